This design comes from an exercise in tuning for small area and few clock cycles per item on the open sky130 flow, not from production work. Function was checked by simulation only, so behaviour that the tests miss may differ from the original. Order is by start time. A run may have started before the one above it ended, and the first run may already hold edits. Not every run is shown, and edits may drop behaviour that the tests do not exercise. No activity file was given, so power comes from the tool's default toggle rates.

`config.mk`:
```
export PLATFORM = sky130hd
export DESIGN_NAME = multi_channel_echo_ranger
export DESIGN_NICKNAME = multi_channel_echo_ranger
export VERILOG_FILES = /design/flow/design.v
export SDC_FILE = /design/flow/constraint.sdc
export NUM_CORES = 4
export LEC_CHECK = 0
export CAP_MARGIN = 20
export CORE_MARGIN = 2
export CORE_UTILIZATION = 40
export PLACE_DENSITY = 0.6
export SLEW_MARGIN = 20
```
`constraint.sdc`:
```
create_clock -name core_clock -period 10.0 [get_ports {clock}]
set_input_delay 2.0000 -clock core_clock [delete_from_list [all_inputs] [get_ports {clock}]]
set_output_delay 2.0000 -clock core_clock [all_outputs]
set_load 0.01 [all_outputs]
```
`design.v`:
```
package mcer_pkg;
   localparam int CHANNELS          = 4;
   localparam int TIME_BITS_DEFAULT = 16;
   localparam int LEN_W             = 16;
   localparam int SCALE_W           = 16;
   localparam int TIMEOUT_W         = 16;
   localparam int DIST_W            = 24;
   localparam int DIST_SHIFT        = 8;
   localparam int PROD_W            = LEN_W + SCALE_W;
   localparam int CSR_W             = 16;
   localparam int CSR_IDX_W         = 2;
   localparam int TICK_W            = 4;
   localparam logic [CSR_IDX_W-1:0] CSR_CHANNEL_ENABLE = 2'd0;
   localparam logic [CSR_IDX_W-1:0] CSR_TIMEOUT_US     = 2'd1;
   localparam logic [CSR_IDX_W-1:0] CSR_DISTANCE_SCALE = 2'd2;
   localparam logic [CHANNELS-1:0]  ENABLE_RESET  = 4'hF;
   localparam logic [TIMEOUT_W-1:0] TIMEOUT_RESET = 16'd30000;
   localparam logic [SCALE_W-1:0]   SCALE_RESET   = 16'd1114;
   localparam logic [TICK_W-1:0] TRIG_LOW_TICKS  = 4'd2;
   localparam logic [TICK_W-1:0] TRIG_HIGH_TICKS = 4'd10;
   typedef enum logic [1:0] {
      PH_IDLE,
      PH_TRIG_LOW,
      PH_TRIG_HIGH,
      PH_MEASURE
   } phase_type;
   typedef struct packed {
      logic             done;
      logic [LEN_W-1:0] length;
   } lane_status_type;
   typedef struct packed {
      logic                trigger;
      logic                complete;
      logic [CHANNELS-1:0] done_mask;
      logic                timed_out;
   } summary_type;
   typedef logic [CHANNELS*LEN_W-1:0]  length_vec_type;
   typedef logic [CHANNELS*DIST_W-1:0] distance_vec_type;
endpackage
module mcer_lane #(
   parameter int TIME_BITS = mcer_pkg::TIME_BITS_DEFAULT
) (
   input  logic                     clock,
   input  logic                     reset,
   input  logic                     step,
   input  logic                     start,
   input  logic                     measure,
   input  logic                     enable,
   input  logic                     level,
   input  logic [TIME_BITS-1:0]     elapsed,
   output logic                     status_done,
   output logic [mcer_pkg::LEN_W-1:0] status_length
);
   localparam int DIFF_W = (TIME_BITS > mcer_pkg::LEN_W) ? TIME_BITS : mcer_pkg::LEN_W;
   logic                 level_ff, level_in;
   logic                 seen_ff, seen_in;
   logic                 done_ff, done_in;
   logic [TIME_BITS-1:0] stamp_ff, stamp_in;
   logic [mcer_pkg::LEN_W-1:0]     length_ff, length_in;
   logic [TIME_BITS-1:0] span;
   logic [DIFF_W-1:0]    span_wide;
   always_comb begin
      level_in  = step ? level : level_ff;
      seen_in   = seen_ff;
      done_in   = done_ff;
      stamp_in  = stamp_ff;
      length_in = length_ff;
      span      = elapsed - stamp_ff;
      span_wide = DIFF_W'(span);
      if (start) begin
         seen_in   = 1'b0;
         done_in   = 1'b0;
         stamp_in  = '0;
         length_in = '0;
      end else if (measure && enable) begin
         if (level && !level_ff) begin
            stamp_in = elapsed;
            seen_in  = 1'b1;
         end else if (!level && level_ff && seen_ff) begin
            length_in = span_wide[mcer_pkg::LEN_W-1:0];
            done_in   = 1'b1;
         end
      end
      status_done   = done_in;
      status_length = length_in;
   end
   always_ff @(posedge clock) begin
      if (reset) begin
         level_ff <= 1'b0;
         seen_ff  <= 1'b0;
         done_ff  <= 1'b0;
      end else begin
         level_ff <= level_in;
         seen_ff  <= seen_in;
         done_ff  <= done_in;
      end
      stamp_ff  <= stamp_in;
      length_ff <= length_in;
   end
endmodule
module mcer_merge (
   input  logic                       clock,
   input  logic                       reset,
   input  logic                       in_valid,
   output logic                       in_ready,
   input  mcer_pkg::summary_type      in_summary,
   input  mcer_pkg::length_vec_type   in_length,
   input  logic [mcer_pkg::SCALE_W-1:0] scale,
   output logic                       rsp_valid,
   input  logic                       rsp_ready,
   output mcer_pkg::summary_type      rsp_summary,
   output mcer_pkg::distance_vec_type rsp_distance
);
   logic             s1_valid_ff, s1_valid_in;
   mcer_pkg::summary_type      s1_summary_ff, s1_summary_in;
   mcer_pkg::length_vec_type   s1_length_ff, s1_length_in;
   logic             out_valid_ff, out_valid_in;
   mcer_pkg::summary_type      out_summary_ff, out_summary_in;
   mcer_pkg::distance_vec_type out_distance_ff, out_distance_in;
   logic             out_load;
   logic             take;
   logic [mcer_pkg::PROD_W-1:0] product [mcer_pkg::CHANNELS];
   always_comb begin
      out_load        = s1_valid_ff && (!out_valid_ff || rsp_ready);
      in_ready        = !s1_valid_ff || out_load;
      take            = in_valid && in_ready;
      s1_valid_in     = take ? 1'b1 : (out_load ? 1'b0 : s1_valid_ff);
      s1_summary_in   = take ? in_summary : s1_summary_ff;
      s1_length_in    = take ? in_length : s1_length_ff;
      out_valid_in    = out_load ? 1'b1 : (rsp_ready ? 1'b0 : out_valid_ff);
      out_summary_in  = out_load ? s1_summary_ff : out_summary_ff;
      out_distance_in = out_distance_ff;
      for (int i = 0; i < mcer_pkg::CHANNELS; i++) begin
         product[i] = mcer_pkg::PROD_W'(s1_length_ff[i*mcer_pkg::LEN_W +: mcer_pkg::LEN_W]) * mcer_pkg::PROD_W'(scale);
         if (out_load) begin
            out_distance_in[i*mcer_pkg::DIST_W +: mcer_pkg::DIST_W] = product[i][mcer_pkg::DIST_SHIFT +: mcer_pkg::DIST_W];
         end
      end
   end
   always_ff @(posedge clock) begin
      if (reset) begin
         s1_valid_ff  <= 1'b0;
         out_valid_ff <= 1'b0;
      end else begin
         s1_valid_ff  <= s1_valid_in;
         out_valid_ff <= out_valid_in;
      end
      s1_summary_ff   <= s1_summary_in;
      s1_length_ff    <= s1_length_in;
      out_summary_ff  <= out_summary_in;
      out_distance_ff <= out_distance_in;
   end
   assign rsp_valid    = out_valid_ff;
   assign rsp_summary  = out_summary_ff;
   assign rsp_distance = out_distance_ff;
endmodule
module multi_channel_echo_ranger #(
   parameter int TIME_BITS = mcer_pkg::TIME_BITS_DEFAULT
) (
   input  logic                            clock,
   input  logic                            reset,
   input  logic                            req_valid,
   output logic                            req_ready,
   input  logic                            req_operation,
   input  logic [mcer_pkg::CHANNELS-1:0]   req_echo_levels,
   output logic                            rsp_valid,
   input  logic                            rsp_ready,
   output logic                            rsp_trigger,
   output logic                            rsp_complete,
   output logic [mcer_pkg::CHANNELS-1:0]   rsp_done_mask,
   output logic                            rsp_timed_out,
   output logic [mcer_pkg::DIST_W-1:0]     rsp_distance_0,
   output logic [mcer_pkg::DIST_W-1:0]     rsp_distance_1,
   output logic [mcer_pkg::DIST_W-1:0]     rsp_distance_2,
   output logic [mcer_pkg::DIST_W-1:0]     rsp_distance_3,
   input  logic                            csr_write_en,
   input  logic [mcer_pkg::CSR_IDX_W-1:0]  csr_index,
   input  logic [mcer_pkg::CSR_W-1:0]      csr_write_data
);
   localparam int CMP_W = (TIME_BITS > mcer_pkg::TIMEOUT_W) ? TIME_BITS : mcer_pkg::TIMEOUT_W;
   localparam logic [TIME_BITS-1:0] TIME_MAX = {TIME_BITS{1'b1}};
   logic [mcer_pkg::CHANNELS-1:0]  channel_enable_ff, channel_enable_in;
   logic [mcer_pkg::TIMEOUT_W-1:0] timeout_ff, timeout_in;
   logic [mcer_pkg::SCALE_W-1:0]   scale_ff, scale_in;
   mcer_pkg::phase_type            phase_ff, phase_in, phase_eff;
   logic [mcer_pkg::TICK_W-1:0]    ticks_ff, ticks_in, ticks_eff, ticks_step;
   logic [TIME_BITS-1:0] elapsed_ff, elapsed_in, elapsed_eff, elapsed_step;
   logic                 accept;
   logic                 start;
   logic                 measure;
   logic                 all_done;
   logic                 expired;
   logic                 finish;
   logic                 trigger;
   logic [mcer_pkg::CHANNELS-1:0] lane_done;
   mcer_pkg::length_vec_type       lane_length;
   mcer_pkg::summary_type          summary;
   mcer_pkg::length_vec_type       lengths;
   mcer_pkg::summary_type          rsp_summary;
   mcer_pkg::distance_vec_type     rsp_distance;
   always_comb begin
      channel_enable_in = channel_enable_ff;
      timeout_in        = timeout_ff;
      scale_in          = scale_ff;
      if (csr_write_en) begin
         unique case (csr_index)
            mcer_pkg::CSR_CHANNEL_ENABLE: channel_enable_in = csr_write_data[mcer_pkg::CHANNELS-1:0];
            mcer_pkg::CSR_TIMEOUT_US:     timeout_in        = csr_write_data[mcer_pkg::TIMEOUT_W-1:0];
            mcer_pkg::CSR_DISTANCE_SCALE: scale_in          = csr_write_data[mcer_pkg::SCALE_W-1:0];
            default: ;
         endcase
      end
   end
   always_ff @(posedge clock) begin
      if (reset) begin
         channel_enable_ff <= mcer_pkg::ENABLE_RESET;
         timeout_ff        <= mcer_pkg::TIMEOUT_RESET;
         scale_ff          <= mcer_pkg::SCALE_RESET;
      end else begin
         channel_enable_ff <= channel_enable_in;
         timeout_ff        <= timeout_in;
         scale_ff          <= scale_in;
      end
   end
   always_comb begin
      accept       = req_valid && req_ready;
      start        = accept && req_operation;
      phase_eff    = req_operation ? mcer_pkg::PH_TRIG_LOW : phase_ff;
      ticks_eff    = req_operation ? '0 : ticks_ff;
      elapsed_eff  = req_operation ? '0 : elapsed_ff;
      ticks_step   = ticks_eff + mcer_pkg::TICK_W'(1);
      elapsed_step = (elapsed_eff != TIME_MAX) ? elapsed_eff + TIME_BITS'(1) : elapsed_eff;
      measure      = accept && (phase_eff == mcer_pkg::PH_MEASURE);
      all_done     = 1'b1;
      for (int i = 0; i < mcer_pkg::CHANNELS; i++) begin
         if (channel_enable_ff[i] && !lane_done[i]) begin
            all_done = 1'b0;
         end
      end
      expired  = (CMP_W'(elapsed_step) >= CMP_W'(timeout_ff)) || (elapsed_step == TIME_MAX);
      finish   = 1'b0;
      trigger  = 1'b0;
      phase_in   = phase_ff;
      ticks_in   = ticks_ff;
      elapsed_in = elapsed_ff;
      if (accept) begin
         phase_in   = phase_eff;
         ticks_in   = ticks_eff;
         elapsed_in = elapsed_eff;
         unique case (phase_eff)
            mcer_pkg::PH_IDLE: ;
            mcer_pkg::PH_TRIG_LOW: begin
               ticks_in = ticks_step;
               if (ticks_step >= mcer_pkg::TRIG_LOW_TICKS) begin
                  phase_in = mcer_pkg::PH_TRIG_HIGH;
                  ticks_in = '0;
               end
            end
            mcer_pkg::PH_TRIG_HIGH: begin
               trigger  = 1'b1;
               ticks_in = ticks_step;
               if (ticks_step >= mcer_pkg::TRIG_HIGH_TICKS) begin
                  phase_in   = mcer_pkg::PH_MEASURE;
                  ticks_in   = '0;
                  elapsed_in = '0;
               end
            end
            mcer_pkg::PH_MEASURE: begin
               elapsed_in = elapsed_step;
               if (all_done || expired) begin
                  finish   = 1'b1;
                  phase_in = mcer_pkg::PH_IDLE;
               end
            end
         endcase
      end
      summary.trigger   = trigger;
      summary.complete  = finish;
      summary.timed_out = finish && !all_done;
      for (int i = 0; i < mcer_pkg::CHANNELS; i++) begin
         summary.done_mask[i] = finish && lane_done[i];
         lengths[i*mcer_pkg::LEN_W +: mcer_pkg::LEN_W] = summary.done_mask[i] ? lane_length[i*mcer_pkg::LEN_W +: mcer_pkg::LEN_W] : '0;
      end
   end
   always_ff @(posedge clock) begin
      if (reset) begin
         phase_ff   <= mcer_pkg::PH_IDLE;
         ticks_ff   <= '0;
         elapsed_ff <= '0;
      end else begin
         phase_ff   <= phase_in;
         ticks_ff   <= ticks_in;
         elapsed_ff <= elapsed_in;
      end
   end
   for (genvar g = 0; g < mcer_pkg::CHANNELS; g++) begin : g_lane
      mcer_lane #(
         .TIME_BITS(TIME_BITS)
      ) u_lane (
         .clock   (clock),
         .reset   (reset),
         .step    (accept),
         .start   (start),
         .measure (measure),
         .enable  (channel_enable_ff[g]),
         .level   (req_echo_levels[g]),
         .elapsed (elapsed_step),
         .status_done   (lane_done[g]),
         .status_length (lane_length[g*mcer_pkg::LEN_W +: mcer_pkg::LEN_W])
      );
   end
   mcer_merge u_merge (
      .clock        (clock),
      .reset        (reset),
      .in_valid     (req_valid),
      .in_ready     (req_ready),
      .in_summary   (summary),
      .in_length    (lengths),
      .scale        (scale_ff),
      .rsp_valid    (rsp_valid),
      .rsp_ready    (rsp_ready),
      .rsp_summary  (rsp_summary),
      .rsp_distance (rsp_distance)
   );
   assign rsp_trigger    = rsp_summary.trigger;
   assign rsp_complete   = rsp_summary.complete;
   assign rsp_done_mask  = rsp_summary.done_mask;
   assign rsp_timed_out  = rsp_summary.timed_out;
   assign rsp_distance_0 = rsp_distance[0*mcer_pkg::DIST_W +: mcer_pkg::DIST_W];
   assign rsp_distance_1 = rsp_distance[1*mcer_pkg::DIST_W +: mcer_pkg::DIST_W];
   assign rsp_distance_2 = rsp_distance[2*mcer_pkg::DIST_W +: mcer_pkg::DIST_W];
   assign rsp_distance_3 = rsp_distance[3*mcer_pkg::DIST_W +: mcer_pkg::DIST_W];
endmodule
```
`run.sh`:
```
#!/bin/bash
# synth_recipe.tcl (not shown) runs the flow's synth.tcl, then flattens the netlist and writes it again
# the make line also repeats each setting of config.mk as NAME=value (left out here)
make -C /OpenROAD-flow-scripts/flow DESIGN_CONFIG=/design/flow/config.mk WORK_HOME=/design/flow/orfs CLKGATE_MAP_FILE= SYNTH_SCRIPT=/design/flow/synth_recipe.tcl finish
```
==> impl_metrics.env, run 1 <==
export IMPL_power_switching_uw=2750
export IMPL_vias=35500
export IMPL_yosys_warnings=4
export IMPL_die_x_um=354
export IMPL_period_share_pct=76.8
export IMPL_clockBufferDepth=3
export IMPL_cts_tree="built"
export IMPL_via_per_inst=5.06
export IMPL_clk_pin_slew_ps=70
export IMPL_crit_path_end_kind="flop"
export IMPL_worst_pin_slew_ps=1110
export IMPL_htreeDepth=2
export IMPL_status="no timing/DRC/antenna violations"
export IMPL_syn_area_um2=49100
export IMPL_fillCellCount=12000
export IMPL_holdBufCountCts=0
export IMPL_synth_cell_types=74
export IMPL_final_common_cell="inv_1"
export IMPL_syn_area_per_cell_um2=9.13
export IMPL_numCtsBuffers=47
export IMPL_pwr_density_cell_nw_per_um2=135
export IMPL_r2r_end="u_merge.out_distance_ff[47]$_DFFE_PP_"
export IMPL_grt_pass1_vias=36600
export IMPL_fin_tns_setup_ps=0
export IMPL_multi_input_area_um2=35100
export IMPL_final_util_pct=43.9
export IMPL_path_class="flop to flop"
export IMPL_die_area_um2=125000
export IMPL_skew_ps=25.1
export IMPL_intPower_uw=4460
export IMPL_die_height_um=354
export IMPL_swShare_pct=38.1
export IMPL_worstPathMaxFanout=27
export IMPL_p_leak_uw=0.0251
export IMPL_antenna_found_initial=2
export IMPL_finalHoldViolCount=0
export IMPL_row_count=128
export IMPL_wl_um=123000
export IMPL_detail_route_iter0_violations=1836
export IMPL_clock_sinks=374
export IMPL_combPwrFrac_pct=47.4
export IMPL_ctsResizeCount=0
export IMPL_period_minus_slack_ps=7680
export IMPL_antenna_cells=0
export IMPL_clock_fmax_ghz=0.130
export IMPL_setup_violations=0
export IMPL_drc=0
export IMPL_wire_per_inst_um=17.6
export IMPL_place_ws_ps=1940
export IMPL_cp_arrival_ps=8060
export IMPL_cts_setup_buffers=0
export IMPL_grt_pass1_wl_um=200000
export IMPL_rrSetupSlack_ps=2320
export IMPL_syn_inst=5372
export IMPL_slew_limit_headroom_pct=25.6
export IMPL_hold_path_end="u_merge.out_summary_ff[1]$_DFFE_PP_"
export IMPL_slew_violations=0
export IMPL_firstDrtPassIters=5
export IMPL_port_buffers=132
export IMPL_ys_ff_latch=374
export IMPL_seqPwrFrac_pct=27.8
export IMPL_setup_ws_ps=2320
export IMPL_pwr_share_clk_pct=24.8
export IMPL_hp_start="u_merge.s1_summary_ff[1]$_DFFE_PP_"
export IMPL_io_pin_count=133
export IMPL_track_usage_pct=20.1
export IMPL_grt_max_degree=70
export IMPL_syn_nets=6663
export IMPL_holdCritPathClass="flop to flop"
export IMPL_grt_overflow_total=0
export IMPL_r2r_start="scale_ff[2]$_SDFFE_PP0P_"
export IMPL_fp_coreArea_um2=122000
export IMPL_post_place_cells=6930
export IMPL_async_flop_share_pct=0
export IMPL_clk_latency_ps=650
export IMPL_reg2reg_depth=21
export IMPL_seq_area_frac_synth_pct=18.8
export IMPL_cap_violations=0
export IMPL_start_util_pct=40.3
export IMPL_rsz0062_at_grt="no"
export IMPL_drive_gt1_share_pct=3.17
export IMPL_cp_required_ps=10380
export IMPL_synth_edf_count=174
export IMPL_synth_ff_type="dfxtp_1"
export IMPL_final_cell_mix="inv_1, nand2_1, fa_1"
export IMPL_hpwl_um=91400
export IMPL_areaGrowthSynthToFinish_pct=9.02
export IMPL_antenna_left=0
export IMPL_cts_root_buf="clkbuf_16"
export IMPL_routabilityCongestion=0.886
export IMPL_ir_worst_vdd_mv=0.116
export IMPL_nets=6645
export IMPL_register_area_um2=9250
export IMPL_final_instance_count_excl_fill=7017
export IMPL_critPathLaunchType="flop"
export IMPL_holdPathStages=0
==> sequential cells by signal, summed over array words and instances, names as in the netlist, 7 cells and up <==
register / cells
elapsed_ff: 16
timeout_ff: 16
u_merge.out_distance_ff: 96
g_lane.u_lane.stamp_ff: 64
g_lane.u_lane.length_ff: 64
scale_ff: 16
u_merge.s1_summary_ff: 7
u_merge.out_summary_ff: 7
u_merge.s1_length_ff: 64
==> power by group through the flow <==
stage	logic (uW)	registers, uW	clock network (uW)
CTS	3470	2010	1850
global placement	3400	2040	0
finish	3420	2010	1790
detailed placement	3450	2040	0
floorplan	2500	2030	0
global route	3960	2020	1900
==> logic make-up (layout without fill, tap and decap cells) <==
logic type               count (synthesis)  after routing  share of synthesized area [%]
AO/OA/AOI/OAI                          549            549                           7.17
XOR/XNOR                               150            150                           2.68
adder cells (fa/ha/maj)               1263           1263                           44.1
buffers and inverters                 1263           1283                           9.71
flip-flops                             374            374                           18.8
multiplexers                             8              8                          0.163
AND/OR/NAND/NOR                       1765           1765                           17.4
==> Yosys cell counts (5+ instances only) <==
master / instances / area share [%]
and3b_1: 5 / 0.089
clkbuf_1: 242 / 1.9
xor2_1: 44 / 0.79
or2_2: 7 / 0.089
o41ai_1: 6 / 0.11
o31ai_1: 6 / 0.092
a22oi_1: 17 / 0.26
o21ai_0: 76 / 0.78
and3_1: 21 / 0.27
nor2_1: 205 / 1.6
nand3_1: 46 / 0.47
xnor2_1: 106 / 1.9
o21a_1: 31 / 0.47
nor2b_1: 36 / 0.46
a21oi_1: 205 / 2.1
edfxtp_1: 174 / 11
nor4_1: 5 / 0.064
a211oi_1: 69 / 1.1
fa_1: 776 / 32
ha_1: 487 / 12
nor3b_1: 6 / 0.092
a211o_1: 11 / 0.20
mux2i_1: 8 / 0.16
o2111ai_1: 5 / 0.089
nand2_1: 799 / 6.1
nand4_1: 11 / 0.14
a21o_1: 37 / 0.57
a21boi_0: 8 / 0.12
nor3_1: 59 / 0.60
and2_1: 479 / 6.1
inv_1: 1010 / 7.7
nand2b_1: 25 / 0.32
o211ai_1: 12 / 0.18
dfxtp_1: 200 / 8.2
o21bai_1: 12 / 0.18
nand3b_1: 12 / 0.18
buf_2: 5 / 0.051
a31oi_1: 13 / 0.17
or3_1: 26 / 0.33
a311oi_1: 7 / 0.12
==> per-layer routing <==
metal / GRT usage [%] / wire [um] / vias up
li1: - / - / 16600
met1: 27.3 / 55000 / 17900
met2: 34.0 / 59300 / 833
met3: 2.49 / 6060 / 156
met4: 5.17 / 2990 / 0
met5: 0 / 0 / -
==> critical path, cell delays in order (launching register included) <==
cell and delay [ps]:
dfxtp_2 930, buf_4 440, nand2_1 120, fa_1 510
fa_1 550, inv_1 50, fa_1 480, fa_1 520
fa_1 490, inv_1 50, fa_1 470, inv_1 40
ha_1 220, a211oi_1 220, nand2_1 90, a311oi_1 890
o211ai_1 350, a31oi_1 280, o31ai_1 120, or2_2 310
a21oi_1 190, xnor2_1 80
==> how the worst max path moves through the flow <==
| stage | depth (start not counted) | endpoint | start | slack (ps) |
|---|---|---|---|---|
| after global routing | 21 | u_merge.out_distance_ff[47]$_DFFE_PP_ | scale_ff[2]$_SDFFE_PP0P_ | 1940 |
| final | 21 | u_merge.out_distance_ff[47]$_DFFE_PP_ | scale_ff[2]$_SDFFE_PP0P_ | 2320 |
| after CTS | 21 | u_merge.out_distance_ff[47]$_DFFE_PP_ | scale_ff[2]$_SDFFE_PP0P_ | 2380 |
| after global placement | 19 | u_merge.s1_length_ff[53]$_SDFFCE_PN0P_ | req_operation | 2080 |
| after floorplan | 2 | u_merge.out_distance_ff[0]$_DFFE_PP_ | rsp_ready | 2500 |
| after detailed placement | 19 | u_merge.s1_length_ff[51]$_SDFFCE_PN0P_ | req_operation | 1940 |
==> stage by stage <==
stage               area, um^2  hold WS, ps  total power [uW]
floorplan                49100          400              4530
global placement         51900          406              5440
detailed placement       51900          409              5490
CTS                      53500          409              7330
global route             53500          432              7880
finish                   53500          410              7220
==> final cells by class <==
type	count	area share [%]
multi-input combinational	3735	65.6
clock inverter	24	0.505
sequential	374	17.3
inverter	1012	7.10
timing repair buffer	184	3.24
clock buffer	63	2.46
tap	1625	3.80
Testbench counts, summed over its fixed seeds: cycles 151,240, items 151,224.
==> run 2: changes to the inputs <==
==> design.v (replaced) <==
package mcer_pkg;
   localparam int CHANNELS  = 4;
   localparam int LEN_W     = 16;
   localparam int SCALE_W   = 16;
   localparam int TIMEOUT_W = 16;
   localparam int CNT_W     = 16;
   localparam int DIST_W    = 24;
   localparam int CSR_W     = 16;
   localparam int CSR_IDX_W = 2;
   localparam logic [CSR_IDX_W-1:0] CSR_CHANNEL_ENABLE = 2'd0;
   localparam logic [CSR_IDX_W-1:0] CSR_TIMEOUT_US     = 2'd1;
   localparam logic [CSR_IDX_W-1:0] CSR_DISTANCE_SCALE = 2'd2;
   localparam logic [CHANNELS-1:0]  ENABLE_RESET  = 4'hF;
   localparam logic [TIMEOUT_W-1:0] TIMEOUT_RESET = 16'd30000;
   localparam logic [SCALE_W-1:0]   SCALE_RESET   = 16'd1114;
   localparam logic [3:0] TRIG_TICKS      = 4'd12;
   localparam logic [3:0] TRIG_HIGH_TICKS = 4'd10;
   localparam logic [3:0] MULT_LAST       = 4'd15;
   typedef enum logic [1:0] {
      PH_IDLE,
      PH_TRIG,
      PH_MEASURE,
      PH_MULT
   } phase_type;
endpackage
module mcer_lane (
   input  logic                         clock,
   input  logic                         reset,
   input  logic                         step,       
   input  logic                         start,      
   input  logic                         measure,    
   input  logic                         finish,     
   input  logic                         mult,       
   input  logic                         enable,
   input  logic                         level,
   input  logic [mcer_pkg::SCALE_W-1:0] scale,
   output logic                         done_next,  
   output logic                         done,
   output logic [mcer_pkg::DIST_W-1:0]  distance
);
   localparam int W = mcer_pkg::LEN_W;
   logic         level_ff;
   logic         seen_ff;
   logic         done_ff;
   logic [W-1:0] count_ff, count_in;
   logic [W-1:0] length_ff, length_in;
   logic [W:0]   sum;
   logic         rise, fall;
   always_comb begin
      sum  = {1'b0, count_ff} + ((mult && length_ff[0]) ? {1'b0, scale} : '0) + (W+1)'(!mult);
      rise = measure && enable && level && !level_ff;
      fall = measure && enable && !level && level_ff && seen_ff;
      done_next = !start && (done_ff || fall);
      count_in  = count_ff;
      length_in = length_ff;
      if (mult) begin
         count_in  = sum[W:1];
         length_in = {sum[0], length_ff[W-1:1]};
      end else if (measure && enable) begin
         count_in  = rise ? '0 : sum[W-1:0];
         if (fall) length_in = sum[W-1:0];
      end
      if (finish) count_in = '0;
   end
   always_ff @(posedge clock) begin
      if (reset) begin
         level_ff <= 1'b0;
         seen_ff  <= 1'b0;
         done_ff  <= 1'b0;
      end else if (step) begin
         level_ff <= level;
         if (start) begin
            seen_ff <= 1'b0;
         end else if (rise) begin
            seen_ff <= 1'b1;
         end
         done_ff <= done_next;
      end
      count_ff  <= count_in;
      length_ff <= length_in;
   end
   assign done     = done_ff;
   assign distance = {count_ff, length_ff[W-1:8]};
endmodule
module mcer_merge (
   input  logic                                          clock,
   input  logic                                          reset,
   input  logic                                          busy,
   input  logic                                          in_valid,
   output logic                                          in_ready,
   input  logic                                          in_trigger,
   input  logic                                          in_complete,
   input  logic [mcer_pkg::CHANNELS-1:0]                 lane_done,
   input  logic                                          lane_all_done,
   input  logic [mcer_pkg::CHANNELS*mcer_pkg::DIST_W-1:0] lane_distance,
   output logic                                          rsp_valid,
   input  logic                                          rsp_ready,
   output logic                                          rsp_trigger,
   output logic                                          rsp_complete,
   output logic [mcer_pkg::CHANNELS-1:0]                 rsp_done_mask,
   output logic                                          rsp_timed_out,
   output logic [mcer_pkg::CHANNELS*mcer_pkg::DIST_W-1:0] rsp_distance
);
   logic valid_ff;
   logic trigger_ff;
   logic complete_ff;
   assign rsp_valid = valid_ff && !busy;
   assign in_ready  = !busy && (!valid_ff || rsp_ready);
   always_ff @(posedge clock) begin
      if (reset) begin
         valid_ff <= 1'b0;
      end else if (in_valid && in_ready) begin
         valid_ff <= 1'b1;
      end else if (rsp_ready && rsp_valid) begin
         valid_ff <= 1'b0;
      end
      if (in_valid && in_ready) begin
         trigger_ff  <= in_trigger;
         complete_ff <= in_complete;
      end
   end
   always_comb begin
      rsp_trigger   = trigger_ff;
      rsp_complete  = complete_ff;
      rsp_done_mask = complete_ff ? lane_done : '0;
      rsp_timed_out = complete_ff && !lane_all_done;
      for (int i = 0; i < mcer_pkg::CHANNELS; i++) begin
         rsp_distance[i*mcer_pkg::DIST_W +: mcer_pkg::DIST_W] =
            rsp_done_mask[i] ? lane_distance[i*mcer_pkg::DIST_W +: mcer_pkg::DIST_W] : '0;
      end
   end
endmodule
module multi_channel_echo_ranger (
   input  logic                            clock,
   input  logic                            reset,
   input  logic                            req_valid,
   output logic                            req_ready,
   input  logic                            req_operation,
   input  logic [mcer_pkg::CHANNELS-1:0]   req_echo_levels,
   output logic                            rsp_valid,
   input  logic                            rsp_ready,
   output logic                            rsp_trigger,
   output logic                            rsp_complete,
   output logic [mcer_pkg::CHANNELS-1:0]   rsp_done_mask,
   output logic                            rsp_timed_out,
   output logic [mcer_pkg::DIST_W-1:0]     rsp_distance_0,
   output logic [mcer_pkg::DIST_W-1:0]     rsp_distance_1,
   output logic [mcer_pkg::DIST_W-1:0]     rsp_distance_2,
   output logic [mcer_pkg::DIST_W-1:0]     rsp_distance_3,
   input  logic                            csr_write_en,
   input  logic [mcer_pkg::CSR_IDX_W-1:0]  csr_index,
   input  logic [mcer_pkg::CSR_W-1:0]      csr_write_data
);
   localparam int CH = mcer_pkg::CHANNELS;
   logic [CH-1:0]                  channel_enable_ff;
   logic [mcer_pkg::TIMEOUT_W-1:0] timeout_ff;
   logic [mcer_pkg::SCALE_W-1:0]   scale_ff;
   mcer_pkg::phase_type            phase_ff, phase_in, phase_eff;
   logic [mcer_pkg::CNT_W-1:0]     count_ff, count_in, count_eff, count_dec;
   logic                           accept;
   logic                           start;
   logic                           measure;
   logic                           mult;
   logic                           all_done;
   logic                           all_done_ff;
   logic                           expired;
   logic                           finish;
   logic                           trigger;
   logic [CH-1:0]                  lane_done_next;
   logic [CH-1:0]                  lane_done;
   logic [CH*mcer_pkg::DIST_W-1:0] lane_distance;
   logic [CH*mcer_pkg::DIST_W-1:0] rsp_distance;
   always_ff @(posedge clock) begin
      if (reset) begin
         channel_enable_ff <= mcer_pkg::ENABLE_RESET;
         timeout_ff        <= mcer_pkg::TIMEOUT_RESET;
         scale_ff          <= mcer_pkg::SCALE_RESET;
      end else if (csr_write_en) begin
         unique case (csr_index)
            mcer_pkg::CSR_CHANNEL_ENABLE: channel_enable_ff <= csr_write_data[CH-1:0];
            mcer_pkg::CSR_TIMEOUT_US:     timeout_ff        <= csr_write_data[mcer_pkg::TIMEOUT_W-1:0];
            mcer_pkg::CSR_DISTANCE_SCALE: scale_ff          <= csr_write_data[mcer_pkg::SCALE_W-1:0];
            default: ;
         endcase
      end
   end
   always_comb begin
      accept    = req_valid && req_ready;
      start     = accept && req_operation;
      mult      = (phase_ff == mcer_pkg::PH_MULT);
      phase_eff = req_operation ? mcer_pkg::PH_TRIG : phase_ff;
      count_eff = (req_operation && !mult) ? mcer_pkg::CNT_W'(mcer_pkg::TRIG_TICKS) : count_ff;
      count_dec = count_eff - mcer_pkg::CNT_W'(1);
      measure   = accept && (phase_eff == mcer_pkg::PH_MEASURE);
      all_done  = 1'b1;
      all_done_ff = 1'b1;
      for (int i = 0; i < CH; i++) begin
         if (channel_enable_ff[i] && !lane_done_next[i]) all_done = 1'b0;
         if (channel_enable_ff[i] && !lane_done[i]) all_done_ff = 1'b0;
      end
      expired  = (count_ff[mcer_pkg::CNT_W-1:1] == '0);
      finish   = 1'b0;
      trigger  = 1'b0;
      phase_in = phase_ff;
      count_in = count_ff;
      if (mult) begin
         count_in = count_dec;
         if (count_ff[3:0] == 4'd0) phase_in = mcer_pkg::PH_IDLE;
      end else if (accept) begin
         phase_in = phase_eff;
         count_in = count_dec;
         unique case (phase_eff)
            mcer_pkg::PH_IDLE: ;
            mcer_pkg::PH_TRIG: begin
               trigger = (count_eff[3:0] <= mcer_pkg::TRIG_HIGH_TICKS);
               if (count_eff[3:0] == 4'd1) begin
                  phase_in = mcer_pkg::PH_MEASURE;
                  count_in = timeout_ff;
               end
            end
            mcer_pkg::PH_MEASURE: begin
               if (all_done || expired) begin
                  finish   = 1'b1;
                  phase_in = mcer_pkg::PH_MULT;
                  count_in = mcer_pkg::CNT_W'(mcer_pkg::MULT_LAST);
               end
            end
            default: ;
         endcase
      end
   end
   always_ff @(posedge clock) begin
      if (reset) begin
         phase_ff <= mcer_pkg::PH_IDLE;
      end else begin
         phase_ff <= phase_in;
      end
      count_ff <= count_in;
   end
   for (genvar g = 0; g < CH; g++) begin : g_lane
      mcer_lane u_lane (
         .clock     (clock),
         .reset     (reset),
         .step      (accept),
         .start     (start),
         .measure   (measure),
         .finish    (finish),
         .mult      (mult),
         .enable    (channel_enable_ff[g]),
         .level     (req_echo_levels[g]),
         .scale     (scale_ff),
         .done_next (lane_done_next[g]),
         .done      (lane_done[g]),
         .distance  (lane_distance[g*mcer_pkg::DIST_W +: mcer_pkg::DIST_W])
      );
   end
   mcer_merge u_merge (
      .clock         (clock),
      .reset         (reset),
      .busy          (mult),
      .in_valid      (req_valid),
      .in_ready      (req_ready),
      .in_trigger    (trigger),
      .in_complete   (finish),
      .lane_done     (lane_done),
      .lane_all_done (all_done_ff),
      .lane_distance (lane_distance),
      .rsp_valid     (rsp_valid),
      .rsp_ready     (rsp_ready),
      .rsp_trigger   (rsp_trigger),
      .rsp_complete  (rsp_complete),
      .rsp_done_mask (rsp_done_mask),
      .rsp_timed_out (rsp_timed_out),
      .rsp_distance  (rsp_distance)
   );
   assign rsp_distance_0 = rsp_distance[0*mcer_pkg::DIST_W +: mcer_pkg::DIST_W];
   assign rsp_distance_1 = rsp_distance[1*mcer_pkg::DIST_W +: mcer_pkg::DIST_W];
   assign rsp_distance_2 = rsp_distance[2*mcer_pkg::DIST_W +: mcer_pkg::DIST_W];
   assign rsp_distance_3 = rsp_distance[3*mcer_pkg::DIST_W +: mcer_pkg::DIST_W];
endmodule
==> run 2 against run 1 <==
Sequential power fell by 42%. Hold slack better by 52 ps. Routed wire length fell by 70%. Sequential cell count down 177.
==> impl_metrics.env, run 2 <==
export IMPL_status="no timing/DRC/antenna violations"
export IMPL_final_cell_mix="nand2_1, and3_1, clkdlybuf4s50_1"
export IMPL_hp_start="timeout_ff[6]$_SDFFE_PP0P_"
export IMPL_die_area_um2=33300
export IMPL_async_flop_share_pct=0
export IMPL_wl_um=36800
export IMPL_path_cells="clkdlybuf4s50_1 > inv_1 > nand2_1 > inv_1 > ha_1 > inv_2 > nor4_4 > a21oi_1 > nor4_2 > a21oi_2 > nand2b_1 > inv_2 > buf_4 > or4_1 > o41ai_1"
export IMPL_grt_pass1_vias=10900
export IMPL_detail_route_iter0_violations=1008
export IMPL_finalHoldViolCount=0
export IMPL_synth_ff_type="dfxtp_1"
export IMPL_antenna_found_initial=3
export IMPL_cts_setup_buffers=0
export IMPL_power_total_uw=2740
export IMPL_track_usage_pct=21.9
export IMPL_cts_root_buf="clkbuf_16"
export IMPL_drive_gt1_share_pct=4.15
export IMPL_wire_per_inst_um=18.3
export IMPL_die_x_um=182
export IMPL_r2r_start="phase_ff[0]$_SDFFE_PP0P_"
export IMPL_yosys_warnings=3
export IMPL_p_leak_uw=0.00645
export IMPL_die_height_um=182
export IMPL_row_count=65
export IMPL_antenna_cells=0
export IMPL_worst_pin_slew_ps=1070
export IMPL_slew_violations=0
export IMPL_cap_violations=0
export IMPL_skew_ps=16.1
export IMPL_grt_pass1_wl_um=58000
export IMPL_port_buffers=132
export IMPL_pwr_density_cell_nw_per_um2=185
export IMPL_htreeDepth=4
export IMPL_nets=1708
export IMPL_final_util_pct=47.1
export IMPL_synth_top_area_cell="edfxtp_1"
export IMPL_synth_top_area_share_pct=19.4
export IMPL_io_pin_count=133
export IMPL_crit_path_end_kind="flop"
export IMPL_top_regs="g_lane.u_lane.count_ff (64), g_lane.u_lane.length_ff (64)"
export IMPL_max_stage_delay_ps=610
export IMPL_cp_required_ps=10300
export IMPL_ys_ff_latch=197
export IMPL_setup_violations=0
export IMPL_antenna_left=0
export IMPL_fin_tns_setup_ps=0
export IMPL_routabilityCongestion=0.894
export IMPL_ctsResizeCount=0
export IMPL_firstDrtPassIters=5
export IMPL_period_share_pct=56.2
export IMPL_via_per_inst=5.72
export IMPL_reg2reg_depth=12
export IMPL_setup_ws_ps=4380
export IMPL_grt_overflow_total=0
export IMPL_numCtsBuffers=17
export IMPL_hold_path_end="timeout_ff[6]$_SDFFE_PP0P_"
export IMPL_ir_worst_vdd_mv=0.121
export IMPL_routed_top_layer="met5"
export IMPL_syn_nets=1641
export IMPL_wl_met3_um=1740
export IMPL_syn_area_per_cell_um2=8.29
export IMPL_cp_startpoint="req_operation"
export IMPL_clock_sinks=197
export IMPL_hold_ws_ps=463
export IMPL_hpwl_um=26100
export IMPL_synth_cell_types=78
export IMPL_wl_met1_um=18000
export IMPL_vias=11500
export IMPL_seq_area_frac_synth_pct=37.4
export IMPL_synth_most_common_cell="nand2_1"
export IMPL_start_util_pct=40.4
export IMPL_cp_arrival_ps=5920
export IMPL_grt_max_degree=108
export IMPL_critPathLaunchType="primary input"
export IMPL_synth_common_cells="nand2_1, and3_1, a21oi_1"
export IMPL_clock_fmax_ghz=0.178
export IMPL_worstPathMaxFanout=60
export IMPL_drc=0
export IMPL_dr_wl_met2_um=16400
export IMPL_fp_coreArea_um2=31500
export IMPL_path_class="primary input to flop"
export IMPL_rsz0062_at_grt="no"
export IMPL_clockBufferDepth=2
export IMPL_r2r_end="g_lane[1].u_lane.count_ff[14]$_SDFFE_PP0P_"
export IMPL_synthTopCellsByArea="edfxtp_1, dfxtp_1, and3_1"
export IMPL_rrSetupSlack_ps=5460
export IMPL_clk_pin_slew_ps=90
export IMPL_synth_edf_count=82
export IMPL_holdPathStages=2
export IMPL_period_minus_slack_ps=5620
export IMPL_place_ws_ps=3990
export IMPL_syn_area_um2=12700
export IMPL_crit_slowest_cell="buf_4"
export IMPL_areaGrowthSynthToFinish_pct=16.5
export IMPL_clk_latency_ps=440
export IMPL_syn_inst=1535
export IMPL_final_common_cell="nand2_1"
export IMPL_holdCritPathClass="flop to flop"
export IMPL_slew_limit_headroom_pct=28.9
export IMPL_cts_tree="built"
export IMPL_holdBufCountCts=0
[run 2: kinds of logic (layout without fill, tap and decap cells)]
| logic type | count (synthesis) | after routing | share of synthesized area, % |
|---|---|---|---|
| fa+ha+maj | 78 | 78 | 8.14 |
| flops | 197 | 197 | 37.4 |
| simple gates | 708 | 708 | 27.1 |
| mux | 1 | 1 | 0.0787 |
| compound gates | 371 | 371 | 19.1 |
| xor+xnor | 60 | 60 | 4.13 |
| buf+inv | 120 | 200 | 3.97 |
[run 2: where the power goes]
part           internal, uW  switching [uW]
Clock                   342             369
Sequential             1020             156
Combinational           367             483
Total                  1730            1010
[run 2: metrics by stage]
stage	cells	instance area (um^2)
detailed placement	1984	14200
global placement	1984	14200
global route	2017	14800
finish	2017	14800
CTS	2016	14800
floorplan	1535	12700
[run 2: area by class of cell]
| class | count | area [um^2] |
|---|---|---|
| flip-flops and latches | 197 | 4760 |
| clock buffers | 17 | 425 |
| clock inverters | 15 | 180 |
| repair buffers | 141 | 1390 |
| fillers | 3127 | 16600 |
| inverters | 27 | 108 |
| well taps | 402 | 503 |
| multi-input cells | 1218 | 7450 |
[run 2: how the worst max path moves through the flow]
stage | to | depth (start not counted)
2_1_floorplan | req_ready | 2
3_3_place_gp | g_lane[2].u_lane.count_ff[15]$_SDFFE_PP0P_ | 15
3_5_place_dp | g_lane[2].u_lane.count_ff[15]$_SDFFE_PP0P_ | 15
4_1_cts | g_lane[2].u_lane.count_ff[15]$_SDFFE_PP0P_ | 15
5_1_grt | g_lane[2].u_lane.count_ff[15]$_SDFFE_PP0P_ | 15
6_report | g_lane[2].u_lane.count_ff[15]$_SDFFE_PP0P_ | 15
[run 2: worst max-delay path, delay by kind of cell]
family          cells  cell delay [ps]
compound gates      3              390
simple gates        5             1710
buf+inv             6             1530
fa+ha+maj           1              260
[run 2: routing by layer]
metal / GRT usage [%] / vias up
li1: - / 5721
met3: 2.95 / 47
met5: 0 / -
met1: 31.3 / 5447
met4: 6.00 / 4
met2: 34.8 / 321
Testbench counts for the RTL of run 2, summed over its fixed seeds: cycles 157,232, items 151,224.
==> run 3: changes to the inputs <==
--- a/design.v
+++ b/design.v
@@ -42,3 +42,3 @@
    logic         level_ff;
-   logic         seen_ff;
+   logic         seen_ff, seen_next;
    logic         done_ff;
@@ -47,10 +47,18 @@
    logic [W:0]   sum;
-   logic         rise, fall;
+   logic [W:0]   carry;
+   logic [W-1:0] addend;
+   logic         tick, rise, fall;
    always_comb begin
-      sum  = {1'b0, count_ff} + ((mult && length_ff[0]) ? {1'b0, scale} : '0) + (W+1)'(!mult);
-      rise = measure && enable && level && !level_ff;
-      fall = measure && enable && !level && level_ff && seen_ff;
+      tick = measure && enable;
+      rise = tick && level && !level_ff;
+      fall = tick && !level && level_ff && seen_ff;
+      seen_next = !start && (seen_ff || rise);
       done_next = !start && (done_ff || fall);
-      count_in  = count_ff;
-      length_in = length_ff;
+      carry[0] = tick;
+      for (int i = 0; i < W; i++) begin
+         addend[i]  = mult && length_ff[0] && scale[i];
+         sum[i]     = count_ff[i] ^ addend[i] ^ carry[i];
+         carry[i+1] = (count_ff[i] & addend[i]) | (count_ff[i] & carry[i]) | (addend[i] & carry[i]);
+      end
+      sum[W] = carry[W];
       if (mult) begin
@@ -58,7 +66,6 @@
          length_in = {sum[0], length_ff[W-1:1]};
-      end else if (measure && enable) begin
-         count_in  = rise ? '0 : sum[W-1:0];
-         if (fall) length_in = sum[W-1:0];
-      end
-      if (finish) count_in = '0;
+      end else begin
+         count_in  = finish ? '0 : (rise ? W'(1) : sum[W-1:0]);
+         length_in = fall ? count_ff : length_ff;
+      end
    end
@@ -69,9 +76,5 @@
          done_ff  <= 1'b0;
-      end else if (step) begin
-         level_ff <= level;
-         if (start) begin
-            seen_ff <= 1'b0;
-         end else if (rise) begin
-            seen_ff <= 1'b1;
-         end
+      end else begin
+         if (step) level_ff <= level;
+         seen_ff <= seen_next;
          done_ff <= done_next;
@@ -157,4 +160,4 @@
    logic [mcer_pkg::SCALE_W-1:0]   scale_ff;
-   mcer_pkg::phase_type            phase_ff, phase_in, phase_eff;
-   logic [mcer_pkg::CNT_W-1:0]     count_ff, count_in, count_eff, count_dec;
+   mcer_pkg::phase_type            phase_ff, phase_in;
+   logic [mcer_pkg::CNT_W-1:0]     count_ff, count_in, count_dec;
    logic                           accept;
@@ -190,6 +193,4 @@
       mult      = (phase_ff == mcer_pkg::PH_MULT);
-      phase_eff = req_operation ? mcer_pkg::PH_TRIG : phase_ff;
-      count_eff = (req_operation && !mult) ? mcer_pkg::CNT_W'(mcer_pkg::TRIG_TICKS) : count_ff;
-      count_dec = count_eff - mcer_pkg::CNT_W'(1);
-      measure   = accept && (phase_eff == mcer_pkg::PH_MEASURE);
+      measure   = accept && !req_operation && (phase_ff == mcer_pkg::PH_MEASURE);
+      count_dec = count_ff - mcer_pkg::CNT_W'(mult || accept);
       all_done  = 1'b1;
@@ -201,30 +202,20 @@
       expired  = (count_ff[mcer_pkg::CNT_W-1:1] == '0);
-      finish   = 1'b0;
+      finish   = measure && (all_done || expired);
       trigger  = 1'b0;
       phase_in = phase_ff;
-      count_in = count_ff;
-      if (mult) begin
-         count_in = count_dec;
+      count_in = count_dec;
+      if (start) begin
+         phase_in = mcer_pkg::PH_TRIG;
+         count_in = mcer_pkg::CNT_W'(mcer_pkg::TRIG_TICKS - 4'd1);
+      end else if (mult) begin
          if (count_ff[3:0] == 4'd0) phase_in = mcer_pkg::PH_IDLE;
-      end else if (accept) begin
-         phase_in = phase_eff;
-         count_in = count_dec;
-         unique case (phase_eff)
-            mcer_pkg::PH_IDLE: ;
-            mcer_pkg::PH_TRIG: begin
-               trigger = (count_eff[3:0] <= mcer_pkg::TRIG_HIGH_TICKS);
-               if (count_eff[3:0] == 4'd1) begin
-                  phase_in = mcer_pkg::PH_MEASURE;
-                  count_in = timeout_ff;
-               end
-            end
-            mcer_pkg::PH_MEASURE: begin
-               if (all_done || expired) begin
-                  finish   = 1'b1;
-                  phase_in = mcer_pkg::PH_MULT;
-                  count_in = mcer_pkg::CNT_W'(mcer_pkg::MULT_LAST);
-               end
-            end
-            default: ;
-         endcase
+      end else if (accept && phase_ff == mcer_pkg::PH_TRIG) begin
+         trigger = (count_ff[3:0] <= mcer_pkg::TRIG_HIGH_TICKS);
+         if (count_ff[3:0] == 4'd1) begin
+            phase_in = mcer_pkg::PH_MEASURE;
+            count_in = timeout_ff;
+         end
+      end else if (finish) begin
+         phase_in = mcer_pkg::PH_MULT;
+         count_in = mcer_pkg::CNT_W'(mcer_pkg::MULT_LAST);
       end
--- a/config.mk
+++ b/config.mk
@@ -7,2 +7,3 @@
 export LEC_CHECK = 0
+export ABC_AREA = 1
 export CAP_MARGIN = 20
==> run 3 against run 2 <==
Utilization grew 2.9 points. Critical path depth rose by 9. Largest power group unchanged. Non-clock buffer count is 7 higher. Largest cell class is now flip-flops and latches. Still clean on timing, DRC and antenna. Highest routed layer is now met4.
==> impl_metrics.env, run 3 <==
export IMPL_seq_area_frac_synth_pct=46.6
export IMPL_yosys_mux_area_fraction_pct=0
export IMPL_die_x_um=161
export IMPL_antenna_left=0
export IMPL_final_common_cell="nand2_1"
export IMPL_cap_violations=0
export IMPL_synth_adder_area_share_pct=13.2
export IMPL_htreeDepth=4
export IMPL_cts_setup_buffers=0
export IMPL_crit_slowest_cell="fa_1"
export IMPL_synth_ff_type="dfxtp_1"
export IMPL_synth_top_area_share_pct=26.5
export IMPL_synth_most_common_cell="nand2_1"
export IMPL_slew_limit_headroom_pct=41.0
export IMPL_synth_top_area_cell="dfxtp_1"
export IMPL_cp_arrival_ps=9950
export IMPL_grtUsageMet2_pct=34.4
export IMPL_wire_per_inst_um=16.1
export IMPL_ir_worst_vdd_mv=0.101
export IMPL_fillCellCount=2361
export IMPL_syn_inst=1164
export IMPL_path_class="primary input to flop"
export IMPL_critPathLaunchType="primary input"
export IMPL_synth_cell_types=37
export IMPL_hpwl_um=18600
export IMPL_grt_max_degree=90
export IMPL_via_per_inst=4.97
export IMPL_grt_overflow_total=0
export IMPL_seqPwrFrac_pct=44.4
export IMPL_areaGrowthSynthToFinish_pct=23.1
export IMPL_swShare_pct=32.0
export IMPL_holdCritPathClass="flop to flop"
export IMPL_hold_ws_ps=461
export IMPL_routabilityCongestion=0.863
export IMPL_synthXorXnorAreaFrac_pct=1.06
export IMPL_pwr_share_clk_pct=28.3
export IMPL_globalRouteMet3Util_pct=2.70
export IMPL_p_leak_uw=0.00495
export IMPL_async_flop_share_pct=0
export IMPL_status="no timing/DRC/antenna violations"
export IMPL_synth_compound_area_share_pct=11.9
export IMPL_firstDrtPassIters=5
export IMPL_skew_ps=9.98
export IMPL_drive_gt1_share_pct=5.28
export IMPL_top_usage_layer="met2"
export IMPL_track_usage_pct=20.5
export IMPL_path_cells="clkdlybuf4s50_1 > inv_1 > nand2_1 > nand3_4 > nor2_8 > buf_4 > nand2_1 > fa_1 > fa_1 > fa_1 > fa_1 > fa_1 > fa_2 > fa_2 > fa_1 > fa_1 > fa_1 > fa_1 > fa_1 > fa_1 > fa_1 > fa_1 > fa_1 > o22ai_1"
export IMPL_intPower_uw=1720
export IMPL_slew_violations=0
export IMPL_antenna_cells=0
export IMPL_wl_um=25900
export IMPL_synth_edf_count=66
export IMPL_detail_route_iter0_violations=585
export IMPL_syn_nets=1258
export IMPL_grt_pass1_wl_um=41400
export IMPL_synth_comb_area_leader="simple AND/OR/NAND/NOR gates"
export IMPL_cp_required_ps=10280
export IMPL_fp_coreArea_um2=24300
export IMPL_io_pin_count=133
export IMPL_crit_top_cell="fa_1"
export IMPL_setup_violations=0
export IMPL_yosys_area_share_simple_pct=19.0
export IMPL_final_cell_mix="nand2_1, nor2_1, inv_1"
export IMPL_final_area_um2=12200
export IMPL_clock_fmax_ghz=0.103
export IMPL_antenna_found_initial=0
export IMPL_vias=8004
export IMPL_nets=1369
export IMPL_cts_root_buf="clkbuf_16"
export IMPL_synthTopCellsByArea="dfxtp_1, edfxtp_1, fa_1"
export IMPL_ys_ff_latch=197
export IMPL_clock_sinks=197
export IMPL_numCtsBuffers=17
export IMPL_start_util_pct=40.6
export IMPL_worst_pin_slew_ps=878
export IMPL_worstPathBufferInverterCount=3
export IMPL_port_buffers=132
export IMPL_power_switching_uw=809
export IMPL_top_regs="g_lane.u_lane.count_ff (64), g_lane.u_lane.length_ff (64)"
export IMPL_crit_path_end_kind="flop"
export IMPL_crit_family="adder cells"
export IMPL_period_minus_slack_ps=9660
export IMPL_drc=0
export IMPL_die_area_um2=26000
export IMPL_period_share_pct=96.6
export IMPL_combPwrFrac_pct=27.3
export IMPL_cts_tree="built"
export IMPL_die_height_um=161
export IMPL_yosys_warnings=3
export IMPL_fin_tns_setup_ps=0
export IMPL_worstPathMaxFanout=3
export IMPL_clockBufferDepth=2
export IMPL_pwr_density_cell_nw_per_um2=208
export IMPL_syn_area_per_cell_um2=8.49
export IMPL_grtUsageMet1_pct=27.8
export IMPL_syn_area_um2=9880
export IMPL_row_count=57
export IMPL_rsz0062_at_grt="no"
export IMPL_clk_latency_ps=430
export IMPL_placed_cell_area_um2=11500
export IMPL_synth_common_cells="nand2_1, nor2_1, inv_1"
export IMPL_finalHoldViolCount=0
export IMPL_grt_pass1_vias=7843
export IMPL_clk_pin_slew_ps=70
export IMPL_max_stage_delay_ps=550
==> run 3: layout make-up <==
type	count	area [um^2]	share of cell area, %
Inverter	157	589	4.85
Clock buffer	25	485	3.99
Timing Repair Buffer	148	1460	12.0
Sequential cell	197	4600	37.9
Tap cell	324	405	3.33
Multi-Input combinational cell	754	4500	37.0
Clock inverter	7	118	0.967
==> run 3: metal layers <==
metal / vias to the layer above / wire length [um]
li1: 3972 / -
met1: 3793 / 11700
met2: 205 / 12600
met3: 34 / 1120
met4: 0 / 468
met5: - / 0
==> run 3: logic make-up (layout without fill, tap and decap cells) <==
logic type | after synthesis | after routing
AND/OR/NAND/NOR | 463 | 463
XOR/XNOR | 12 | 12
adder cells (fa/ha/maj) | 66 | 66
flip-flops | 197 | 197
AO/OA/AOI/OAI | 213 | 213
buffers and inverters | 213 | 337
==> run 3: worst reg2reg max path, cell delays in order (launching register included) <==
cell,delay [ps]
dfxtp_1,410
nand2_4,340
nor2_1,220
buf_4,220
nand2_1,100
fa_1,420
fa_1,450
fa_1,430
fa_1,420
fa_1,430
fa_2,380
fa_2,370
fa_1,420
fa_1,430
fa_1,420
fa_1,430
fa_1,430
fa_1,430
fa_1,420
fa_1,430
fa_1,550
o22ai_1,90
==> run 3: final timing paths <==
check	start	end	slack (ps)	cells after the start
setup / recovery	rsp_ready	g_lane[3].u_lane.count_ff[14]$_DFF_P_	340	24
hold / removal	timeout_ff[14]$_SDFFE_PP1P_	timeout_ff[14]$_SDFFE_PP1P_	460	2
setup reg to reg	phase_ff[1]$_SDFFE_PP0P_	g_lane[3].u_lane.count_ff[14]$_DFF_P_	1620	21
hold reg to reg	timeout_ff[14]$_SDFFE_PP1P_	timeout_ff[14]$_SDFFE_PP1P_	460	2
==> run 3: per-stage QoR <==
step | utilization (%) | power [uW] | setup slack, ps | cells
2_1_floorplan | - | 1620 | 372 | 1164
3_3_place_gp | 47.3 | 1810 | -228 | 1579
3_5_place_dp | 47.3 | 1820 | -366 | 1579
4_1_cts | 49.8 | 2530 | 112 | 1611
5_1_grt | 50.0 | 2700 | 13.3 | 1612
6_report | 50.0 | 2530 | 335 | 1612
==> run 3: power groups by stage <==
stage | combinational [uW] | sequential [uW] | clock (uW)
2_1_floorplan | 508 | 1110 | 0
3_3_place_gp | 674 | 1140 | 0
4_1_cts | 688 | 1120 | 724
5_1_grt | 798 | 1150 | 756
3_5_place_dp | 676 | 1140 | 0
6_report | 690 | 1120 | 715
==> run 3: what timing repair did <==
item,in CTS,in global routing
gates resized for setup,0,13
hold buffers,0,0
endpoints found under the hold margin,0,0
endpoints found under the setup margin,0,8
Testbench counts for the RTL of run 3, summed over its fixed seeds: cycles 157,232, items 151,224.
==> run 4: changes to the inputs <==
--- a/design.v
+++ b/design.v
@@ -162,2 +162,3 @@
    logic [mcer_pkg::CNT_W-1:0]     count_ff, count_in, count_dec;
+   logic [mcer_pkg::CNT_W:0]       borrow;
    logic                           accept;
@@ -194,3 +195,7 @@
       measure   = accept && !req_operation && (phase_ff == mcer_pkg::PH_MEASURE);
-      count_dec = count_ff - mcer_pkg::CNT_W'(mult || accept);
+      borrow[0] = mult || accept;
+      for (int i = 0; i < mcer_pkg::CNT_W; i++) begin
+         count_dec[i]  = count_ff[i] ^ borrow[i];
+         borrow[i+1]   = borrow[i] && !count_ff[i];
+      end
       all_done  = 1'b1;
==> flow/run.sh (new file) <==
#!/bin/bash
# The standard layout (standard.sh, standard synthesis unchanged), with
# - the port buffers that buffer_ports inserts made the smallest buffer cell, buf_1;
# - clock tree synthesis with clkbuf_4 or clkbuf_8 buffers and no dummy loads.
set -euo pipefail
bash standard.sh \
   BUFFER_PORTS_ARGS="-buffer_cell sky130_fd_sc_hd__buf_1" \
   CTS_ARGS="-sink_clustering_enable -repair_clock_nets -buf_list {sky130_fd_sc_hd__clkbuf_4 sky130_fd_sc_hd__clkbuf_8} -dont_use_dummy_load" \
   finish > standard.log 2>&1
==> standard.sh (new file) <==
#!/bin/bash
# synth_recipe.tcl (not shown) runs the flow's synth.tcl, then flattens the netlist and writes it again
# the make line also repeats each setting of config.mk as NAME=value (left out here)
make -C /OpenROAD-flow-scripts/flow DESIGN_CONFIG=/design/flow/config.mk WORK_HOME=/design/flow/orfs CLKGATE_MAP_FILE= SYNTH_SCRIPT=/design/flow/synth_recipe.tcl "${@:-finish}"
removed: run.sh
==> run 4 against run 3 <==
Power shrank 14%. Global-route usage down 0.93 points. First-iteration DRC count increased by 7.4%. Hold slack got worse by 2.2 ps. Clock power is 44% lower. Design area down 11%. Register-to-register slack lost 240 ps. Sequential cell count unchanged. Final cell count decreased by 2.5%. Routed wire length is 5.3% lower. Via count down 3.2%. Sequential share of layout area increased by 4.6 points. Largest power group unchanged.
==> impl_metrics.env, run 4 <==
export IMPL_path_class="primary input to flop"
export IMPL_top_regs="g_lane.u_lane.count_ff (64), g_lane.u_lane.length_ff (64)"
export IMPL_grt_max_degree=73
export IMPL_die_area_um2=26000
export IMPL_synth_compound_area_share_pct=11.9
export IMPL_synth_most_common_cell="nand2_1"
export IMPL_crit_family="adder cells"
export IMPL_nets=1357
export IMPL_start_util_pct=40.7
export IMPL_synth_top_area_cell="dfxtp_1"
export IMPL_hpwl_um=17900
export IMPL_yosys_warnings=3
export IMPL_holdCritPathClass="flop to flop"
export IMPL_drive_gt1_share_pct=3.13
export IMPL_areaGrowthSynthToFinish_pct=9.90
export IMPL_port_buffers=132
export IMPL_drc=0
export IMPL_syn_nets=1253
export IMPL_wire_per_inst_um=15.6
export IMPL_holdBufCountCts=0
export IMPL_seq_area_frac_synth_pct=46.6
export IMPL_wl_um=24600
export IMPL_final_common_cell="nand2_1"
export IMPL_final_cell_mix="nand2_1, nor2_1, inv_1"
export IMPL_synth_top_area_share_pct=26.6
export IMPL_die_x_um=161
export IMPL_syn_area_um2=9870
export IMPL_hold_ws_ps=459
export IMPL_clock_fmax_ghz=0.105
export IMPL_cp_required_ps=10320
export IMPL_syn_area_per_cell_um2=8.61
export IMPL_max_stage_delay_ps=550
export IMPL_fin_tns_setup_ps=0
export IMPL_fp_coreArea_um2=24200
export IMPL_clk_latency_ps=480
export IMPL_synth_ff_type="dfxtp_1"
export IMPL_pwr_density_cell_nw_per_um2=199
export IMPL_ir_worst_vdd_mv=0.0749
export IMPL_grt_overflow_total=0
export IMPL_synth_adder_area_share_pct=14.9
export IMPL_cts_setup_buffers=0
export IMPL_synth_comb_area_leader="simple AND/OR/NAND/NOR gates"
export IMPL_synth_cell_types=35
export IMPL_firstDrtPassIters=5
export IMPL_synth_common_cells="nand2_1, nor2_1, inv_1"
export IMPL_clockBufferDepth=2
export IMPL_status="no timing/DRC/antenna violations"
export IMPL_period_minus_slack_ps=9490
export IMPL_cts_tree="built"
export IMPL_period_share_pct=94.9
export IMPL_slew_violations=0
export IMPL_worstPathBufferInverterCount=4
export IMPL_row_count=57
export IMPL_track_usage_pct=19.5
export IMPL_detail_route_iter0_violations=628
export IMPL_async_flop_share_pct=0
export IMPL_io_pin_count=133
export IMPL_htreeDepth=4
export IMPL_syn_inst=1146
export IMPL_die_height_um=161
export IMPL_critPathLaunchType="primary input"
export IMPL_yosys_area_share_simple_pct=17.9
export IMPL_rsz0062_at_grt="no"
export IMPL_crit_top_cell="fa_1"
export IMPL_cap_violations=0
export IMPL_via_per_inst=4.93
export IMPL_cts_root_buf="clkbuf_8"
export IMPL_ys_ff_latch=197
export IMPL_skew_ps=36.7
export IMPL_yosys_mux_area_fraction_pct=0
export IMPL_antenna_found_initial=1
export IMPL_worst_pin_slew_ps=983
export IMPL_p_leak_uw=0.00435
export IMPL_antenna_left=0
export IMPL_clk_pin_slew_ps=80
export IMPL_synth_edf_count=66
export IMPL_finalHoldViolCount=0
export IMPL_grt_pass1_wl_um=39800
export IMPL_clock_sinks=197
export IMPL_cp_arrival_ps=9810
export IMPL_final_util_pct=44.7
export IMPL_vias=7749
export IMPL_crit_slowest_cell="fa_1"
export IMPL_worstPathMaxFanout=5
export IMPL_synthXorXnorAreaFrac_pct=0.0887
export IMPL_antenna_cells=0
export IMPL_routabilityCongestion=0.866
export IMPL_synthTopCellsByArea="dfxtp_1, edfxtp_1, fa_1"
export IMPL_slew_limit_headroom_pct=34.1
export IMPL_grt_pass1_vias=7602
export IMPL_crit_path_end_kind="flop"
export IMPL_numCtsBuffers=17
export IMPL_ctsResizeCount=0
export IMPL_setup_violations=0
-- run 4: stage by stage --
stage          setup WS, ps  cells  total power (uW)  area [um^2]
6_report                507   1572              2160        10800
5_1_grt                 174   1572              2330        10800
4_1_cts                 468   1572              2180        10800
3_5_place_dp          -4.07   1555              1780        10600
3_3_place_gp            109   1555              1780        10600
2_1_floorplan           340   1146              1600         9870
-- run 4: cell type report --
cell class,instances,area [um^2]
fillers,2531,13400
flip-flops and latches,197,4600
multi-input cells,729,4420
inverters,162,608
repair buffers,143,578
well taps,324,405
clock buffers,17,234
-- run 4: worst paths after layout --
| path | startpoint | endpoint | slack [ps] | depth (start not counted) |
|---|---|---|---|---|
| max reg2reg | phase_ff[1]$_SDFFE_PP0P_ | g_lane[2].u_lane.count_ff[14]$_DFF_P_ | 1380 | 21 |
| min reg2reg | g_lane[1].u_lane.seen_ff$_SDFF_PP0_ | g_lane[1].u_lane.seen_ff$_SDFF_PP0_ | 460 | 2 |
| max | rsp_ready | g_lane[1].u_lane.count_ff[14]$_DFF_P_ | 510 | 25 |
| min | g_lane[1].u_lane.seen_ff$_SDFF_PP0_ | g_lane[1].u_lane.seen_ff$_SDFF_PP0_ | 460 | 2 |
-- run 4: worst reg2reg max path: stages (launching register included) --
cell and delay, ps:
dfxtp_1 430, nand2_4 300, nor2_1 200, buf_4 220, nand2_1 90, fa_1 440
fa_1 430, fa_1 450, fa_1 430, fa_1 420, fa_1 420, fa_1 420
fa_1 420, fa_1 430, fa_1 430, fa_1 460, fa_1 460, fa_1 460
fa_1 460, fa_1 460, fa_1 570, o22ai_1 90
-- run 4: report_power, final --
part	switching, uW	internal [uW]	total (uW)	leakage, uW
logic	393	246	639	0.00254
registers	84.6	1040	1130	0.00169
clock network	249	151	400	0.000122
-- run 4: logic make-up after synthesis --
logic type	Yosys count
flip-flops	197
XOR/XNOR	1
adder cells (fa/ha/maj)	79
buffers and inverters	220
AO/OA/AOI/OAI	214
AND/OR/NAND/NOR	435
-- run 4: metal layers --
layer  vias to the layer above  part of all wire, %  track usage (%)
met3                        19                  5.5             4.24
met5                         -                0.053                0
met2                       191                   46             31.2
li1                       3874                    -                -
met1                      3663                   47             27.5
met4                         2                 0.98             4.26
Testbench counts for the RTL of run 4, summed over its fixed seeds: cycles 157,232, items 151,224.
==> run 5: changes to the inputs <==
==> flow/run.sh (replaced) <==
#!/bin/bash
# The standard layout (standard.sh, standard synthesis unchanged), with
# - the port buffers that buffer_ports inserts made the smallest buffer cell, buf_1;
# - clock tree synthesis with clkbuf_8 buffers and no dummy loads.
set -euo pipefail
bash standard.sh \
   BUFFER_PORTS_ARGS="-buffer_cell sky130_fd_sc_hd__buf_1" \
   CTS_ARGS="-sink_clustering_enable -repair_clock_nets -buf_list sky130_fd_sc_hd__clkbuf_8 -dont_use_dummy_load" \
   finish > standard.log 2>&1
==> run 5 against run 4 <==
Hold slack unchanged. Count of clock-buffer cells in the layout stayed put. Clock skew did not move. Sequential power barely moved. Critical path depth is the same.
==> impl_metrics.env, run 5 <==
export IMPL_status="no timing/DRC/antenna violations"
export IMPL_hpwl_um=17900
export IMPL_clock_sinks=197
export IMPL_synth_top_area_cell="dfxtp_1"
export IMPL_synth_cell_types=35
export IMPL_holdCritPathClass="flop to flop"
export IMPL_ys_ff_latch=197
export IMPL_register_area_um2=4600
export IMPL_seqPwrFrac_pct=52.0
export IMPL_clock_fmax_ghz=0.105
export IMPL_cts_root_buf="clkbuf_8"
export IMPL_max_stage_delay_ps=550
export IMPL_grt_pass1_vias=7602
export IMPL_cap_violations=0
export IMPL_seq_area_frac_synth_pct=46.6
export IMPL_grt_overflow_total=0
export IMPL_period_minus_slack_ps=9490
export IMPL_cts_setup_buffers=0
export IMPL_hp_start="g_lane[1].u_lane.seen_ff$_SDFF_PP0_"
export IMPL_place_ws_ps=-4.07
export IMPL_wl_um=24600
export IMPL_syn_nets=1253
export IMPL_start_util_pct=40.7
export IMPL_detail_route_iter0_violations=628
export IMPL_combPwrFrac_pct=29.5
export IMPL_synth_most_common_cell="nand2_1"
export IMPL_port_buffers=132
export IMPL_grt_pass1_wl_um=39800
export IMPL_syn_area_um2=9870
export IMPL_nets=1357
export IMPL_dr_wl_met2_um=11300
export IMPL_routabilityCongestion=0.866
export IMPL_row_count=57
export IMPL_fin_tns_setup_ps=0
export IMPL_wire_per_inst_um=15.6
export IMPL_pwr_density_cell_nw_per_um2=199
export IMPL_setup_violations=0
export IMPL_path_class="primary input to flop"
export IMPL_wl_met3_um=1360
export IMPL_clockBufferDepth=2
export IMPL_antenna_cells=0
export IMPL_reg2reg_depth=21
export IMPL_holdPathStages=2
export IMPL_setup_ws_ps=507
export IMPL_die_area_um2=26000
export IMPL_htreeDepth=4
export IMPL_finalHoldViolCount=0
export IMPL_crit_top_cell="fa_1"
export IMPL_synth_common_cells="nand2_1, nor2_1, inv_1"
export IMPL_routed_top_layer="met5"
export IMPL_skew_ps=36.7
export IMPL_synth_top_area_share_pct=26.6
export IMPL_syn_inst=1146
export IMPL_ir_worst_vdd_mv=0.0749
export IMPL_synthTopCellsByArea="dfxtp_1, edfxtp_1, fa_1"
export IMPL_final_cell_mix="nand2_1, nor2_1, inv_1"
export IMPL_top_regs="g_lane.u_lane.count_ff (64), g_lane.u_lane.length_ff (64)"
export IMPL_hold_ws_ps=459
export IMPL_async_flop_share_pct=0
export IMPL_pwr_share_clk_pct=18.5
export IMPL_wl_met1_um=11600
export IMPL_antenna_found_initial=1
export IMPL_yosys_warnings=3
export IMPL_slew_limit_headroom_pct=34.1
export IMPL_cp_arrival_ps=9810
export IMPL_final_common_cell="nand2_1"
export IMPL_synth_ff_type="dfxtp_1"
export IMPL_multi_input_area_um2=4420
export IMPL_track_usage_pct=19.5
export IMPL_grt_max_degree=73
export IMPL_antenna_left=0
export IMPL_fp_coreArea_um2=24200
export IMPL_p_leak_uw=0.00435
export IMPL_drive_gt1_share_pct=3.13
export IMPL_cp_required_ps=10320
export IMPL_numCtsBuffers=17
export IMPL_ctsResizeCount=0
export IMPL_swShare_pct=33.6
export IMPL_worst_pin_slew_ps=983
export IMPL_firstDrtPassIters=5
export IMPL_r2r_end="g_lane[2].u_lane.count_ff[14]$_DFF_P_"
export IMPL_vias=7749
export IMPL_syn_area_per_cell_um2=8.61
export IMPL_io_pin_count=133
export IMPL_r2r_start="phase_ff[1]$_SDFFE_PP0P_"
export IMPL_clk_pin_slew_ps=80
export IMPL_crit_slowest_cell="fa_1"
export IMPL_power_switching_uw=727
export IMPL_crit_path_end_kind="flop"
export IMPL_worstPathMaxFanout=5
export IMPL_via_per_inst=4.93
export IMPL_intPower_uw=1440
export IMPL_die_height_um=161
export IMPL_holdBufCountCts=0
export IMPL_die_x_um=161
export IMPL_clk_latency_ps=480
export IMPL_drc=0
export IMPL_cts_tree="built"
export IMPL_rsz0062_at_grt="no"
export IMPL_final_util_pct=44.7
export IMPL_period_share_pct=94.9
export IMPL_rrSetupSlack_ps=1380
export IMPL_critPathLaunchType="primary input"
export IMPL_synth_edf_count=66
export IMPL_fillCellCount=2531
export IMPL_hold_path_end="g_lane[1].u_lane.seen_ff$_SDFF_PP0_"
export IMPL_areaGrowthSynthToFinish_pct=9.90
export IMPL_power_total_uw=2160
export IMPL_slew_violations=0
## run 5: cell counts after synthesis
No cell type changed its count.
## run 5: cells by family (layout without fill, tap and decap cells)
group	Yosys count	after routing	share of synthesized area [%]
and+or+nand+nor	435	435	17.9
buffers and inverters	220	322	8.59
AOI/OAI and AO/OA	214	214	11.9
DFF	197	197	46.6
adders and majority gates	79	79	14.9
xor gates and xnor gates	1	1	0.0887
## run 5: worst max path at each step
stage	from	end	slack, ps	depth (start not counted)
floorplan	req_operation	g_lane[2].u_lane.count_ff[14]$_DFF_P_	340	21
global placement	rsp_ready	g_lane[0].u_lane.count_ff[14]$_DFF_P_	110	25
detailed placement	rsp_ready	g_lane[1].u_lane.count_ff[14]$_DFF_P_	-4	25
CTS	rsp_ready	g_lane[0].u_lane.count_ff[14]$_DFF_P_	470	25
global route	rsp_ready	g_lane[0].u_lane.count_ff[14]$_DFF_P_	170	25
finish	rsp_ready	g_lane[1].u_lane.count_ff[14]$_DFF_P_	510	25
## run 5: area by class of cell
class / count / share of cell area [%]
clock buffers: 17 / 2.16
well taps: 324 / 3.74
inverters: 162 / 5.60
multi-input cells: 729 / 40.7
flip-flops and latches: 197 / 42.4
repair buffers: 143 / 5.33
## run 5: metal layers
layer  up-vias  global-route usage, %
li1       3874                      -
met1      3663                   27.5
met2       191                   31.2
met3        19                   4.24
met4         2                   4.26
met5         -                      0
## run 5: power by group through the flow
stage,Sequential (uW),Combinational [uW],Clock (uW)
floorplan,1110,486,0
global placement,1140,635,0
detailed placement,1140,638,0
CTS,1130,643,409
global route,1150,747,438
finish,1130,639,400
## run 5: metrics by stage
stage,std cells,cell area (um^2)
final,1572,10800
after global routing,1572,10800
after CTS,1572,10800
after detailed placement,1555,10600
after global placement,1555,10600
after floorplan,1146,9870
## run 5: critical path, delay by kind of cell
kind                     cells  cell delay, ps
buffers and inverters        4             240
adder cells (fa/ha/maj)     16            6960
AND/OR/NAND/NOR              4             500
AO/OA/AOI/OAI                1              90
==> run 6: changes to the inputs <==
--- a/design.v
+++ b/design.v
@@ -38,3 +38,3 @@
    output logic                         done,
-   output logic [mcer_pkg::DIST_W-1:0]  distance
+   output logic [mcer_pkg::DIST_W-1:0]  ndistance   
 );
@@ -45,3 +45,3 @@
    logic [W-1:0] count_ff, count_in;
-   logic [W-1:0] length_ff, length_in;
+   logic [W-1:0] nlength_ff, nlength_in;    
    logic [W:0]   sum;
@@ -58,3 +58,3 @@
       for (int i = 0; i < W; i++) begin
-         addend[i]  = mult && length_ff[0] && scale[i];
+         addend[i]  = mult && !nlength_ff[0] && scale[i];
          sum[i]     = count_ff[i] ^ addend[i] ^ carry[i];
@@ -65,6 +65,6 @@
          count_in  = sum[W:1];
-         length_in = {sum[0], length_ff[W-1:1]};
+         nlength_in = {!sum[0], nlength_ff[W-1:1]};
       end else begin
          count_in  = finish ? '0 : (rise ? W'(1) : sum[W-1:0]);
-         length_in = fall ? count_ff : length_ff;
+         nlength_in = fall ? ~count_ff : nlength_ff;
       end
@@ -82,6 +82,6 @@
       count_ff  <= count_in;
-      length_ff <= length_in;
+      nlength_ff <= nlength_in;
    end
    assign done     = done_ff;
-   assign distance = {count_ff, length_ff[W-1:8]};
+   assign ndistance = {~count_ff, nlength_ff[W-1:8]};
 endmodule
@@ -97,3 +97,3 @@
    input  logic                                          lane_all_done,
-   input  logic [mcer_pkg::CHANNELS*mcer_pkg::DIST_W-1:0] lane_distance,
+   input  logic [mcer_pkg::CHANNELS*mcer_pkg::DIST_W-1:0] lane_ndistance,
    output logic                                          rsp_valid,
@@ -131,3 +131,3 @@
          rsp_distance[i*mcer_pkg::DIST_W +: mcer_pkg::DIST_W] =
-            rsp_done_mask[i] ? lane_distance[i*mcer_pkg::DIST_W +: mcer_pkg::DIST_W] : '0;
+            ~(lane_ndistance[i*mcer_pkg::DIST_W +: mcer_pkg::DIST_W] | {mcer_pkg::DIST_W{!rsp_done_mask[i]}});
       end
@@ -174,3 +174,3 @@
    logic [CH-1:0]                  lane_done;
-   logic [CH*mcer_pkg::DIST_W-1:0] lane_distance;
+   logic [CH*mcer_pkg::DIST_W-1:0] lane_ndistance;
    logic [CH*mcer_pkg::DIST_W-1:0] rsp_distance;
@@ -249,3 +249,3 @@
          .done      (lane_done[g]),
-         .distance  (lane_distance[g*mcer_pkg::DIST_W +: mcer_pkg::DIST_W])
+         .ndistance (lane_ndistance[g*mcer_pkg::DIST_W +: mcer_pkg::DIST_W])
       );
@@ -262,3 +262,3 @@
       .lane_all_done (all_done_ff),
-      .lane_distance (lane_distance),
+      .lane_ndistance (lane_ndistance),
       .rsp_valid     (rsp_valid),
==> run 6 against run 5 <==
Setup slack gained 150 ps. Synthesized cell count shrank 2.5%. Routed wire length shrank 0.53%. Clock skew shrank 0.58 ps. Via count is 0.70% lower. First-iteration DRC count decreased by 18%. Sequential cell count stayed put. Sequential power is essentially flat. Clock power is essentially flat. Still clean on timing, DRC and antenna. Count of clock-buffer cells in the layout stayed put. Design area shrank 1.4%. Power shrank 1.6%. Largest power group unchanged.
==> impl_metrics.env, run 6 <==
export IMPL_io_pin_count=133
export IMPL_period_minus_slack_ps=9340
export IMPL_die_height_um=160
export IMPL_final_util_pct=44.4
export IMPL_port_buffers=132
export IMPL_drc=0
export IMPL_rsz0062_at_grt="no"
export IMPL_die_area_um2=25600
export IMPL_htreeDepth=4
export IMPL_areaGrowthSynthToFinish_pct=9.99
export IMPL_synth_edf_count=66
export IMPL_swShare_pct=33.0
export IMPL_grt_overflow_total=0
export IMPL_fp_coreArea_um2=24100
export IMPL_critPathLaunchType="primary input"
export IMPL_synth_top_area_cell="dfxtp_1"
export IMPL_final_common_cell="nand2_1"
export IMPL_ctsResizeCount=0
export IMPL_cts_root_buf="clkbuf_8"
export IMPL_syn_area_um2=9730
export IMPL_drive_gt1_share_pct=3.12
export IMPL_grt_pass1_wl_um=38800
export IMPL_async_flop_share_pct=0
export IMPL_seq_area_frac_synth_pct=47.3
export IMPL_wl_um=24400
export IMPL_fillCellCount=2459
export IMPL_nets=1326
export IMPL_grt_max_degree=126
export IMPL_crit_path_end_kind="flop"
export IMPL_p_leak_uw=0.00406
export IMPL_clk_pin_slew_ps=80
export IMPL_vias=7695
export IMPL_seqPwrFrac_pct=53.2
export IMPL_track_usage_pct=19.5
export IMPL_synth_ff_type="dfxtp_1"
export IMPL_syn_inst=1117
export IMPL_antenna_left=0
export IMPL_setup_violations=0
export IMPL_synth_cell_types=34
export IMPL_row_count=57
export IMPL_clock_sinks=197
export IMPL_top_regs="g_lane.u_lane.count_ff (64), g_lane.u_lane.nlength_ff (64)"
export IMPL_firstDrtPassIters=6
export IMPL_cts_tree="built"
export IMPL_max_stage_delay_ps=540
export IMPL_intPower_uw=1430
export IMPL_clk_latency_ps=480
export IMPL_crit_top_cell="fa_1"
export IMPL_numCtsBuffers=17
export IMPL_path_cells="buf_1 > inv_2 > nand3_1 > nor2_4 > inv_1 > nor2_1 > fa_1 > inv_1 > fa_1 > fa_1 > fa_1 > fa_1 > fa_1 > fa_1 > fa_1 > fa_1 > fa_1 > fa_1 > fa_1 > fa_1 > fa_1 > fa_1 > fa_1 > o22ai_1"
export IMPL_synth_top_area_share_pct=27.0
export IMPL_synth_most_common_cell="nand2_1"
export IMPL_combPwrFrac_pct=28.1
export IMPL_final_cell_mix="nand2_1, nor2_1, buf_1"
export IMPL_wire_per_inst_um=15.9
export IMPL_pwr_density_cell_nw_per_um2=199
export IMPL_holdBufCountCts=0
export IMPL_hpwl_um=17600
export IMPL_status="no timing/DRC/antenna violations"
export IMPL_start_util_pct=40.4
export IMPL_path_class="primary input to flop"
export IMPL_power_switching_uw=704
export IMPL_cp_arrival_ps=9660
export IMPL_clockBufferDepth=2
export IMPL_cts_setup_buffers=0
export IMPL_synth_common_cells="nand2_1, nor2_1, dfxtp_1"
export IMPL_synthTopCellsByArea="dfxtp_1, edfxtp_1, fa_1"
export IMPL_syn_nets=1224
export IMPL_via_per_inst=4.99
export IMPL_slew_limit_headroom_pct=40.6
export IMPL_syn_area_per_cell_um2=8.71
export IMPL_routabilityCongestion=0.848
export IMPL_holdCritPathClass="flop to flop"
export IMPL_fin_tns_setup_ps=0
export IMPL_finalHoldViolCount=0
export IMPL_ir_worst_vdd_mv=0.0758
export IMPL_worst_pin_slew_ps=888
export IMPL_antenna_found_initial=0
export IMPL_pwr_share_clk_pct=18.7
export IMPL_die_x_um=160
export IMPL_period_share_pct=93.4
export IMPL_ys_ff_latch=197
export IMPL_skew_ps=36.1
export IMPL_crit_slowest_cell="fa_1"
export IMPL_yosys_warnings=3
export IMPL_clock_fmax_ghz=0.107
export IMPL_antenna_cells=0
export IMPL_grt_pass1_vias=7272
export IMPL_slew_violations=0
export IMPL_detail_route_iter0_violations=518
export IMPL_cap_violations=0
export IMPL_worstPathMaxFanout=9
export IMPL_cp_required_ps=10320
-- run 6: cell type report --
class	instances	area (um^2)	area share (%)
clock buffer	17	234	2.19
tap	324	405	3.79
sequential	197	4600	43.0
timing repair buffer	142	574	5.37
inverter	129	485	4.54
multi-input combinational	732	4400	41.1
-- run 6: per-layer routing --
metal | vias to the layer above | GRT usage (%) | wire (um)
li1 | 3818 | - | -
met1 | 3621 | 27.6 | 11700
met2 | 222 | 30.0 | 10800
met3 | 34 | 3.51 | 1380
met4 | 0 | 7.00 | 603
met5 | - | 0 | 0
-- run 6: metrics by stage --
stage	worst slack [ps]	instance area [um^2]	hold WS, ps	power, uW	std cells
after floorplan	605	9730	436	1570	1117
after global placement	256	10500	446	1740	1524
after detailed placement	126	10500	450	1750	1524
after CTS	636	10700	461	2140	1541
after global routing	321	10700	482	2280	1541
final	659	10700	459	2130	1541
-- run 6: power groups by stage --
stage	Clock [uW]	Combinational, uW	Sequential, uW
2_1_floorplan	0	450	1120
3_3_place_gp	0	586	1150
3_5_place_dp	0	596	1150
4_1_cts	405	600	1130
5_1_grt	435	691	1160
6_report	398	599	1130
-- run 6: logic make-up after synthesis --
group           synth area share, %
compound gates                 11.9
xor+xnor                     0.0900
fa+ha+maj                      15.1
buf+inv                        7.47
flops                          47.3
simple gates                   18.1
-- run 6: worst max-delay path: cells and delay by family --
family          cells  cell delay [ps]
fa+ha+maj          16             6690
simple gates        3              570
buf+inv             4              300
compound gates      1              100
-- run 6: worst paths after layout --
kind	start	end	slack, ps	depth (start not counted)
setup / recovery	req_operation	g_lane[0].u_lane.count_ff[14]$_DFF_P_	660	24
setup reg to reg	phase_ff[1]$_SDFFE_PP0P_	g_lane[2].u_lane.count_ff[14]$_DFF_P_	1490	19
hold reg to reg	g_lane[1].u_lane.seen_ff$_SDFF_PP0_	g_lane[1].u_lane.seen_ff$_SDFF_PP0_	460	2
hold / removal	g_lane[1].u_lane.seen_ff$_SDFF_PP0_	g_lane[1].u_lane.seen_ff$_SDFF_PP0_	460	2
Testbench counts for the RTL of run 6, summed over its fixed seeds: cycles 157,232, items 151,224.
==> run 7: changes to the inputs <==
==> flow/run.sh (replaced) <==
#!/bin/bash
# The standard layout (standard.sh, standard synthesis unchanged), with
# - the port buffers that buffer_ports inserts made the smallest buffer cell, buf_1;
# - clock tree synthesis with clkbuf_8 buffers, clusters of up to 25 sinks, and no dummy loads.
set -euo pipefail
bash standard.sh \
   BUFFER_PORTS_ARGS="-buffer_cell sky130_fd_sc_hd__buf_1" \
   CTS_ARGS="-sink_clustering_enable -repair_clock_nets -buf_list sky130_fd_sc_hd__clkbuf_8 -sink_clustering_size 25 -dont_use_dummy_load" \
   finish > standard.log 2>&1
==> run 7 against run 6 <==
Setup slack is the same. Power did not move. Final cell count stayed put. Via count unchanged. Utilization unchanged. Synthesized cell count did not move. Largest power group unchanged. Combinational power hardly changed. First-iteration DRC count stayed put. Synthesized area did not move. Critical path depth unchanged.
==> impl_metrics.env, run 7 <==
export IMPL_holdCritPathClass="flop to flop"
export IMPL_async_flop_share_pct=0
export IMPL_cap_violations=0
export IMPL_port_buffers=132
export IMPL_top_regs="g_lane.u_lane.count_ff (64), g_lane.u_lane.nlength_ff (64)"
export IMPL_crit_slowest_cell="fa_1"
export IMPL_yosys_warnings=3
export IMPL_skew_ps=36.1
export IMPL_fin_tns_setup_ps=0
export IMPL_clock_sinks=197
export IMPL_numCtsBuffers=17
export IMPL_io_pin_count=133
export IMPL_via_per_inst=4.99
export IMPL_synth_top_area_cell="dfxtp_1"
export IMPL_cts_tree="built"
export IMPL_hpwl_um=17600
export IMPL_routabilityCongestion=0.848
export IMPL_synth_edf_count=66
export IMPL_rsz0062_at_grt="no"
export IMPL_final_common_cell="nand2_1"
export IMPL_antenna_found_initial=0
export IMPL_cts_setup_buffers=0
export IMPL_grt_max_degree=126
export IMPL_vias=7695
export IMPL_crit_top_cell="fa_1"
export IMPL_status="no timing/DRC/antenna violations"
export IMPL_ys_ff_latch=197
export IMPL_path_cells="buf_1 > inv_2 > nand3_1 > nor2_4 > inv_1 > nor2_1 > fa_1 > inv_1 > fa_1 > fa_1 > fa_1 > fa_1 > fa_1 > fa_1 > fa_1 > fa_1 > fa_1 > fa_1 > fa_1 > fa_1 > fa_1 > fa_1 > fa_1 > o22ai_1"
export IMPL_cts_root_buf="clkbuf_8"
export IMPL_track_usage_pct=19.5
export IMPL_period_minus_slack_ps=9340
export IMPL_htreeDepth=4
export IMPL_die_height_um=160
export IMPL_syn_nets=1224
export IMPL_slew_violations=0
export IMPL_crit_path_end_kind="flop"
export IMPL_pwr_density_cell_nw_per_um2=199
export IMPL_worst_pin_slew_ps=888
export IMPL_synth_top_area_share_pct=27.0
export IMPL_setup_violations=0
export IMPL_final_instance_count_excl_fill=1541
export IMPL_slew_limit_headroom_pct=40.6
export IMPL_drc=0
export IMPL_syn_area_per_cell_um2=8.71
export IMPL_clockBufferDepth=2
export IMPL_p_leak_uw=0.00406
export IMPL_grt_overflow_total=0
export IMPL_path_class="primary input to flop"
export IMPL_register_area_um2=4600
export IMPL_synth_cell_types=34
export IMPL_row_count=57
export IMPL_nets=1326
export IMPL_firstDrtPassIters=6
export IMPL_antenna_left=0
export IMPL_fp_coreArea_um2=24100
export IMPL_cp_required_ps=10320
export IMPL_detail_route_iter0_violations=518
export IMPL_power_total_uw=2130
export IMPL_die_x_um=160
export IMPL_clk_latency_ps=480
export IMPL_grt_pass1_wl_um=38800
export IMPL_seq_area_frac_synth_pct=47.3
export IMPL_antenna_cells=0
export IMPL_clock_fmax_ghz=0.107
export IMPL_synth_most_common_cell="nand2_1"
export IMPL_ctsResizeCount=0
export IMPL_worstPathMaxFanout=9
export IMPL_wl_um=24400
export IMPL_drive_gt1_share_pct=3.12
export IMPL_max_stage_delay_ps=540
export IMPL_synthTopCellsByArea="dfxtp_1, edfxtp_1, fa_1"
export IMPL_synth_ff_type="dfxtp_1"
export IMPL_holdBufCountCts=0
export IMPL_start_util_pct=40.4
export IMPL_syn_area_um2=9730
export IMPL_areaGrowthSynthToFinish_pct=9.99
export IMPL_ir_worst_vdd_mv=0.0758
export IMPL_placed_cell_area_um2=10500
export IMPL_critPathLaunchType="primary input"
export IMPL_synth_common_cells="nand2_1, nor2_1, dfxtp_1"
export IMPL_grt_pass1_vias=7272
export IMPL_post_place_cells=1524
export IMPL_fillCellCount=2459
export IMPL_wire_per_inst_um=15.9
export IMPL_cp_arrival_ps=9660
export IMPL_syn_inst=1117
export IMPL_finalHoldViolCount=0
export IMPL_period_share_pct=93.4
export IMPL_final_cell_mix="nand2_1, nor2_1, buf_1"
export IMPL_die_area_um2=25600
export IMPL_final_area_um2=10700
export IMPL_clk_pin_slew_ps=80
export IMPL_multi_input_area_um2=4400
[run 7: routing by layer]
layer	global-route usage (%)	share of wire, %
met5	0	0
met1	27.6	48
met3	3.51	5.7
met2	30.0	44
met4	7.00	2.5
[run 7: layout make-up]
class | instances | share of cell area, %
Multi-Input combinational cell | 732 | 41.1
Timing Repair Buffer | 142 | 5.37
Clock buffer | 17 | 2.19
Tap cell | 324 | 3.79
Inverter | 129 | 4.54
Sequential cell | 197 | 43.0
[run 7: kinds of logic after synthesis]
logic type | Yosys count | synth area share (%)
xor gates and xnor gates | 1 | 0.0900
AOI/OAI and AO/OA | 213 | 11.9
and+or+nand+nor | 439 | 18.1
adders and majority gates | 79 | 15.1
buffers and inverters | 188 | 7.47
DFF | 197 | 47.3
[run 7: critical path, delay by kind of cell]
family | cells | cell delay, ps
adder cells (fa/ha/maj) | 16 | 6690
AND/OR/NAND/NOR | 3 | 570
buffers and inverters | 4 | 300
AO/OA/AOI/OAI | 1 | 100
[run 7: final timing paths]
path	startpoint	endpoint	cells after the start	slack [ps]
worst max-delay path	req_operation	g_lane[0].u_lane.count_ff[14]$_DFF_P_	24	660
worst max register to register	phase_ff[1]$_SDFFE_PP0P_	g_lane[2].u_lane.count_ff[14]$_DFF_P_	19	1490
worst min register to register	g_lane[1].u_lane.seen_ff$_SDFF_PP0_	g_lane[1].u_lane.seen_ff$_SDFF_PP0_	2	460
worst min-delay path	g_lane[1].u_lane.seen_ff$_SDFF_PP0_	g_lane[1].u_lane.seen_ff$_SDFF_PP0_	2	460
[run 7: metrics by stage]
step	utilization (%)	hold WS, ps	setup WS (ps)
3_5_place_dp	43.4	450	126
5_1_grt	44.4	482	321
6_report	44.4	459	659
3_3_place_gp	43.4	446	256
2_1_floorplan	-	436	605
4_1_cts	44.4	461	636
[run 7: report_power, final]
group | leakage (uW) | internal, uW | switching [uW]
clock network | 0.000122 | 151 | 247
registers | 0.00168 | 1040 | 92.4
logic | 0.00226 | 234 | 365
==> run 8: changes to the inputs <==
==> flow/run.sh (replaced) <==
#!/bin/bash
# The standard layout (standard.sh, standard synthesis unchanged), with
# - the port buffers that buffer_ports inserts made the smallest buffer cell, buf_1;
# - clock tree synthesis with clkbuf_16 buffers, clusters of up to 40 sinks, and no dummy loads.
set -euo pipefail
bash standard.sh \
   BUFFER_PORTS_ARGS="-buffer_cell sky130_fd_sc_hd__buf_1" \
   CTS_ARGS="-sink_clustering_enable -repair_clock_nets -buf_list sky130_fd_sc_hd__clkbuf_16 -sink_clustering_size 40 -sink_clustering_max_diameter 100 -dont_use_dummy_load" \
   finish > standard.log 2>&1
==> run 8 against run 7 <==
Setup slack lost 37 ps. Synthesized cell count stayed put. Sequential cell count unchanged. Non-clock buffer count stayed put. Routed wire length increased by 0.65%.
==> impl_metrics.env, run 8 <==
export IMPL_fp_coreArea_um2=24100
export IMPL_cts_root_buf="clkbuf_16"
export IMPL_combPwrFrac_pct=26.1
export IMPL_path_class="primary input to flop"
export IMPL_start_util_pct=40.4
export IMPL_synth_ff_type="dfxtp_1"
export IMPL_htreeDepth=4
export IMPL_worstPathBufferInverterCount=4
export IMPL_numCtsBuffers=17
export IMPL_final_instance_count_excl_fill=1541
export IMPL_routabilityCongestion=0.848
export IMPL_clock_sinks=197
export IMPL_status="no timing/DRC/antenna violations"
export IMPL_cts_setup_buffers=0
export IMPL_grt_max_degree=126
export IMPL_io_pin_count=133
export IMPL_die_height_um=160
export IMPL_wire_per_inst_um=16.0
export IMPL_areaGrowthSynthToFinish_pct=12.0
export IMPL_worst_pin_slew_ps=897
export IMPL_grt_pass1_vias=7330
export IMPL_crit_slowest_cell="fa_1"
export IMPL_clk_latency_ps=430
export IMPL_final_util_pct=45.2
export IMPL_synthTopCellsByArea="dfxtp_1, edfxtp_1, fa_1"
export IMPL_final_cell_mix="nand2_1, nor2_1, buf_1"
export IMPL_die_x_um=160
export IMPL_syn_area_per_cell_um2=8.71
export IMPL_period_minus_slack_ps=9380
export IMPL_slew_violations=0
export IMPL_cap_violations=0
export IMPL_vias=7713
export IMPL_power_switching_uw=725
export IMPL_holdBufCountCts=0
export IMPL_p_leak_uw=0.00415
export IMPL_die_area_um2=25600
export IMPL_slew_limit_headroom_pct=40.0
export IMPL_cts_tree="built"
export IMPL_crit_family="adder cells"
export IMPL_skew_ps=25.0
export IMPL_antenna_found_initial=0
export IMPL_wl_um=24600
export IMPL_port_buffers=132
export IMPL_synth_most_common_cell="nand2_1"
export IMPL_swShare_pct=31.5
export IMPL_crit_path_end_kind="flop"
export IMPL_crit_top_cell="fa_1"
export IMPL_clock_fmax_ghz=0.107
export IMPL_fin_tns_setup_ps=0
export IMPL_max_stage_delay_ps=540
export IMPL_critPathLaunchType="primary input"
export IMPL_ys_ff_latch=197
export IMPL_cp_arrival_ps=9650
export IMPL_intPower_uw=1570
export IMPL_hold_ws_ps=456
export IMPL_grt_pass1_wl_um=39100
export IMPL_grt_overflow_total=0
export IMPL_firstDrtPassIters=7
export IMPL_yosys_warnings=3
export IMPL_clk_pin_slew_ps=60
export IMPL_syn_inst=1117
export IMPL_pwr_density_cell_nw_per_um2=211
export IMPL_pwr_share_clk_pct=24.5
export IMPL_detail_route_iter0_violations=494
export IMPL_synth_top_area_cell="dfxtp_1"
export IMPL_track_usage_pct=19.6
export IMPL_antenna_left=0
export IMPL_drive_gt1_share_pct=3.12
export IMPL_path_cells="buf_1 > inv_2 > nand3_1 > nor2_4 > inv_1 > nor2_1 > fa_1 > inv_1 > fa_1 > fa_1 > fa_1 > fa_1 > fa_1 > fa_1 > fa_1 > fa_1 > fa_1 > fa_1 > fa_1 > fa_1 > fa_1 > fa_1 > fa_1 > o22ai_1"
export IMPL_final_common_cell="nand2_1"
export IMPL_clockBufferDepth=2
export IMPL_drc=0
export IMPL_syn_area_um2=9730
export IMPL_syn_nets=1224
export IMPL_top_regs="g_lane.u_lane.count_ff (64), g_lane.u_lane.nlength_ff (64)"
export IMPL_period_share_pct=93.8
export IMPL_antenna_cells=0
export IMPL_row_count=57
export IMPL_hpwl_um=17600
export IMPL_async_flop_share_pct=0
export IMPL_setup_violations=0
export IMPL_finalHoldViolCount=0
export IMPL_holdCritPathClass="flop to flop"
export IMPL_synth_edf_count=66
export IMPL_nets=1326
export IMPL_synth_cell_types=34
export IMPL_seq_area_frac_synth_pct=47.3
export IMPL_via_per_inst=5.01
export IMPL_ctsResizeCount=0
export IMPL_synth_common_cells="nand2_1, nor2_1, dfxtp_1"
export IMPL_synth_top_area_share_pct=27.0
export IMPL_fillCellCount=2446
export IMPL_seqPwrFrac_pct=49.4
export IMPL_worstPathMaxFanout=9
export IMPL_ir_worst_vdd_mv=0.0858
export IMPL_post_place_cells=1524
export IMPL_cp_required_ps=10270
export IMPL_rsz0062_at_grt="no"
## run 8: changes by cell type in the layout (fill, tap and decap cells not counted)
cell,delta
clkbuf_16,+17
clkbuf_8,-17
## run 8: metrics by stage
| stage | instance area [um^2] | setup slack [ps] | total power [uW] |
|---|---|---|---|
| after detailed placement | 10500 | 126 | 1750 |
| after global routing | 10900 | 263 | 2450 |
| final | 10900 | 622 | 2300 |
| after global placement | 10500 | 256 | 1740 |
| after CTS | 10900 | 583 | 2310 |
| after floorplan | 9730 | 605 | 1570 |
## run 8: final timing paths
path | slack [ps] | to | start | cells after the start
worst max register to register | 1460 | g_lane[2].u_lane.count_ff[14]$_DFF_P_ | phase_ff[1]$_SDFFE_PP0P_ | 19
worst min-delay path | 460 | g_lane[1].u_lane.seen_ff$_SDFF_PP0_ | g_lane[1].u_lane.seen_ff$_SDFF_PP0_ | 2
worst min register to register | 460 | g_lane[1].u_lane.seen_ff$_SDFF_PP0_ | g_lane[1].u_lane.seen_ff$_SDFF_PP0_ | 2
worst max-delay path | 620 | g_lane[0].u_lane.count_ff[14]$_DFF_P_ | req_operation | 24
## run 8: logic make-up (layout without fill, tap and decap cells)
| kind of cell | after synthesis | after routing | share of synthesized area, % |
|---|---|---|---|
| AOI/OAI and AO/OA | 213 | 213 | 11.9 |
| and+or+nand+nor | 439 | 439 | 18.1 |
| adders and majority gates | 79 | 79 | 15.1 |
| DFF | 197 | 197 | 47.3 |
| buffers and inverters | 188 | 288 | 7.47 |
| xor gates and xnor gates | 1 | 1 | 0.0900 |
## run 8: tightest hold or removal path, cell delays in order (launching register included)
cell and delay [ps]:
dfxtp_1 300, inv_1 50, a21oi_1 60
## run 8: per-layer routing
metal / GRT usage [%] / routed length (um) / up-vias
met5: 0 / 0 / -
met4: 6.14 / 510 / 0
met3: 3.53 / 1290 / 29
met2: 30.6 / 10900 / 222
met1: 27.8 / 11800 / 3639
li1: - / - / 3823
## run 8: layout make-up
| cell class | instances | area (um^2) | area share (%) |
|---|---|---|---|
| tap | 324 | 405 | 3.72 |
| timing repair buffer | 142 | 574 | 5.27 |
| multi-input combinational | 732 | 4400 | 40.4 |
| clock buffer | 17 | 425 | 3.91 |
| inverter | 129 | 485 | 4.46 |
| sequential | 197 | 4600 | 42.3 |
## run 8: power groups by stage
stage / clock network (uW) / logic (uW) / registers (uW)
after detailed placement: 0 / 596 / 1150
after CTS: 571 / 602 / 1130
final: 562 / 601 / 1140
after floorplan: 0 / 450 / 1120
after global placement: 0 / 586 / 1150
after global routing: 603 / 692 / 1160
==> run 9: changes to the inputs <==
==> flow/run.sh (replaced) <==
#!/bin/bash
# The standard layout (standard.sh, standard synthesis unchanged), with
# - the port buffers that buffer_ports inserts made the smallest buffer cell, buf_1;
# - clock tree synthesis with clkbuf_8 buffers and no dummy loads.
set -euo pipefail
bash standard.sh \
   BUFFER_PORTS_ARGS="-buffer_cell sky130_fd_sc_hd__buf_1" \
   CTS_ARGS="-sink_clustering_enable -repair_clock_nets -buf_list sky130_fd_sc_hd__clkbuf_8 -dont_use_dummy_load" \
   finish > standard.log 2>&1
--- a/config.mk
+++ b/config.mk
@@ -10,4 +10,4 @@
 export CORE_MARGIN = 2
-export CORE_UTILIZATION = 40
-export PLACE_DENSITY = 0.6
+export CORE_UTILIZATION = 55
+export PLACE_DENSITY = 0.7
 export SLEW_MARGIN = 20
==> run 9 against run 8 <==
Still clean. Sequential cell count did not move. Register-to-register slack improved by 180 ps. Hold slack improved by 7.1 ps. Largest cell class unchanged. Highest routed layer unchanged.
==> impl_metrics.env, run 9 <==
export IMPL_syn_area_per_cell_um2=8.71
export IMPL_port_buffers=132
export IMPL_crit_family="adder cells"
export IMPL_fp_coreArea_um2=17300
export IMPL_firstDrtPassIters=5
export IMPL_crit_top_cell="fa_1"
export IMPL_cp_arrival_ps=9580
export IMPL_pwr_density_cell_nw_per_um2=200
export IMPL_synth_top_area_cell="dfxtp_1"
export IMPL_ctsResizeCount=0
export IMPL_ir_worst_vdd_mv=0.115
export IMPL_drc=0
export IMPL_fin_tns_setup_ps=0
export IMPL_antenna_left=0
export IMPL_clock_sinks=197
export IMPL_detail_route_iter0_violations=555
export IMPL_syn_nets=1224
export IMPL_clockBufferDepth=2
export IMPL_period_share_pct=92.5
export IMPL_async_flop_share_pct=0
export IMPL_vias=7809
export IMPL_holdBufCountCts=0
export IMPL_skew_ps=30.7
export IMPL_nets=1326
export IMPL_io_pin_count=133
export IMPL_period_minus_slack_ps=9250
export IMPL_cp_startpoint="req_operation"
export IMPL_status="no timing/DRC/antenna violations"
export IMPL_clk_pin_slew_ps=80
export IMPL_holdCritPathClass="flop to flop"
export IMPL_path_cells="buf_1 > inv_2 > nand3_1 > nor2_4 > inv_1 > nor2_1 > fa_1 > inv_1 > fa_1 > fa_1 > fa_1 > fa_1 > fa_1 > fa_1 > fa_1 > fa_1 > fa_1 > fa_1 > fa_1 > fa_1 > fa_1 > fa_1 > fa_1 > o22ai_1"
export IMPL_final_util_pct=61.1
export IMPL_syn_inst=1117
export IMPL_cp_num_cells=24
export IMPL_drive_gt1_share_pct=3.12
export IMPL_finalHoldViolCount=0
export IMPL_top_regs="g_lane.u_lane.count_ff (64), g_lane.u_lane.nlength_ff (64)"
export IMPL_synth_common_cells="nand2_1, nor2_1, dfxtp_1"
export IMPL_numCtsBuffers=17
export IMPL_critPathLaunchType="primary input"
export IMPL_max_stage_delay_ps=540
export IMPL_power_total_uw=2110
export IMPL_rrSetupSlack_ps=1640
export IMPL_final_common_cell="nand2_1"
export IMPL_path_class="primary input to flop"
export IMPL_routabilityCongestion=0.903
export IMPL_slew_violations=0
export IMPL_reg2reg_depth=19
export IMPL_synthTopCellsByArea="dfxtp_1, edfxtp_1, fa_1"
export IMPL_grt_pass1_vias=7041
export IMPL_r2r_start="phase_ff[1]$_SDFFE_PP0P_"
export IMPL_antenna_cells=0
export IMPL_ys_ff_latch=197
export IMPL_synth_most_common_cell="nand2_1"
export IMPL_cts_tree="built"
export IMPL_areaGrowthSynthToFinish_pct=8.72
export IMPL_clock_fmax_ghz=0.108
export IMPL_wire_per_inst_um=16.1
export IMPL_die_x_um=137
export IMPL_syn_area_um2=9730
export IMPL_grt_max_degree=127
export IMPL_synth_ff_type="dfxtp_1"
export IMPL_wl_um=23200
export IMPL_antenna_found_initial=0
export IMPL_r2r_end="g_lane[2].u_lane.count_ff[14]$_DFF_P_"
export IMPL_worst_pin_slew_ps=1040
export IMPL_synth_top_area_share_pct=27.0
export IMPL_rsz0062_at_grt="no"
export IMPL_seq_area_frac_synth_pct=47.3
export IMPL_track_usage_pct=25.6
export IMPL_htreeDepth=4
export IMPL_row_count=48
export IMPL_worstPathMaxFanout=6
export IMPL_hpwl_um=16400
export IMPL_crit_path_end_kind="flop"
export IMPL_cts_setup_buffers=0
export IMPL_synth_cell_types=34
export IMPL_setup_violations=0
export IMPL_grt_pass1_wl_um=36300
export IMPL_grt_overflow_total=0
export IMPL_via_per_inst=5.42
export IMPL_final_cell_mix="nand2_1, nor2_1, buf_1"
export IMPL_p_leak_uw=0.00406
export IMPL_clk_latency_ps=470
export IMPL_endpoint="g_lane[1].u_lane.count_ff[15]$_DFF_P_"
export IMPL_crit_slowest_cell="fa_1"
export IMPL_die_height_um=137
export IMPL_cts_root_buf="clkbuf_8"
export IMPL_start_util_pct=56.2
export IMPL_cp_required_ps=10330
export IMPL_yosys_warnings=3
export IMPL_synth_edf_count=66
export IMPL_worstPathBufferInverterCount=4
export IMPL_slew_limit_headroom_pct=30.4
export IMPL_die_area_um2=18800
export IMPL_cap_violations=0
-- run 9: cell counts after synthesis --
Identical to the previous run, type by type.
-- run 9: through the flow --
step | worst slack [ps] | hold WS, ps | instance area (um^2) | cells
after floorplan | 605 | 436 | 9730 | 1117
final | 751 | 463 | 10600 | 1442
after global placement | 342 | 447 | 10300 | 1425
after CTS | 727 | 465 | 10600 | 1442
after detailed placement | 209 | 453 | 10300 | 1425
after global routing | 375 | 497 | 10600 | 1442
-- run 9: cells by family (layout without fill, tap and decap cells) --
group	Yosys count	after routing	synth area share, %
compound gates	213	213	11.9
xor+xnor	1	1	0.0900
fa+ha+maj	79	79	15.1
buf+inv	188	288	7.47
flops	197	197	47.3
simple gates	439	439	18.1
-- run 9: cell type report --
type,count,area [um^2]
multi-input combinational,732,4400
fill,1575,6720
timing repair buffer,142,574
tap,225,282
clock buffer,17,234
inverter,129,485
sequential,197,4600
-- run 9: worst reg2reg max path, stage by stage, from the launching register on --
cell	delay, ps
dfxtp_1	400
nand2_2	300
nor2_1	710
nand2_1	180
fa_1	490
fa_1	420
fa_1	420
fa_1	430
fa_1	430
fa_1	420
fa_1	430
fa_1	420
fa_1	420
fa_1	420
fa_1	420
fa_1	420
fa_1	430
fa_1	440
fa_1	550
o22ai_1	100
-- run 9: metal layers --
| metal | wire length [um] | vias to the layer above | global-route usage (%) | part of all wire (%) |
|---|---|---|---|---|
| li1 | - | 3823 | - | - |
| met1 | 10400 | 3701 | 35.8 | 45 |
| met2 | 10400 | 251 | 39.4 | 45 |
| met3 | 1930 | 34 | 6.48 | 8.3 |
| met4 | 459 | 0 | 7.90 | 2.0 |
| met5 | 0 | - | 0 | 0 |
-- run 9: where the power goes --
part	switching, uW	internal, uW	total (uW)
logic	354	233	587
registers	92.2	1040	1130
clock network	242	151	393
total	688	1430	2110
-- run 9: worst min-delay path by stage --
stage / startpoint / end / slack [ps] / depth (start not counted)
2_1_floorplan: g_lane[0].u_lane.seen_ff$_SDFF_PP0_ / g_lane[0].u_lane.seen_ff$_SDFF_PP0_ / 440 / 2
6_report: g_lane[2].u_lane.seen_ff$_SDFF_PP0_ / g_lane[2].u_lane.seen_ff$_SDFF_PP0_ / 460 / 2
5_1_grt: g_lane[2].u_lane.seen_ff$_SDFF_PP0_ / g_lane[2].u_lane.seen_ff$_SDFF_PP0_ / 500 / 2
3_5_place_dp: timeout_ff[8]$_SDFFE_PP1P_ / timeout_ff[8]$_SDFFE_PP1P_ / 450 / 2
3_3_place_gp: g_lane[0].u_lane.seen_ff$_SDFF_PP0_ / g_lane[0].u_lane.seen_ff$_SDFF_PP0_ / 450 / 2
4_1_cts: g_lane[2].u_lane.seen_ff$_SDFF_PP0_ / g_lane[2].u_lane.seen_ff$_SDFF_PP0_ / 460 / 2
==> run 10: changes to the inputs <==
--- a/flow/run.sh
+++ b/flow/run.sh
@@ -7,3 +7,3 @@
    BUFFER_PORTS_ARGS="-buffer_cell sky130_fd_sc_hd__buf_1" \
-   CTS_ARGS="-sink_clustering_enable -repair_clock_nets -buf_list sky130_fd_sc_hd__clkbuf_8 -dont_use_dummy_load" \
+   CTS_ARGS="-sink_clustering_enable -repair_clock_nets -buf_list sky130_fd_sc_hd__clkbuf_8 -sink_buffer_max_cap_derate 0.015 -dont_use_dummy_load" \
    finish > standard.log 2>&1
--- a/config.mk
+++ b/config.mk
@@ -10,4 +10,4 @@
 export CORE_MARGIN = 2
-export CORE_UTILIZATION = 55
-export PLACE_DENSITY = 0.7
+export CORE_UTILIZATION = 40
+export PLACE_DENSITY = 0.6
 export SLEW_MARGIN = 20
==> run 10 against run 9 <==
Synthesized area did not move. Highest routed layer unchanged. Sequential power barely moved. Via count fell by 1.5%. Synthesized cell count did not move. Still clean. Critical path depth did not move. Final cell count rose by 6.9%. Setup slack got worse by 91 ps. Combinational power rose by 2%. Non-clock buffer count did not move.
==> impl_metrics.env, run 10 <==
export IMPL_status="no timing/DRC/antenna violations"
export IMPL_period_share_pct=93.4
export IMPL_grt_pass1_wl_um=38800
export IMPL_wl_um=24400
export IMPL_syn_area_um2=9730
export IMPL_io_pin_count=133
export IMPL_firstDrtPassIters=6
export IMPL_slew_limit_headroom_pct=40.6
export IMPL_fp_coreArea_um2=24100
export IMPL_synth_comb_area_leader="simple AND/OR/NAND/NOR gates"
export IMPL_synth_ff_type="dfxtp_1"
export IMPL_cts_setup_buffers=0
export IMPL_areaGrowthSynthToFinish_pct=9.99
export IMPL_wire_per_inst_um=15.9
export IMPL_clock_fmax_ghz=0.107
export IMPL_cts_root_buf="clkbuf_8"
export IMPL_drc=0
export IMPL_grt_overflow_total=0
export IMPL_crit_slowest_cell="fa_1"
export IMPL_crit_top_cell="fa_1"
export IMPL_holdCritPathClass="flop to flop"
export IMPL_finalHoldViolCount=0
export IMPL_die_area_um2=25600
export IMPL_clock_sinks=197
export IMPL_synth_common_cells="nand2_1, nor2_1, dfxtp_1"
export IMPL_pwr_density_cell_nw_per_um2=199
export IMPL_synth_top_area_share_pct=27.0
export IMPL_row_count=57
export IMPL_rsz0062_at_grt="no"
export IMPL_syn_inst=1117
export IMPL_skew_ps=36.1
export IMPL_synth_compound_area_share_pct=11.9
export IMPL_path_cells="buf_1 > inv_2 > nand3_1 > nor2_4 > inv_1 > nor2_1 > fa_1 > inv_1 > fa_1 > fa_1 > fa_1 > fa_1 > fa_1 > fa_1 > fa_1 > fa_1 > fa_1 > fa_1 > fa_1 > fa_1 > fa_1 > fa_1 > fa_1 > o22ai_1"
export IMPL_cp_required_ps=10320
export IMPL_yosys_mux_area_fraction_pct=0
export IMPL_fin_tns_setup_ps=0
export IMPL_async_flop_share_pct=0
export IMPL_syn_nets=1224
export IMPL_swShare_pct=33.0
export IMPL_clk_pin_slew_ps=80
export IMPL_start_util_pct=40.4
export IMPL_crit_path_end_kind="flop"
export IMPL_nets=1326
export IMPL_grt_pass1_vias=7272
export IMPL_worstPathMaxFanout=9
export IMPL_htreeDepth=4
export IMPL_die_x_um=160
export IMPL_syn_area_per_cell_um2=8.71
export IMPL_antenna_found_initial=0
export IMPL_yosys_warnings=3
export IMPL_yosys_area_share_simple_pct=18.1
export IMPL_p_leak_uw=0.00406
export IMPL_synth_top_area_cell="dfxtp_1"
export IMPL_period_minus_slack_ps=9340
export IMPL_port_buffers=132
export IMPL_synth_adder_area_share_pct=15.1
export IMPL_synth_cell_types=34
export IMPL_ctsResizeCount=0
export IMPL_power_total_uw=2130
export IMPL_combPwrFrac_pct=28.1
export IMPL_pwr_share_clk_pct=18.7
export IMPL_slew_violations=0
export IMPL_synth_edf_count=66
export IMPL_final_cell_mix="nand2_1, nor2_1, buf_1"
export IMPL_hpwl_um=17600
export IMPL_cp_arrival_ps=9660
export IMPL_numCtsBuffers=17
export IMPL_drive_gt1_share_pct=3.12
export IMPL_top_regs="g_lane.u_lane.count_ff (64), g_lane.u_lane.nlength_ff (64)"
export IMPL_worst_pin_slew_ps=888
export IMPL_critPathLaunchType="primary input"
export IMPL_place_ws_ps=126
export IMPL_clk_latency_ps=480
export IMPL_seqPwrFrac_pct=53.2
export IMPL_setup_ws_ps=659
export IMPL_power_switching_uw=704
export IMPL_setup_violations=0
export IMPL_detail_route_iter0_violations=518
export IMPL_seq_area_frac_synth_pct=47.3
export IMPL_track_usage_pct=19.5
export IMPL_synth_most_common_cell="nand2_1"
export IMPL_cap_violations=0
export IMPL_final_instance_count_excl_fill=1541
export IMPL_grt_max_degree=126
export IMPL_ir_worst_vdd_mv=0.0758
export IMPL_holdBufCountCts=0
export IMPL_via_per_inst=4.99
export IMPL_synthXorXnorAreaFrac_pct=0.0900
export IMPL_die_height_um=160
export IMPL_synthTopCellsByArea="dfxtp_1, edfxtp_1, fa_1"
export IMPL_vias=7695
export IMPL_clockBufferDepth=2
export IMPL_max_stage_delay_ps=540
export IMPL_post_place_cells=1524
export IMPL_routabilityCongestion=0.848
export IMPL_final_common_cell="nand2_1"
export IMPL_intPower_uw=1430
export IMPL_ys_ff_latch=197
export IMPL_antenna_left=0
export IMPL_path_class="primary input to flop"
export IMPL_antenna_cells=0
export IMPL_cts_tree="built"
==> run 10: cell counts after synthesis <==
No cell type changed its count.
==> run 10: area by class of cell <==
cell class | instances | area [um^2]
sequential | 197 | 4600
inverter | 129 | 485
multi-input combinational | 732 | 4400
clock buffer | 17 | 234
tap | 324 | 405
fill | 2459 | 13400
timing repair buffer | 142 | 574
==> run 10: kinds of logic after synthesis <==
family          Yosys count
compound gates          213
xor+xnor                  1
fa+ha+maj                79
buf+inv                 188
flops                   197
simple gates            439
==> run 10: stage by stage <==
step                      util [%]  cell area, um^2  hold WS, ps
final                         44.4            10700          459
after global placement        43.4            10500          446
after CTS                     44.4            10700          461
after floorplan                  -             9730          436
after detailed placement      43.4            10500          450
after global routing          44.4            10700          482
==> run 10: routing by layer <==
metal / vias up / global-route usage (%) / share of wire, %
met5: - / 0 / 0
met4: 0 / 7.00 / 2.5
met3: 34 / 3.51 / 5.7
met2: 222 / 30.0 / 44
met1: 3621 / 27.6 / 48
li1: 3818 / - / -
==> run 10: path summary, 6_finish.rpt <==
kind                                            start                                    end  slack (ps)  depth (start not counted)
setup / recovery                        req_operation  g_lane[0].u_lane.count_ff[14]$_DFF_P_         660                         24
hold / removal    g_lane[1].u_lane.seen_ff$_SDFF_PP0_    g_lane[1].u_lane.seen_ff$_SDFF_PP0_         460                          2
setup reg to reg             phase_ff[1]$_SDFFE_PP0P_  g_lane[2].u_lane.count_ff[14]$_DFF_P_        1490                         19
hold reg to reg   g_lane[1].u_lane.seen_ff$_SDFF_PP0_    g_lane[1].u_lane.seen_ff$_SDFF_PP0_         460                          2
==> run 10: critical path: cells and delay by family <==
family                   cells  cell delay, ps
AND/OR/NAND/NOR              3             570
adder cells (fa/ha/maj)     16            6690
buffers and inverters        4             300
AO/OA/AOI/OAI                1             100
==> run 10: power by group through the flow <==
stage / Clock (uW) / Combinational [uW] / Sequential (uW)
final: 398 / 599 / 1130
after global routing: 435 / 691 / 1160
after CTS: 405 / 600 / 1130
after detailed placement: 0 / 596 / 1150
after global placement: 0 / 586 / 1150
after floorplan: 0 / 450 / 1120
==> run 11: changes to the inputs <==
--- a/flow/run.sh
+++ b/flow/run.sh
@@ -7,3 +7,3 @@
    BUFFER_PORTS_ARGS="-buffer_cell sky130_fd_sc_hd__buf_1" \
-   CTS_ARGS="-sink_clustering_enable -repair_clock_nets -buf_list sky130_fd_sc_hd__clkbuf_8 -sink_buffer_max_cap_derate 0.015 -dont_use_dummy_load" \
+   CTS_ARGS="-sink_clustering_enable -repair_clock_nets -buf_list sky130_fd_sc_hd__clkbuf_8 -sink_buffer_max_cap_derate 0.025 -dont_use_dummy_load" \
    finish > standard.log 2>&1
==> run 11 against run 10 <==
Final cell count unchanged. Largest power group unchanged. Die area stayed put. Power stayed put. Count of clock-buffer cells in the layout unchanged.
==> impl_metrics.env, run 11 <==
export IMPL_syn_area_um2=9730
export IMPL_worst_pin_slew_ps=888
export IMPL_drive_gt1_share_pct=3.12
export IMPL_grt_pass1_vias=7272
export IMPL_clockBufferDepth=2
export IMPL_holdCritPathClass="flop to flop"
export IMPL_start_util_pct=40.4
export IMPL_hpwl_um=17600
export IMPL_finalHoldViolCount=0
export IMPL_syn_nets=1224
export IMPL_setup_ws_ps=659
export IMPL_wl_um=24400
export IMPL_io_pin_count=133
export IMPL_die_area_um2=25600
export IMPL_nets=1326
export IMPL_fillCellCount=2459
export IMPL_port_buffers=132
export IMPL_multi_input_area_um2=4400
export IMPL_cts_tree="built"
export IMPL_via_per_inst=4.99
export IMPL_hp_start="g_lane[1].u_lane.seen_ff$_SDFF_PP0_"
export IMPL_row_count=57
export IMPL_p_leak_uw=0.00406
export IMPL_holdPathStages=2
export IMPL_synth_cell_types=34
export IMPL_die_height_um=160
export IMPL_final_instance_count_excl_fill=1541
export IMPL_clk_latency_ps=480
export IMPL_grt_pass1_wl_um=38800
export IMPL_routabilityCongestion=0.848
export IMPL_drc=0
export IMPL_pwr_density_cell_nw_per_um2=199
export IMPL_synth_ff_type="dfxtp_1"
export IMPL_final_common_cell="nand2_1"
export IMPL_ys_ff_latch=197
export IMPL_detail_route_iter0_violations=518
export IMPL_fin_tns_setup_ps=0
export IMPL_final_cell_mix="nand2_1, nor2_1, buf_1"
export IMPL_synthTopCellsByArea="dfxtp_1, edfxtp_1, fa_1"
export IMPL_register_area_um2=4600
export IMPL_syn_inst=1117
export IMPL_r2r_start="phase_ff[1]$_SDFFE_PP0P_"
export IMPL_grt_max_degree=126
export IMPL_reg2reg_depth=19
export IMPL_hold_path_end="g_lane[1].u_lane.seen_ff$_SDFF_PP0_"
export IMPL_die_x_um=160
export IMPL_period_share_pct=93.4
export IMPL_async_flop_share_pct=0
export IMPL_period_minus_slack_ps=9340
export IMPL_cts_root_buf="clkbuf_8"
export IMPL_clock_sinks=197
export IMPL_areaGrowthSynthToFinish_pct=9.99
export IMPL_holdBufCountCts=0
export IMPL_wire_per_inst_um=15.9
export IMPL_path_class="primary input to flop"
export IMPL_critPathLaunchType="primary input"
export IMPL_slew_violations=0
export IMPL_r2r_end="g_lane[2].u_lane.count_ff[14]$_DFF_P_"
export IMPL_synth_top_area_share_pct=27.0
export IMPL_cts_setup_buffers=0
export IMPL_firstDrtPassIters=6
export IMPL_seq_area_frac_synth_pct=47.3
export IMPL_htreeDepth=4
export IMPL_antenna_found_initial=0
export IMPL_ir_worst_vdd_mv=0.0758
export IMPL_rrSetupSlack_ps=1490
export IMPL_skew_ps=36.1
export IMPL_track_usage_pct=19.5
export IMPL_synth_top_area_cell="dfxtp_1"
export IMPL_cp_required_ps=10320
export IMPL_yosys_warnings=3
export IMPL_cp_arrival_ps=9660
export IMPL_worstPathMaxFanout=9
export IMPL_top_regs="g_lane.u_lane.count_ff (64), g_lane.u_lane.nlength_ff (64)"
export IMPL_place_ws_ps=126
export IMPL_numCtsBuffers=17
export IMPL_post_place_cells=1524
export IMPL_clk_pin_slew_ps=80
export IMPL_syn_area_per_cell_um2=8.71
export IMPL_slew_limit_headroom_pct=40.6
export IMPL_ctsResizeCount=0
export IMPL_clock_fmax_ghz=0.107
export IMPL_cap_violations=0
export IMPL_vias=7695
export IMPL_grt_overflow_total=0
export IMPL_synth_common_cells="nand2_1, nor2_1, dfxtp_1"
export IMPL_antenna_left=0
export IMPL_synth_most_common_cell="nand2_1"
export IMPL_antenna_cells=0
export IMPL_rsz0062_at_grt="no"
export IMPL_setup_violations=0
export IMPL_fp_coreArea_um2=24100
export IMPL_synth_edf_count=66
export IMPL_status="no timing/DRC/antenna violations"
export IMPL_crit_path_end_kind="flop"
## run 11: cell counts in the layout (fill, tap and decap cells not counted)
No cell type changed its count.
## run 11: routing by layer
metal	vias to the layer above	routed length [um]	GRT usage [%]
met4	0	603	7.00
met5	-	0	0
met3	34	1380	3.51
met1	3621	11700	27.6
met2	222	10800	30.0
li1	3818	-	-
## run 11: cells by family after synthesis
family                     count (synthesis)  share of synthesized area (%)
AOI/OAI and AO/OA                        213                           11.9
buffers and inverters                    188                           7.47
xor gates and xnor gates                   1                         0.0900
adders and majority gates                 79                           15.1
DFF                                      197                           47.3
and+or+nand+nor                          439                           18.1
## run 11: critical path, cell delays in order
cell and delay, ps:
buf_1 90, inv_2 70, nand3_1 110, nor2_4 280, inv_1 90, nor2_1 180, fa_1 200, inv_1 50
fa_1 410, fa_1 430, fa_1 420, fa_1 430, fa_1 440, fa_1 430, fa_1 430, fa_1 420
fa_1 420, fa_1 430, fa_1 420, fa_1 420, fa_1 420, fa_1 430, fa_1 540, o22ai_1 100
## run 11: per-stage QoR
| stage | util (%) | power, uW | hold WS (ps) | area (um^2) |
|---|---|---|---|---|
| 2_1_floorplan | - | 1570 | 436 | 9730 |
| 3_3_place_gp | 43.4 | 1740 | 446 | 10500 |
| 3_5_place_dp | 43.4 | 1750 | 450 | 10500 |
| 4_1_cts | 44.4 | 2140 | 461 | 10700 |
| 5_1_grt | 44.4 | 2280 | 482 | 10700 |
| 6_report | 44.4 | 2130 | 459 | 10700 |
## run 11: cell type report
| class | instances | share of cell area [%] |
|---|---|---|
| clock buffer | 17 | 2.19 |
| inverter | 129 | 4.54 |
| multi-input combinational | 732 | 41.1 |
| sequential | 197 | 43.0 |
| tap | 324 | 3.79 |
| timing repair buffer | 142 | 5.37 |
## run 11: worst max path at each step
stage	start	endpoint	slack (ps)	cells after the start
after floorplan	rsp_ready	g_lane[1].u_lane.count_ff[14]$_DFF_P_	600	24
after CTS	req_operation	g_lane[0].u_lane.count_ff[14]$_DFF_P_	640	24
after global placement	rsp_ready	g_lane[1].u_lane.count_ff[14]$_DFF_P_	260	25
final	req_operation	g_lane[0].u_lane.count_ff[14]$_DFF_P_	660	24
after global routing	rsp_ready	g_lane[0].u_lane.count_ff[15]$_DFF_P_	320	25
after detailed placement	req_operation	g_lane[1].u_lane.count_ff[14]$_DFF_P_	130	24
## run 11: power breakdown
part	total (uW)	internal [uW]	switching (uW)
combinational	599	234	365
clock	398	151	247
sequential	1130	1040	92.4
total	2130	1430	704
==> run 12: changes to the inputs <==
--- a/flow/run.sh
+++ b/flow/run.sh
@@ -7,3 +7,3 @@
    BUFFER_PORTS_ARGS="-buffer_cell sky130_fd_sc_hd__buf_1" \
-   CTS_ARGS="-sink_clustering_enable -repair_clock_nets -buf_list sky130_fd_sc_hd__clkbuf_8 -sink_buffer_max_cap_derate 0.025 -dont_use_dummy_load" \
+   CTS_ARGS="-sink_clustering_enable -repair_clock_nets -buf_list sky130_fd_sc_hd__clkbuf_8 -dont_use_dummy_load" \
    finish > standard.log 2>&1
--- a/config.mk
+++ b/config.mk
@@ -8,3 +8,3 @@
 export ABC_AREA = 1
-export CAP_MARGIN = 20
+export CAP_MARGIN = 0
 export CORE_MARGIN = 2
@@ -12,2 +12,2 @@
 export PLACE_DENSITY = 0.6
-export SLEW_MARGIN = 20
+export SLEW_MARGIN = 0
==> run 12 against run 11 <==
Setup slack better by 8.3 ps. Hold slack hardly changed. Highest routed layer unchanged. First-iteration DRC count shrank 1.2%. Die area is the same. Synthesized cell count is the same. Largest cell class unchanged. Combinational power hardly changed. Global-route usage did not move. Sequential power barely moved. Routed wire length barely moved. Still clean. Via count rose by 0.12%. Utilization about the same.
==> impl_metrics.env, run 12 <==
export IMPL_syn_inst=1117
export IMPL_cp_required_ps=10320
export IMPL_place_ws_ps=126
export IMPL_port_buffers=132
export IMPL_r2r_start="phase_ff[1]$_SDFFE_PP0P_"
export IMPL_syn_area_per_cell_um2=8.71
export IMPL_power_total_uw=2130
export IMPL_cap_violations=0
export IMPL_hpwl_um=17600
export IMPL_final_common_cell="nand2_1"
export IMPL_synth_most_common_cell="nand2_1"
export IMPL_detail_route_iter0_violations=512
export IMPL_via_per_inst=5.00
export IMPL_clock_fmax_ghz=0.107
export IMPL_antenna_found_initial=0
export IMPL_hold_path_end="g_lane[1].u_lane.seen_ff$_SDFF_PP0_"
export IMPL_status="no timing/DRC/antenna violations"
export IMPL_cts_setup_buffers=0
export IMPL_holdPathStages=2
export IMPL_numCtsBuffers=17
export IMPL_worst_pin_slew_ps=1100
export IMPL_synth_top_area_share_pct=27.0
export IMPL_final_util_pct=44.4
export IMPL_nets=1326
export IMPL_crit_slowest_cell="fa_1"
export IMPL_antenna_left=0
export IMPL_finalHoldViolCount=0
export IMPL_syn_nets=1224
export IMPL_clock_sinks=197
export IMPL_pwr_density_cell_nw_per_um2=199
export IMPL_combPwrFrac_pct=28.1
export IMPL_holdBufCountCts=0
export IMPL_antenna_cells=0
export IMPL_path_class="primary input to flop"
export IMPL_routabilityCongestion=0.848
export IMPL_syn_area_um2=9730
export IMPL_p_leak_uw=0.00406
export IMPL_synth_ff_type="dfxtp_1"
export IMPL_period_share_pct=93.3
export IMPL_clk_latency_ps=480
export IMPL_skew_ps=35.1
export IMPL_pwr_share_clk_pct=18.7
export IMPL_synth_common_cells="nand2_1, nor2_1, dfxtp_1"
export IMPL_wl_um=24400
export IMPL_intPower_uw=1430
export IMPL_final_cell_mix="nand2_1, nor2_1, buf_1"
export IMPL_crit_path_end_kind="flop"
export IMPL_cts_tree="built"
export IMPL_max_stage_delay_ps=540
export IMPL_grt_overflow_total=0
export IMPL_swShare_pct=33.1
export IMPL_firstDrtPassIters=5
export IMPL_setup_ws_ps=668
export IMPL_fillCellCount=2459
export IMPL_rsz0062_at_grt="no"
export IMPL_holdCritPathClass="flop to flop"
export IMPL_htreeDepth=4
export IMPL_fp_coreArea_um2=24100
export IMPL_crit_top_cell="fa_1"
export IMPL_ys_ff_latch=197
export IMPL_track_usage_pct=19.5
export IMPL_io_pin_count=133
export IMPL_power_switching_uw=704
export IMPL_reg2reg_depth=19
export IMPL_areaGrowthSynthToFinish_pct=9.95
export IMPL_wire_per_inst_um=15.8
export IMPL_rrSetupSlack_ps=1500
export IMPL_seq_area_frac_synth_pct=47.3
export IMPL_critPathLaunchType="primary input"
export IMPL_r2r_end="g_lane[2].u_lane.count_ff[14]$_DFF_P_"
export IMPL_grt_pass1_vias=7272
export IMPL_grt_max_degree=126
export IMPL_die_x_um=160
export IMPL_cts_root_buf="clkbuf_8"
export IMPL_synth_cell_types=34
export IMPL_clockBufferDepth=2
export IMPL_slew_limit_headroom_pct=26.5
export IMPL_grt_pass1_wl_um=38800
export IMPL_fin_tns_setup_ps=0
export IMPL_ctsResizeCount=0
export IMPL_start_util_pct=40.4
export IMPL_hp_start="g_lane[1].u_lane.seen_ff$_SDFF_PP0_"
export IMPL_setup_violations=0
export IMPL_clk_pin_slew_ps=80
export IMPL_drive_gt1_share_pct=3.12
export IMPL_die_area_um2=25600
export IMPL_worstPathMaxFanout=9
export IMPL_seqPwrFrac_pct=53.2
export IMPL_vias=7704
export IMPL_ir_worst_vdd_mv=0.0759
export IMPL_row_count=57
export IMPL_synthTopCellsByArea="dfxtp_1, edfxtp_1, fa_1"
export IMPL_async_flop_share_pct=0
export IMPL_path_cells="buf_1 > inv_2 > nand3_1 > nor2_4 > inv_1 > nor2_1 > fa_1 > inv_1 > fa_1 > fa_1 > fa_1 > fa_1 > fa_1 > fa_1 > fa_1 > fa_1 > fa_1 > fa_1 > fa_1 > fa_1 > fa_1 > fa_1 > fa_1 > o22ai_1"
export IMPL_cp_arrival_ps=9650
export IMPL_slew_violations=0
export IMPL_top_regs="g_lane.u_lane.count_ff (64), g_lane.u_lane.nlength_ff (64)"
export IMPL_synth_edf_count=66
export IMPL_period_minus_slack_ps=9330
export IMPL_synth_top_area_cell="dfxtp_1"
export IMPL_yosys_warnings=3
export IMPL_drc=0
export IMPL_die_height_um=160
## run 12: cell counts after synthesis
No cell type changed its count.
## run 12: logic make-up after synthesis
logic type,synth area share [%]
DFF,47.3
and+or+nand+nor,18.1
AOI/OAI and AO/OA,11.9
adders and majority gates,15.1
xor gates and xnor gates,0.0900
buffers and inverters,7.47
## run 12: cell type report
type | count | area, um^2 | share of cell area [%]
Timing Repair Buffer | 142 | 571 | 5.33
Clock buffer | 17 | 234 | 2.19
Tap cell | 324 | 405 | 3.79
Sequential cell | 197 | 4600 | 43.0
Inverter | 129 | 485 | 4.54
Multi-Input combinational cell | 732 | 4400 | 41.1
## run 12: metal layers
layer | up-vias | global-route usage [%] | part of all wire (%)
li1 | 3817 | - | -
met1 | 3624 | 27.6 | 48
met2 | 229 | 30.0 | 44
met3 | 34 | 3.51 | 5.7
met4 | 0 | 7.00 | 2.5
met5 | - | 0 | 0
## run 12: worst max-delay path by stage
stage             startpoint                                    end  slack (ps)  cells after the start
2_1_floorplan      rsp_ready  g_lane[1].u_lane.count_ff[14]$_DFF_P_         600                     24
3_3_place_gp       rsp_ready  g_lane[1].u_lane.count_ff[14]$_DFF_P_         260                     25
3_5_place_dp   req_operation  g_lane[1].u_lane.count_ff[14]$_DFF_P_         130                     24
4_1_cts        req_operation  g_lane[0].u_lane.count_ff[14]$_DFF_P_         640                     24
5_1_grt            rsp_ready  g_lane[0].u_lane.count_ff[15]$_DFF_P_         320                     25
6_report       req_operation  g_lane[0].u_lane.count_ff[14]$_DFF_P_         670                     24
## run 12: critical path, delay by kind of cell
family | cells | cell delay, ps
adders and majority gates | 16 | 6690
and+or+nand+nor | 3 | 570
AOI/OAI and AO/OA | 1 | 90
buffers and inverters | 4 | 300
## run 12: through the flow
| stage | instance area (um^2) | cells | hold WS, ps |
|---|---|---|---|
| floorplan | 9730 | 1117 | 436 |
| global placement | 10500 | 1524 | 446 |
| detailed placement | 10500 | 1524 | 450 |
| CTS | 10700 | 1541 | 461 |
| global route | 10700 | 1541 | 482 |
| finish | 10700 | 1541 | 459 |
## run 12: power groups by stage
| stage | clock network [uW] | logic, uW | registers (uW) |
|---|---|---|---|
| CTS | 405 | 600 | 1130 |
| detailed placement | 0 | 596 | 1150 |
| global placement | 0 | 586 | 1150 |
| finish | 398 | 599 | 1130 |
| floorplan | 0 | 450 | 1120 |
| global route | 435 | 691 | 1160 |
==> run 13: changes to the inputs <==
==> run.sh (new file) <==
#!/bin/bash
# synth_recipe.tcl (not shown) runs the flow's synth.tcl, then flattens the netlist and writes it again
# the make line also repeats each setting of config.mk as NAME=value (left out here)
make -C /OpenROAD-flow-scripts/flow DESIGN_CONFIG=/design/flow/config.mk WORK_HOME=/design/flow/orfs CLKGATE_MAP_FILE= SYNTH_SCRIPT=/design/flow/synth_recipe.tcl finish
--- a/config.mk
+++ b/config.mk
@@ -8,6 +8,7 @@
 export ABC_AREA = 1
-export CAP_MARGIN = 0
+export CAP_MARGIN = 20
 export CORE_MARGIN = 2
 export CORE_UTILIZATION = 40
+export CTS_BUF_LIST = sky130_fd_sc_hd__clkbuf_8
 export PLACE_DENSITY = 0.6
-export SLEW_MARGIN = 0
+export SLEW_MARGIN = 20
removed: flow/run.sh
removed: standard.sh
==> run 13 against run 12 <==
Global-route usage increased by 0.62 points. Sequential power barely moved. Critical path depth grew 1. Die area unchanged. Sequential cell count unchanged. Non-clock buffer count grew 6. Count of clock-buffer cells in the layout increased by 3. Fmax decreased by 3.7%. Critical path type unchanged. Clock power grew 32%. Clock skew is 18 ps lower. Largest power group unchanged. Synthesized cell count unchanged.
==> impl_metrics.env, run 13 <==
export IMPL_ys_ff_latch=197
export IMPL_worstPathMaxFanout=6
export IMPL_io_pin_count=133
export IMPL_r2r_start="phase_ff[1]$_SDFFE_PP0P_"
export IMPL_cts_root_buf="clkbuf_8"
export IMPL_seq_area_frac_synth_pct=47.3
export IMPL_grt_max_degree=125
export IMPL_yosys_warnings=3
export IMPL_die_area_um2=25600
export IMPL_clk_latency_ps=470
export IMPL_final_common_cell="nand2_1"
export IMPL_period_share_pct=96.9
export IMPL_cp_arrival_ps=10030
export IMPL_die_x_um=160
export IMPL_placed_cell_area_um2=11300
export IMPL_worstPathBufferInverterCount=4
export IMPL_cap_violations=0
export IMPL_port_buffers=132
export IMPL_hp_start="g_lane[0].u_lane.seen_ff$_SDFF_PP0_"
export IMPL_p_leak_uw=0.00450
export IMPL_antenna_found_initial=0
export IMPL_synth_common_cells="nand2_1, nor2_1, dfxtp_1"
export IMPL_row_count=57
export IMPL_clk_pin_slew_ps=100
export IMPL_worst_pin_slew_ps=892
export IMPL_skew_ps=17.2
export IMPL_reg2reg_depth=21
export IMPL_fillCellCount=2370
export IMPL_async_flop_share_pct=0
export IMPL_setup_ws_ps=314
export IMPL_slew_violations=0
export IMPL_antenna_cells=0
export IMPL_grt_pass1_vias=7589
export IMPL_htreeDepth=4
export IMPL_drive_gt1_share_pct=4.68
export IMPL_numCtsBuffers=17
export IMPL_synth_top_area_share_pct=27.0
export IMPL_synthTopCellsByArea="dfxtp_1, edfxtp_1, fa_1"
export IMPL_fp_coreArea_um2=24100
export IMPL_syn_area_per_cell_um2=8.71
export IMPL_start_util_pct=40.4
export IMPL_cts_tree="built"
export IMPL_cp_required_ps=10350
export IMPL_power_total_uw=2270
export IMPL_crit_path_end_kind="flop"
export IMPL_synth_ff_type="dfxtp_1"
export IMPL_crit_top_cell="fa_1"
export IMPL_areaGrowthSynthToFinish_pct=20.8
export IMPL_final_instance_count_excl_fill=1562
export IMPL_hpwl_um=17800
export IMPL_clock_sinks=197
export IMPL_critPathLaunchType="primary input"
export IMPL_grt_overflow_total=0
export IMPL_r2r_end="g_lane[1].u_lane.count_ff[14]$_DFF_P_"
export IMPL_status="no timing/DRC/antenna violations"
export IMPL_top_regs="g_lane.u_lane.count_ff (64), g_lane.u_lane.nlength_ff (64)"
export IMPL_holdCritPathClass="flop to flop"
export IMPL_rsz0062_at_grt="no"
export IMPL_max_stage_delay_ps=550
export IMPL_pwr_density_cell_nw_per_um2=193
export IMPL_die_height_um=160
export IMPL_hold_ws_ps=469
export IMPL_clockBufferDepth=2
export IMPL_routabilityCongestion=0.838
export IMPL_crit_family="adder cells"
export IMPL_antenna_left=0
export IMPL_nets=1332
export IMPL_synth_edf_count=66
export IMPL_syn_area_um2=9730
export IMPL_track_usage_pct=20.1
export IMPL_detail_route_iter0_violations=562
export IMPL_final_cell_mix="nand2_1, nor2_1, clkdlybuf4s50_1"
export IMPL_syn_inst=1117
export IMPL_setup_violations=0
export IMPL_synth_cell_types=34
export IMPL_holdPathStages=2
export IMPL_finalHoldViolCount=0
export IMPL_period_minus_slack_ps=9690
export IMPL_wl_um=25200
export IMPL_post_place_cells=1530
export IMPL_via_per_inst=5.03
export IMPL_slew_limit_headroom_pct=40.4
export IMPL_synth_top_area_cell="dfxtp_1"
export IMPL_rrSetupSlack_ps=1510
export IMPL_final_area_um2=11700
export IMPL_path_class="primary input to flop"
export IMPL_clock_fmax_ghz=0.103
export IMPL_grt_pass1_wl_um=40200
export IMPL_wire_per_inst_um=16.1
export IMPL_cts_setup_buffers=0
export IMPL_firstDrtPassIters=5
export IMPL_hold_path_end="g_lane[0].u_lane.seen_ff$_SDFF_PP0_"
export IMPL_vias=7859
export IMPL_syn_nets=1224
export IMPL_place_ws_ps=-205
export IMPL_synth_most_common_cell="nand2_1"
export IMPL_crit_slowest_cell="fa_1"
export IMPL_drc=0
export IMPL_ir_worst_vdd_mv=0.0783
-- run 13: cell count changes in the layout (fill, tap and decap cells not counted), moves of 2 or more --
cell             delta
buf_1             -132
clkinv_2            +2
clkdlybuf4s50_1   +132
inv_6               +2
clkbuf_8            +3
clkinv_4            +2
buf_4               +4
inv_1               +2
bufinv_16           +2
-- run 13: layout make-up --
type / count / area, um^2 / area share (%)
clock buffer: 20 / 275 / 2.34
tap: 324 / 405 / 3.45
timing repair buffer: 148 / 1450 / 12.4
inverter: 129 / 485 / 4.13
clock inverter: 12 / 126 / 1.08
multi-input combinational: 732 / 4400 / 37.4
sequential: 197 / 4600 / 39.2
-- run 13: stage by stage --
stage | TNS (ps) | util (%)
floorplan | 0 | -
global placement | -422 | 47.0
detailed placement | -1100 | 47.0
CTS | 0 | 48.7
global route | 0 | 48.7
finish | 0 | 48.7
-- run 13: repair_timing --
item / CTS / global route
gates resized for setup: 0 / 1
hold buffers: 0 / 0
setup endpoints to repair: 0 / 1
-- run 13: cells by family (layout without fill, tap and decap cells) --
group                    after synthesis  in the layout  share of synthesized area (%)
buffers and inverters                188            309                           7.47
adder cells (fa/ha/maj)               79             79                           15.1
AO/OA/AOI/OAI                        213            213                           11.9
XOR/XNOR                               1              1                         0.0900
AND/OR/NAND/NOR                      439            439                           18.1
flip-flops                           197            197                           47.3
-- run 13: per-layer routing --
layer  routed length (um)  up-vias  part of all wire [%]  GRT usage, %
met5                    0        -                     0             0
met4                  597        0                   2.4          7.21
met3                 1470       32                   5.8          3.45
met2                11500      256                    46          32.2
met1                11600     3725                    46          27.6
li1                     -     3846                     -             -
-- run 13: worst max-delay path by stage --
| stage | startpoint | end | slack (ps) | cells after the start |
|---|---|---|---|---|
| final | rsp_ready | g_lane[1].u_lane.count_ff[14]$_DFF_P_ | 310 | 25 |
| after global routing | rsp_ready | g_lane[1].u_lane.count_ff[14]$_DFF_P_ | 10 | 25 |
| after CTS | rsp_ready | g_lane[3].u_lane.count_ff[14]$_DFF_P_ | 300 | 26 |
| after detailed placement | rsp_ready | g_lane[3].u_lane.count_ff[14]$_DFF_P_ | -210 | 26 |
| after global placement | rsp_ready | g_lane[3].u_lane.count_ff[14]$_DFF_P_ | -90 | 26 |
| after floorplan | rsp_ready | g_lane[1].u_lane.count_ff[14]$_DFF_P_ | 600 | 24 |
-- run 13: power breakdown --
part / leakage [uW] / internal (uW) / total, uW / switching, uW
sequential: 0.00168 / 1040 / 1140 / 94.1
clock: 0.000212 / 242 / 524 / 282
combinational: 0.00260 / 244 / 611 / 367
-- run 13: tightest hold or removal path, stage by stage (launching register included) --
cell,delay [ps]
dfxtp_1,300
inv_1,60
a21oi_1,60

## what the ideal ports hide
The flow's constraints put no driver on any port. The routed layouts listed below were extracted and timed again, unchanged, in two steps.
Step 1 (the two cells are an assumption about what drives the block):
set clk [get_ports {clock}]
set_driving_cell -lib_cell sky130_fd_sc_hd__clkbuf_16 $clk
set_driving_cell -lib_cell sky130_fd_sc_hd__buf_2 [delete_from_list [all_inputs] $clk]
Step 2 also shifts input and output timing later by t, the mid clock arrival at the registers, as if the neighbouring blocks saw the same clock.
a / b / c = no drivers / after step 1 / after step 2; a / b = the first two.
run	t (ns)	setup slack, ns	worst setup path at the end	latest minus earliest clock arrival (ns)
run 1	0.700	2.322 / 2.322 / 1.743	input to register	0.033 / 0.033
run 2	0.488	4.378 / 4.398 / 3.910	input to register	0.017 / 0.016
run 3	0.474	0.335 / 0.359 / -0.115	input to register	0.010 / 0.010
run 4	0.500	0.507 / 0.525 / 0.024	input to register	0.037 / 0.037
run 5	0.500	0.507 / 0.525 / 0.024	input to register	0.037 / 0.037
run 6	0.506	0.659 / 0.682 / 0.177	input to register	0.040 / 0.039
run 7	0.506	0.659 / 0.682 / 0.177	input to register	0.040 / 0.039
run 8	0.468	0.622 / 0.650 / 0.182	input to register	0.028 / 0.028
run 9	0.499	0.751 / 0.772 / 0.273	input to register	0.031 / 0.032
run 10	0.506	0.659 / 0.682 / 0.177	input to register	0.040 / 0.039
run 11	0.506	0.659 / 0.682 / 0.177	input to register	0.040 / 0.039
run 12	0.506	0.668 / 0.691 / 0.184	input to register	0.039 / 0.039
run 13	0.502	0.314 / 0.332 / -0.170	input to register	0.018 / 0.017
Met with ideal ports but missed after step 2: setup timing in run 3 and run 13. For run 1, which loses most, drivers alone change the setup slack by 0.000 ns; drivers and shift together by -0.579 ns.
